This design comes from an exercise in tuning for a short achievable clock period and few clock cycles on the open sky130 flow, not from production work.
Where RTL was checked, it was by simulation tests only, not by an equivalence proof against the original.
Order is by start time. A run may have started before the one above it ended, and the first run may already hold edits.
Some runs may be left out. An edit can pass the tests and still lose a function that they never use.
The RTL of run 1 was laid out without a check of its function.
No activity file was given, so power comes from the tool's default toggle rates.

$ cat flow/run.sh
#!/bin/bash
# synth_recipe.tcl (not shown) runs the flow's synth.tcl, then flattens the netlist and writes it again
# the make line also repeats each setting of config.mk as NAME=value (left out here)
make -C /OpenROAD-flow-scripts/flow DESIGN_CONFIG=/design/flow/config.mk WORK_HOME=/design/flow/orfs CLKGATE_MAP_FILE= SYNTH_SCRIPT=/design/flow/synth_recipe.tcl finish
$ cat flow/config.mk
export PLATFORM = sky130hd
export DESIGN_NAME = rv_core
export DESIGN_NICKNAME = rv_core
export VERILOG_FILES = /design/flow/design.v
export SDC_FILE = /design/flow/constraint.sdc
export NUM_CORES = 4
export LEC_CHECK = 0
export ABC_CLOCK_PERIOD_IN_PS = 2500
export CAP_MARGIN = 20
export CORE_MARGIN = 2
export CORE_UTILIZATION = 40
export PLACE_DENSITY = 0.6
export SETUP_SLACK_MARGIN = 5
export SLEW_MARGIN = 20
$ cat flow/constraint.sdc
create_clock -name core_clock -period 8.5 [get_ports {i_clk}]
set_input_delay 1.7000 -clock core_clock [delete_from_list [all_inputs] [get_ports {i_clk}]]
set_output_delay 1.7000 -clock core_clock [all_outputs]
set_load 0.01 [all_outputs]
$ cat flow/design.v
`timescale 1ns/10ps
module rv_core (
    input  logic        i_clk,
    input  logic        i_reset,
    input  logic [31:0] i_imem_data,
    output logic [31:0] o_imem_addr,
    output logic        o_retire_valid,
    output logic [31:0] o_retire_pc,
    output logic [4:0]  o_retire_rd,
    output logic        o_retire_wen,
    output logic [31:0] o_retire_data
);
    localparam int BI = 5;                
    localparam int BN = 1 << BI;          
    localparam int TL = BI + 2;           
    localparam int RN = 4;                
    localparam logic [1:0] K_BR  = 2'd0;
    localparam logic [1:0] K_JAL = 2'd1;
    localparam logic [1:0] K_RET = 2'd2;
    localparam logic [1:0] K_IND = 2'd3;
    logic [31:0] f_pc;
    logic        d_valid;
    logic [31:0] d_pc;
    logic [31:0] d_ir;
    logic        d_hit;
    logic [1:0]  d_ctr;
    logic        d_ptaken;
    logic [31:0] d_ptarget;
    logic        d_is_br, d_is_jal, d_is_jalr, d_is_lui, d_is_auipc, d_known;
    logic        d_b_rs2;               
    logic        d_a_rs1;               
    logic        d_wen;
    logic [31:0] d_imm;                 
    logic [31:0] d_timm;                
    logic        d_op_add, d_op_sub, d_op_sll, d_op_srl, d_op_sra, d_op_slt;
    logic        d_op_sltu, d_op_xor, d_op_or, d_op_and, d_op_link;
    logic        e_valid;
    logic        e_known;
    logic [31:0] e_pc;
    logic [31:0] e_a;
    logic [31:0] e_b;
    logic        e_byp_a;
    logic        e_byp_b;
    logic [4:0]  e_rd;
    logic        e_wen;
    logic        e_op_add, e_op_sub, e_op_sll, e_op_srl, e_op_sra, e_op_slt;
    logic        e_op_sltu, e_op_xor, e_op_or, e_op_and, e_op_link;
    logic [31:0] e_pc4;
    logic        e_is_br;
    logic        e_is_jal;
    logic        e_is_jalr;
    logic        e_ret;
    logic [2:0]  e_f3;
    logic        e_ptaken;
    logic [31:0] e_ptarget;
    logic [31:0] e_stgt;
    logic [31:0] e_pmi;
    logic        e_pok;
    logic        e_hit;
    logic [1:0]  e_ctr;
    logic        w_valid;
    logic [31:0] w_pc;
    logic [4:0]  w_rd;
    logic        w_wen;
    logic [31:0] w_res;
    logic          w_bwe;
    logic [BI-1:0] w_bidx;
    logic          w_bv;
    logic [11-TL:0] w_btag;
    logic [9:0]    w_btgt;
    logic [1:0]    w_bk;
    logic [1:0]    w_bc;
    logic [31:0] rf [1:31];
    logic        rf_v [1:31];
    logic           btb_v   [BN];
    logic [11-TL:0] btb_tag [BN];
    logic [9:0]     btb_tgt [BN];
    logic [1:0]     btb_k   [BN];
    logic [1:0]     btb_c   [BN];
    logic [9:0] ras [RN];
    logic [31:0] ea;
    logic [31:0] eb;
    logic [31:0] e_sum;
    logic        e_eq;
    logic        e_lt;
    logic        e_ltu;
    logic        e_taken;
    logic [31:0] e_res;
    logic        e_jalr_ok;
    logic        e_tok;
    logic [31:0] e_jtgt;
    logic        e_mis_jtgt;
    logic        e_mis_stgt;
    logic        e_mis_pc4;
    logic        e_redirect;
    assign ea    = e_byp_a ? w_res : e_a;
    assign eb    = e_byp_b ? w_res : e_b;
    assign e_sum = ea + (e_op_sub ? ~eb : eb) + {31'd0, e_op_sub};
    assign e_eq  = ea == eb;
    assign e_lt  = $signed(ea) < $signed(eb);
    assign e_ltu = ea < eb;
    always_comb begin
        case (e_f3)
            3'b000:  e_taken = e_eq;
            3'b001:  e_taken = !e_eq;
            3'b100:  e_taken = e_lt;
            3'b101:  e_taken = !e_lt;
            3'b110:  e_taken = e_ltu;
            3'b111:  e_taken = !e_ltu;
            default: e_taken = 1'b0;
        endcase
    end
    assign e_res = ({32{e_op_add | e_op_sub}} & e_sum)
                 | ({32{e_op_sll}}  & (ea << eb[4:0]))
                 | ({32{e_op_srl}}  & (ea >> eb[4:0]))
                 | ({32{e_op_sra}}  & 32'($signed(ea) >>> eb[4:0]))
                 | ({32{e_op_slt}}  & {31'd0, e_lt})
                 | ({32{e_op_sltu}} & {31'd0, e_ltu})
                 | ({32{e_op_xor}}  & (ea ^ eb))
                 | ({32{e_op_or}}   & (ea | eb))
                 | ({32{e_op_and}}  & (ea & eb))
                 | ({32{e_op_link}} & e_pc4);
    assign e_jtgt     = {e_sum[31:1], 1'b0};
    assign e_jalr_ok  = e_pok && ea[31:1] == e_pmi[31:1];
    assign e_tok      = e_ptarget == e_stgt;
    assign e_mis_jtgt = e_valid && e_is_jalr && !e_jalr_ok;
    assign e_mis_stgt = e_valid && (e_is_jal || (e_is_br && e_taken)) && !(e_ptaken && e_tok);
    assign e_mis_pc4  = e_valid && e_ptaken && !e_is_jal && !e_is_jalr && !(e_is_br && e_taken);
    assign e_redirect = e_mis_jtgt || e_mis_stgt || e_mis_pc4;
    logic [BI-1:0] f_idx;
    logic          f_hit;
    logic          f_ptaken;
    logic [31:0]   f_ptarget;
    logic [31:0]   f_pc4;
    assign o_imem_addr = f_pc;
    assign f_idx     = f_pc[BI+1:2];
    assign f_hit     = btb_v[f_idx] && btb_tag[f_idx] == f_pc[11:TL];
    assign f_ptaken  = f_hit && (btb_k[f_idx] != K_BR || btb_c[f_idx][1]);
    assign f_ptarget = {f_pc[31:12], (btb_k[f_idx] == K_RET) ? ras[0] : btb_tgt[f_idx], 2'b00};
    assign f_pc4     = f_pc + 32'd4;
    logic [31:0] fi;
    logic [6:0]  f_op;
    logic [2:0]  f_f3;
    logic        f_alt;
    logic        f_is_op, f_is_opi, f_is_lui, f_is_auipc, f_is_jal, f_is_jalr, f_is_br, f_arith;
    assign fi    = i_imem_data;
    assign f_op  = fi[6:0];
    assign f_f3  = fi[14:12];
    assign f_alt = fi[30];
    assign f_is_op    = f_op == 7'b0110011;
    assign f_is_opi   = f_op == 7'b0010011;
    assign f_is_lui   = f_op == 7'b0110111;
    assign f_is_auipc = f_op == 7'b0010111;
    assign f_is_jal   = f_op == 7'b1101111;
    assign f_is_jalr  = f_op == 7'b1100111;
    assign f_is_br    = f_op == 7'b1100011;
    assign f_arith    = f_is_op || f_is_opi;
    logic [4:0]  d_rd;
    logic [4:0]  d_rs1;
    logic [4:0]  d_rs2;
    logic [31:0] d_rs1v, d_rs2v;
    logic [31:0] d_pc4;
    logic [31:0] d_tgt;
    logic        d_link_rd;
    logic        d_link_rs1;
    logic        d_call;
    logic        d_ret;
    logic        d_spred;
    logic [31:0] d_starget;
    logic        d_redirect;
    logic        d_pt;
    logic [31:0] d_ptg;
    logic [31:0] d_rastgt;
    assign d_rd   = d_ir[11:7];
    assign d_rs1  = d_ir[19:15];
    assign d_rs2  = d_ir[24:20];
    assign d_rs1v = (d_rs1 == 5'd0) ? 32'd0 :
                    (w_wen && w_rd == d_rs1) ? w_res :
                    rf_v[d_rs1] ? rf[d_rs1] : 32'd0;
    assign d_rs2v = (d_rs2 == 5'd0) ? 32'd0 :
                    (w_wen && w_rd == d_rs2) ? w_res :
                    rf_v[d_rs2] ? rf[d_rs2] : 32'd0;
    assign d_pc4    = d_pc + 32'd4;
    assign d_tgt    = d_pc + d_timm;
    assign d_rastgt = {d_pc[31:12], ras[0], 2'b00};
    assign d_link_rd  = d_rd == 5'd1 || d_rd == 5'd5;
    assign d_link_rs1 = d_rs1 == 5'd1 || d_rs1 == 5'd5;
    assign d_call     = (d_is_jal || d_is_jalr) && d_link_rd;
    assign d_ret      = d_is_jalr && d_link_rs1 && !(d_link_rd && d_rd == d_rs1);
    assign d_spred    = d_is_jal || (d_is_br && d_ir[31]) || d_ret;
    assign d_starget  = d_ret ? d_rastgt : d_tgt;
    assign d_redirect = d_valid && !d_hit && d_spred;
    assign d_pt       = d_hit ? d_ptaken : d_spred;
    assign d_ptg      = d_hit ? d_ptarget : d_starget;
    always_ff @(posedge i_clk, posedge i_reset) begin
        if (i_reset) begin
            f_pc    <= 32'd0;
            d_valid <= 1'b0;
        end else begin
            if (e_mis_jtgt)      f_pc <= e_jtgt;
            else if (e_mis_stgt) f_pc <= e_stgt;
            else if (e_mis_pc4)  f_pc <= e_pc4;
            else if (d_redirect) f_pc <= d_starget;
            else if (f_ptaken)   f_pc <= f_ptarget;
            else                 f_pc <= f_pc4;
            d_valid <= !(e_redirect || d_redirect);
        end
    end
    always_ff @(posedge i_clk) begin
        d_pc      <= f_pc;
        d_ir      <= fi;
        d_hit     <= f_hit;
        d_ctr     <= btb_c[f_idx];
        d_ptaken  <= f_ptaken;
        d_ptarget <= f_ptarget;
        d_is_br    <= f_is_br;
        d_is_jal   <= f_is_jal;
        d_is_jalr  <= f_is_jalr;
        d_is_lui   <= f_is_lui;
        d_is_auipc <= f_is_auipc;
        d_known    <= f_arith || f_is_lui || f_is_auipc || f_is_jal || f_is_jalr || f_is_br;
        d_b_rs2    <= f_is_op || f_is_br;
        d_a_rs1    <= !(f_is_lui || f_is_auipc);
        d_wen      <= !f_is_br && fi[11:7] != 5'd0;
        d_imm      <= (f_is_lui || f_is_auipc) ? {fi[31:12], 12'b0} : {{20{fi[31]}}, fi[31:20]};
        d_timm     <= f_is_jal ? {{11{fi[31]}}, fi[31], fi[19:12], fi[20], fi[30:21], 1'b0}
                               : {{19{fi[31]}}, fi[31], fi[7], fi[30:25], fi[11:8], 1'b0};
        d_op_add  <= f_is_lui || f_is_auipc || (f_arith && f_f3 == 3'b000 && !(f_is_op && f_alt));
        d_op_sub  <= f_is_op && f_f3 == 3'b000 && f_alt;
        d_op_sll  <= f_arith && f_f3 == 3'b001;
        d_op_slt  <= f_arith && f_f3 == 3'b010;
        d_op_sltu <= f_arith && f_f3 == 3'b011;
        d_op_xor  <= f_arith && f_f3 == 3'b100;
        d_op_srl  <= f_arith && f_f3 == 3'b101 && !f_alt;
        d_op_sra  <= f_arith && f_f3 == 3'b101 && f_alt;
        d_op_or   <= f_arith && f_f3 == 3'b110;
        d_op_and  <= f_arith && f_f3 == 3'b111;
        d_op_link <= f_is_jal || f_is_jalr;
    end
    always_ff @(posedge i_clk, posedge i_reset) begin
        if (i_reset) begin
            for (int i = 0; i < RN; i++) ras[i] <= 10'd0;
        end else if (d_valid) begin
            if (d_call && !d_ret) begin
                ras[0] <= d_pc4[11:2];
                for (int i = 1; i < RN; i++) ras[i] <= ras[i-1];
            end else if (d_call && d_ret) begin
                ras[0] <= d_pc4[11:2];
            end else if (d_ret) begin
                for (int i = 0; i < RN - 1; i++) ras[i] <= ras[i+1];
            end
        end
    end
    always_ff @(posedge i_clk, posedge i_reset) begin
        if (i_reset) begin
            e_valid <= 1'b0;
            e_known <= 1'b0;
            e_wen   <= 1'b0;
        end else begin
            e_valid <= d_valid && !e_redirect;
            e_known <= d_valid && d_known && !e_redirect;
            e_wen   <= d_valid && d_known && !e_redirect && d_wen;
        end
    end
    always_ff @(posedge i_clk) begin
        e_pc      <= d_pc;
        e_pc4     <= d_pc4;
        e_rd      <= d_rd;
        e_f3      <= d_ir[14:12];
        e_is_br   <= d_is_br;
        e_is_jal  <= d_is_jal;
        e_is_jalr <= d_is_jalr;
        e_ret     <= d_ret;
        e_ptaken  <= d_pt;
        e_ptarget <= d_ptg;
        e_stgt    <= d_tgt;
        e_pmi     <= (d_hit ? d_ptarget : d_rastgt) - d_imm;
        e_pok     <= d_pt && !d_imm[0];
        e_hit     <= d_hit;
        e_ctr     <= d_ctr;
        e_a <= d_is_auipc ? d_pc : d_is_lui ? 32'd0 : d_rs1v;
        e_b <= d_b_rs2 ? d_rs2v : d_imm;
        e_byp_a <= e_wen && e_rd == d_rs1 && d_a_rs1;
        e_byp_b <= e_wen && e_rd == d_rs2 && d_b_rs2;
        e_op_add  <= d_op_add;
        e_op_sub  <= d_op_sub;
        e_op_sll  <= d_op_sll;
        e_op_slt  <= d_op_slt;
        e_op_sltu <= d_op_sltu;
        e_op_xor  <= d_op_xor;
        e_op_srl  <= d_op_srl;
        e_op_sra  <= d_op_sra;
        e_op_or   <= d_op_or;
        e_op_and  <= d_op_and;
        e_op_link <= d_op_link;
    end
    logic       e_ctl;
    logic [1:0] e_newc;
    assign e_ctl  = e_is_br || e_is_jal || e_is_jalr;
    always_comb begin
        if (!e_hit)                    e_newc = 2'b11;
        else if (e_taken)              e_newc = (e_ctr == 2'b11) ? 2'b11 : e_ctr + 2'd1;
        else                           e_newc = (e_ctr == 2'b00) ? 2'b00 : e_ctr - 2'd1;
    end
    always_ff @(posedge i_clk, posedge i_reset) begin
        if (i_reset) begin
            w_valid <= 1'b0;
            w_wen   <= 1'b0;
            w_bwe   <= 1'b0;
        end else begin
            w_valid <= e_known;
            w_wen   <= e_wen;
            w_bwe   <= e_valid && (e_ctl ? (!e_is_br || e_taken || e_hit) : e_hit);
        end
    end
    always_ff @(posedge i_clk) begin
        w_pc   <= e_pc;
        w_rd   <= e_rd;
        w_res  <= e_res;
        w_bidx <= e_pc[BI+1:2];
        w_bv   <= e_ctl;
        w_btag <= e_pc[11:TL];
        w_btgt <= e_is_jalr ? e_jtgt[11:2] : e_stgt[11:2];
        w_bk   <= e_is_br ? K_BR : e_is_jal ? K_JAL : e_ret ? K_RET : K_IND;
        w_bc   <= e_is_br ? e_newc : 2'b11;
    end
    always_ff @(posedge i_clk, posedge i_reset) begin
        if (i_reset) begin
            for (int i = 1; i < 32; i++) rf_v[i] <= 1'b0;
        end else if (w_wen) begin
            rf_v[w_rd] <= 1'b1;
        end
    end
    always_ff @(posedge i_clk) begin
        if (w_wen) begin
            rf[w_rd] <= w_res;
        end
    end
    always_ff @(posedge i_clk, posedge i_reset) begin
        if (i_reset) begin
            for (int i = 0; i < BN; i++) btb_v[i] <= 1'b0;
        end else if (w_bwe) begin
            btb_v[w_bidx] <= w_bv;
        end
    end
    always_ff @(posedge i_clk) begin
        if (w_bwe) begin
            btb_tag[w_bidx] <= w_btag;
            btb_tgt[w_bidx] <= w_btgt;
            btb_k[w_bidx]   <= w_bk;
            btb_c[w_bidx]   <= w_bc;
        end
    end
    always_ff @(posedge i_clk, posedge i_reset) begin
        if (i_reset) begin
            o_retire_valid <= 1'b0;
        end else begin
            o_retire_valid <= w_valid;
        end
    end
    always_ff @(posedge i_clk) begin
        o_retire_pc   <= w_pc;
        o_retire_rd   <= w_rd;
        o_retire_wen  <= w_wen;
        o_retire_data <= w_wen ? w_res : 32'd0;
    end
endmodule
==> metrics.cfg, run 1 <==
[place]
placed_area_mm2 = 0.110
place.gp.congestion = 1.01
io_buffer_count = 136
dp_hpwl_mm = 228

[yosys]
synth_edf_count = 1600
netlist_area_mm2 = 0.104
synthDistinctLibCells = 95
netlist_instances = 6959
ys_ff_latch = 2282
yosysSeqAreaShare_pct = 60.2
ys_async_sr_fraction_pct = 6.27
avgSynthCellArea_um2 = 14.9
yosys_warnings = 4
synth_flop_cell = edfxtp_1

[cts]
cts.sink_count = 2282
cts_tree = done
clock_latency_ns = 0.92
clock_path_buffers = 3
ctsHtreeMaxLevel = 4
cts_buffers = 232
cts-root-buf = clkbuf_16
clk_transition_reported_paths_ns = 0.06

[hold_path]
min_path_type = flop to flop

[worst_setup_path]
start_kind = flop
rrSetupSlack_ns = 4.15
worst_path_max_delay_cell = or4_4
worst_setup_path_end_kind = flop
cpMostUsedCell = buf_12
crit_fanout = 7
max_stage_delay_ns = 0.58
cp.arrival_ns = 5.13
path_cells = buf_12 -> buf_16 -> mux2i_4 -> ha_4 -> or4_4 -> nor4b_4 -> and4_4 -> nand2_4 -> xnor2_2 -> a41o_1 -> o211ai_1 -> clkbuf_16 -> buf_12 -> and2_4 -> buf_6 -> a31oi_1 -> a211o_1
path_class = flop to flop
required_ns = 9.29

[global_routing]
grt_pass1_vias = 66749
overflow = 0
antenna_found_initial = 13
grt_pass1_wl_mm = 510
grt_max_degree = 121
grt_usage_pct = 27.2

[route]
dr.pass1.iters = 6
wirelength_mm = 367
drcViolationCount = 0
drtAntennaViolNets = 0
wl_per_cell_um = 33.5
drt_iter0_markers = 8595
num_vias = 67773
routed_via_density = 6.18

[floorplan]
core_area_mm2 = 0.257
die_w_um = 513
fp.dieArea_mm2 = 0.263
die_y_um = 513
initial_core_util_pct = 40.3
core.rowCount = 186
boundaryPins = 137

[final_layout]
drive_gt1_share_pct = 29.4
nets = 7595
syn_to_final_growth_pct = 19.7
mostFrequentLayoutCells = edfxtp_1 (1600), mux4_2 (717), dfxtp_1 (484)
final_core_util_pct = 48.2
fin_area_mm2 = 0.124
final_common_cell = edfxtp_1
nFillCells = 21881

[sta]
setup_violations = 0
hold_viol_final = 0
rsz0062_at_grt = yes
skew_ns = 0.0868
fin_crit_sh_pct = 51.1
totalNegativeSetupSlack_ns = 0
fmax_mhz = 230
maxSlewHeadroom_pct = 25.9
worst_pin_slew_ns = 1.11
fin_crit_ns = 4.35
slew_viol_final = 0

[power]
power_uw = 33200
cellPowerDensity_mw_per_mm2 = 268
leakagePower_uw = 0.0433
ir_worst_vdd_mv = 0.251

[run_status]
run_status = no timing/DRC/antenna violations

[run]
cap_violations = 0

[metal layers]
layer	vias to the layer above	track usage, %	share of wire, %
met5	-	0	0.0035
met2	3503	41.1	45
met3	778	4.39	8.4
met4	2	15.2	6.5
met1	35433	37.5	40
li1	28057	-	-
[report_power, final]
group	internal [µW]	leakage, µW	total, µW	switching [µW]
clock	6090	0.00389	10700	4560
combinational	3520	0.0191	8220	4700
sequential	13100	0.0203	14400	1250
total	22700	0.0433	33200	10500
[cells by family after synthesis]
logic type,after synthesis,share of synthesized area (%)
xor gates and xnor gates,259,2.19
buffers and inverters,626,2.47
muxes,1144,19.8
and+or+nand+nor,1322,5.95
AOI/OAI and AO/OA,1126,6.97
DFF,2282,60.2
adders and majority gates,200,2.43
[worst paths after layout]
path                             end  cells after the start     start
hold / removal              w_pc[13]                      0  e_pc[13]
max in group asynchronous      w_wen                      3   i_reset
setup / recovery            f_pc[31]                     17   e_byp_b
hold reg to reg             w_pc[13]                      0  e_pc[13]
min in group asynchronous  ras[3][8]                      2   i_reset
setup reg to reg            f_pc[31]                     17   e_byp_b
[state kept, by name (all words and copies together), names as in the netlist, 24 cells and up]
| name | flops |
|---|---|
| btb_v | 32 |
| f_pc | 32 |
| e_pc | 30 |
| d_pc | 31 |
| e_pmi | 31 |
| rf_v | 31 |
| e_pc4 | 31 |
| btb_tag | 160 |
| d_ir | 24 |
| e_b | 32 |
| btb_tgt | 320 |
| rf | 992 |
| btb_k | 64 |
| o_retire_data | 32 |
| e_stgt | 32 |
| w_pc | 24 |
| ras | 40 |
| e_a | 32 |
| e_ptarget | 32 |
| btb_c | 64 |
| w_res | 32 |
| o_retire_pc | 32 |
| d_imm | 32 |
[critical path: cells and delay by family (launching register included)]
kind,cells,cell delay (ns)
AOI/OAI and AO/OA,4,0.82
xor gates and xnor gates,1,0.15
adders and majority gates,1,0.24
buffers and inverters,5,0.79
DFF,1,0.42
muxes,1,0.27
and+or+nand+nor,5,1.56
[cell usage after synthesis (19+ instances only)]
| master | instances | area, µm² |
|---|---|---|
| a31oi_1 | 28 | 175 |
| buf_4 | 31 | 233 |
| and2_1 | 64 | 400 |
| or2_2 | 38 | 238 |
| nand3_1 | 106 | 531 |
| xnor2_1 | 193 | 1690 |
| nand2_1 | 440 | 1650 |
| mux2i_1 | 339 | 3390 |
| edfxtp_1 | 1600 | 48000 |
| nor2b_1 | 25 | 156 |
| a211oi_1 | 32 | 240 |
| a21oi_1 | 313 | 1570 |
| xor2_1 | 66 | 578 |
| o22ai_1 | 63 | 394 |
| o211ai_1 | 38 | 285 |
| nor2_1 | 357 | 1340 |
| a221oi_1 | 31 | 272 |
| inv_1 | 167 | 627 |
| clkbuf_1 | 272 | 1020 |
| mux2_2 | 88 | 991 |
| o31ai_1 | 19 | 143 |
| nand2b_1 | 24 | 150 |
| nand4_1 | 48 | 300 |
| nor3_1 | 93 | 465 |
| buf_1 | 106 | 398 |
| ha_1 | 197 | 2460 |
| o21ai_0 | 252 | 1260 |
| a22oi_1 | 64 | 480 |
| dfxtp_1 | 539 | 10800 |
| and3_1 | 36 | 225 |
| mux4_2 | 717 | 16100 |
| dfrtp_1 | 143 | 3580 |
| a21o_1 | 76 | 571 |
| buf_2 | 39 | 195 |
| o21bai_1 | 23 | 173 |
| o221ai_1 | 23 | 201 |
[timing repair]
action                                  CTS  global route
gates resized for setup                 542           227
cloned                                   26            10
pin swaps                                87            70
hold buffers                              0             0
setup buffers                           183            76
endpoints found under the setup margin  431           201
[layout make-up]
type,instances,area [µm²],share of cell area (%)
Clock inverter,152,1710,1.38
Multi-Input combinational cell,4058,41700,33.6
Inverter,172,662,0.533
Sequential cell,2282,62600,50.4
Tap cell,3384,4230,3.41
Antenna cell,13,32.5,0.0262
Timing Repair Buffer,616,6840,5.51
Clock buffer,289,6290,5.07
[per-stage QoR]
stage,instances,setup WS [ns],hold WS [ns]
after floorplan,6959,4.43,0.310
after global placement,10215,1.80,0.310
after detailed placement,10217,2.01,0.312
after CTS,10867,4.28,0.253
after global routing,10955,4.12,0.265
final,10966,4.15,0.262
==> run 2: changes to the inputs <==
--- a/flow/design.v
+++ b/flow/design.v
@@ -1,4 +1,60 @@
 `timescale 1ns/10ps
+module rv_add32 (
+    input  logic [31:0] i_a,
+    input  logic [31:0] i_b,
+    input  logic        i_cin,
+    output logic [31:0] o_sum,
+    output logic        o_cout
+);
+    logic [31:0] p;
+    logic [31:0] g [6];
+    logic [31:0] t [6];
+    assign p = i_a ^ i_b;
+    always_comb begin
+        g[0] = i_a & i_b;
+        t[0] = p;
+        g[0][0] = (i_a[0] & i_b[0]) | (p[0] & i_cin);
+        for (int l = 0; l < 5; l++) begin
+            for (int i = 0; i < 32; i++) begin
+                if (i >= (1 << l)) begin
+                    g[l+1][i] = g[l][i] | (t[l][i] & g[l][i - (1 << l)]);
+                    t[l+1][i] = t[l][i] & t[l][i - (1 << l)];
+                end else begin
+                    g[l+1][i] = g[l][i];
+                    t[l+1][i] = t[l][i];
+                end
+            end
+        end
+    end
+    assign o_sum  = p ^ {g[5][30:0], i_cin};
+    assign o_cout = g[5][31];
+endmodule
+module rv_cmp32 (
+    input  logic [31:0] i_a,
+    input  logic [31:0] i_b,
+    output logic        o_eq,
+    output logic        o_lt,
+    output logic        o_ltu
+);
+    logic [31:0] l [6];
+    logic [31:0] e [6];
+    always_comb begin
+        l[0] = ~i_a & i_b;
+        e[0] = ~(i_a ^ i_b);
+        for (int k = 1; k < 6; k++) begin
+            l[k] = '0;
+            e[k] = '0;
+            for (int j = 0; j < (32 >> k); j++) begin
+                l[k][j] = l[k-1][2*j+1] | (e[k-1][2*j+1] & l[k-1][2*j]);
+                e[k][j] = e[k-1][2*j+1] & e[k-1][2*j];
+            end
+        end
+    end
+    assign o_eq  = e[5][0];
+    assign o_ltu = l[5][0];
+    assign o_lt  = (i_a[31] != i_b[31]) ? i_a[31] : l[5][0];
+endmodule
+`timescale 1ns/10ps
 module rv_core (
     input  logic        i_clk,
     input  logic        i_reset,
@@ -34,6 +90,7 @@
     logic [31:0] d_timm;                
     logic        d_op_add, d_op_sub, d_op_sll, d_op_srl, d_op_sra, d_op_slt;
     logic        d_op_sltu, d_op_xor, d_op_or, d_op_and, d_op_link;
+    logic        d_sub;
     logic        e_valid;
     logic        e_known;
     logic [31:0] e_pc;
@@ -45,6 +102,8 @@
     logic        e_wen;
     logic        e_op_add, e_op_sub, e_op_sll, e_op_srl, e_op_sra, e_op_slt;
     logic        e_op_sltu, e_op_xor, e_op_or, e_op_and, e_op_link;
+    logic        e_sub;
+    logic [31:0] e_bx;
     logic [31:0] e_pc4;
     logic        e_is_br;
     logic        e_is_jal;
@@ -81,7 +140,6 @@
     logic [31:0] ea;
     logic [31:0] eb;
     logic [31:0] e_sum;
-    logic        e_eq;
     logic        e_lt;
     logic        e_ltu;
     logic        e_taken;
@@ -89,25 +147,41 @@
     logic        e_jalr_ok;
     logic        e_tok;
     logic [31:0] e_jtgt;
-    logic        e_mis_jtgt;
-    logic        e_mis_stgt;
-    logic        e_mis_pc4;
     logic        e_redirect;
-    assign ea    = e_byp_a ? w_res : e_a;
-    assign eb    = e_byp_b ? w_res : e_b;
-    assign e_sum = ea + (e_op_sub ? ~eb : eb) + {31'd0, e_op_sub};
-    assign e_eq  = ea == eb;
-    assign e_lt  = $signed(ea) < $signed(eb);
-    assign e_ltu = ea < eb;
+    assign ea = e_byp_a ? w_res : e_a;
+    assign eb = e_byp_b ? w_res : e_b;
+    logic [31:0] s00, s10, s01, s11;
+    logic        eq00, lt00, ltu00, eq10, lt10, ltu10, eq01, lt01, ltu01;
+    logic        t00, t10, t01, t11;
+    rv_add32 u_a00 (.i_a(e_a),   .i_b(e_bx), .i_cin(e_sub), .o_sum(s00), .o_cout());
+    rv_add32 u_a10 (.i_a(w_res), .i_b(e_bx), .i_cin(e_sub), .o_sum(s10), .o_cout());
+    rv_add32 u_a01 (.i_a(e_a),   .i_b(e_sub ? ~w_res : w_res), .i_cin(e_sub), .o_sum(s01), .o_cout());
+    assign s11 = e_sub ? 32'd0 : {w_res[30:0], 1'b0};
+    rv_cmp32 u_c00 (.i_a(e_a),   .i_b(e_b),   .o_eq(eq00), .o_lt(lt00), .o_ltu(ltu00));
+    rv_cmp32 u_c10 (.i_a(w_res), .i_b(e_b),   .o_eq(eq10), .o_lt(lt10), .o_ltu(ltu10));
+    rv_cmp32 u_c01 (.i_a(e_a),   .i_b(w_res), .o_eq(eq01), .o_lt(lt01), .o_ltu(ltu01));
+    function automatic logic br_taken(input logic [2:0] f3, input logic eq, input logic lt,
+                                      input logic ltu);
+        case (f3)
+            3'b000:  br_taken = eq;
+            3'b001:  br_taken = !eq;
+            3'b100:  br_taken = lt;
+            3'b101:  br_taken = !lt;
+            3'b110:  br_taken = ltu;
+            3'b111:  br_taken = !ltu;
+            default: br_taken = 1'b0;
+        endcase
+    endfunction
+    assign t00 = br_taken(e_f3, eq00, lt00, ltu00);
+    assign t10 = br_taken(e_f3, eq10, lt10, ltu10);
+    assign t01 = br_taken(e_f3, eq01, lt01, ltu01);
+    assign t11 = br_taken(e_f3, 1'b1, 1'b0, 1'b0);
     always_comb begin
-        case (e_f3)
-            3'b000:  e_taken = e_eq;
-            3'b001:  e_taken = !e_eq;
-            3'b100:  e_taken = e_lt;
-            3'b101:  e_taken = !e_lt;
-            3'b110:  e_taken = e_ltu;
-            3'b111:  e_taken = !e_ltu;
-            default: e_taken = 1'b0;
+        case ({e_byp_a, e_byp_b})
+            2'b00:   begin e_sum = s00; e_taken = t00; e_lt = lt00;  e_ltu = ltu00; end
+            2'b10:   begin e_sum = s10; e_taken = t10; e_lt = lt10;  e_ltu = ltu10; end
+            2'b01:   begin e_sum = s01; e_taken = t01; e_lt = lt01;  e_ltu = ltu01; end
+            default: begin e_sum = s11; e_taken = t11; e_lt = 1'b0;  e_ltu = 1'b0;  end
         endcase
     end
     assign e_res = ({32{e_op_add | e_op_sub}} & e_sum)
@@ -120,13 +194,18 @@
                  | ({32{e_op_or}}   & (ea | eb))
                  | ({32{e_op_and}}  & (ea & eb))
                  | ({32{e_op_link}} & e_pc4);
+    logic        e_ptok;
     assign e_jtgt     = {e_sum[31:1], 1'b0};
     assign e_jalr_ok  = e_pok && ea[31:1] == e_pmi[31:1];
     assign e_tok      = e_ptarget == e_stgt;
-    assign e_mis_jtgt = e_valid && e_is_jalr && !e_jalr_ok;
-    assign e_mis_stgt = e_valid && (e_is_jal || (e_is_br && e_taken)) && !(e_ptaken && e_tok);
-    assign e_mis_pc4  = e_valid && e_ptaken && !e_is_jal && !e_is_jalr && !(e_is_br && e_taken);
-    assign e_redirect = e_mis_jtgt || e_mis_stgt || e_mis_pc4;
+    assign e_ptok     = e_ptaken && e_tok;
+    always_comb begin
+        if (!e_valid)       e_redirect = 1'b0;
+        else if (e_is_br)   e_redirect = e_taken ? !e_ptok : e_ptaken;
+        else if (e_is_jalr) e_redirect = !e_jalr_ok;
+        else if (e_is_jal)  e_redirect = !e_ptok;
+        else                e_redirect = e_ptaken;
+    end
     logic [BI-1:0] f_idx;
     logic          f_hit;
     logic          f_ptaken;
@@ -192,17 +271,26 @@
     assign d_redirect = d_valid && !d_hit && d_spred;
     assign d_pt       = d_hit ? d_ptaken : d_spred;
     assign d_ptg      = d_hit ? d_ptarget : d_starget;
+    logic [31:0] f_nxt;      
+    logic [31:0] f_brt;      
+    logic [31:0] f_brn;      
+    logic [31:0] f_next;
+    assign f_nxt = d_redirect ? d_starget : f_ptaken ? f_ptarget : f_pc4;
+    assign f_brt = e_ptok ? f_nxt : e_stgt;
+    assign f_brn = e_ptaken ? e_pc4 : f_nxt;
+    always_comb begin
+        if (e_valid && e_is_br)        f_next = e_taken ? f_brt : f_brn;
+        else if (e_valid && e_is_jalr) f_next = e_jalr_ok ? f_nxt : e_jtgt;
+        else if (e_valid && e_is_jal)  f_next = f_brt;
+        else if (e_valid && e_ptaken)  f_next = e_pc4;
+        else                           f_next = f_nxt;
+    end
     always_ff @(posedge i_clk, posedge i_reset) begin
         if (i_reset) begin
             f_pc    <= 32'd0;
             d_valid <= 1'b0;
         end else begin
-            if (e_mis_jtgt)      f_pc <= e_jtgt;
-            else if (e_mis_stgt) f_pc <= e_stgt;
-            else if (e_mis_pc4)  f_pc <= e_pc4;
-            else if (d_redirect) f_pc <= d_starget;
-            else if (f_ptaken)   f_pc <= f_ptarget;
-            else                 f_pc <= f_pc4;
+            f_pc <= f_next;
             d_valid <= !(e_redirect || d_redirect);
         end
     end
@@ -236,6 +324,7 @@
         d_op_or   <= f_arith && f_f3 == 3'b110;
         d_op_and  <= f_arith && f_f3 == 3'b111;
         d_op_link <= f_is_jal || f_is_jalr;
+        d_sub     <= f_is_op && f_f3 == 3'b000 && f_alt;
     end
     always_ff @(posedge i_clk, posedge i_reset) begin
         if (i_reset) begin
@@ -280,6 +369,7 @@
         e_ctr     <= d_ctr;
         e_a <= d_is_auipc ? d_pc : d_is_lui ? 32'd0 : d_rs1v;
         e_b <= d_b_rs2 ? d_rs2v : d_imm;
+        e_bx <= d_sub ? ~(d_b_rs2 ? d_rs2v : d_imm) : (d_b_rs2 ? d_rs2v : d_imm);
         e_byp_a <= e_wen && e_rd == d_rs1 && d_a_rs1;
         e_byp_b <= e_wen && e_rd == d_rs2 && d_b_rs2;
         e_op_add  <= d_op_add;
@@ -293,6 +383,7 @@
         e_op_or   <= d_op_or;
         e_op_and  <= d_op_and;
         e_op_link <= d_op_link;
+        e_sub     <= d_sub;
     end
     logic       e_ctl;
     logic [1:0] e_newc;
==> metrics.cfg, run 2 <==
[route]
drtAntennaViolNets = 0  ; unchanged
drt_iter0_markers = 10658  ; +24%
routed_via_density = 6.28  ; +1.6%
wl_per_cell_um = 34.5  ; +3.0%
drcViolationCount = 0  ; unchanged
num_vias = 79112  ; +17%
dr.pass1.iters = 8  ; +2
wirelength_mm = 434  ; +18%

[final_layout]
nets = 9029  ; +19%
mostFrequentLayoutCells = edfxtp_1 (1600), mux4_2 (734), nand2_1 (547)
final_common_cell = edfxtp_1
reg_top3 = rf (992), btb_tgt (320), btb_tag (160)
largest_register_ffs = 992  ; unchanged
drive_gt1_share_pct = 29.0  ; -0.46 points
syn_to_final_growth_pct = 20.1
top_register = rf

[worst_setup_path]
crit_fanout = 16  ; +9
required_ns = 9.29  ; about the same
cp-startpoint = f_pc[6]
r2r-end = f_pc[4]
cpMostUsedCell = nor2_1
cp.arrival_ns = 4.99  ; -0.14 ns
reg2reg_depth = 16  ; -1
crit_family = simple AND/OR/NAND/NOR gates
critPathBufInv = 5  ; unchanged
max_stage_delay_ns = 0.46  ; -0.12 ns
worst_setup_path_end_kind = flop
path_class = flop to flop
start_kind = flop
path_cells = buf_12 -> clkinvlp_4 -> buf_6 -> nor2_1 -> nand3_1 -> nand4_1 -> nor2_1 -> and2_4 -> or3_4 -> inv_12 -> buf_4 -> mux2_4 -> mux2i_4 -> mux2i_1 -> a211oi_2 -> a221oi_2
worst_path_max_delay_cell = or3_4
r2r-start = f_pc[6]
rrSetupSlack_ns = 4.31  ; +0.15 ns

[hold_path]
min_path_type = flop to flop
min_delay_path_depth = 0  ; unchanged
min_from = w_pc[13]
whs_endpoint = o_retire_pc[13]

[power]
comb_power_share_pct = 27.3  ; +2.6 points
cellPowerDensity_mw_per_mm2 = 255  ; -4.6%
power_uw = 34400  ; +3.6%
power_frac_seq_pct = 41.8  ; -1.4 points
p_sw_uw = 11300  ; +7.5%
netSwitchingFraction_pct = 32.8  ; +1.2 points
p_clk_share_pct = 31.0  ; -1.1 points
internal-power_uw = 23100  ; +1.8%
ir_worst_vdd_mv = 0.210  ; -16%
leakagePower_uw = 0.0484  ; +12%

[sta]
slew_viol_final = 0  ; unchanged
rsz0062_at_grt = yes
fmax_mhz = 238  ; +3.7%
fin_crit_sh_pct = 49.3  ; -1.8 points
setup_violations = 0  ; unchanged
fin_crit_ns = 4.19  ; -0.154 ns
skew_ns = 0.0946  ; +0.00786 ns
hold_viol_final = 0  ; unchanged
maxSlewHeadroom_pct = 21.3  ; -4.6 points
totalNegativeSetupSlack_ns = 0  ; unchanged
worst_pin_slew_ns = 1.17  ; +0.0624 ns

[cts]
clock_path_buffers = 4  ; +1
cts_buffers = 245  ; +5.6%
ctsHtreeMaxLevel = 4  ; unchanged
cts_tree = done
cts.sink_count = 2314  ; +1.4%
cts-root-buf = clkbuf_16
clock_latency_ns = 0.96  ; +0.04 ns
clk_transition_reported_paths_ns = 0.07  ; about the same

[floorplan]
fp.dieArea_mm2 = 0.285  ; +8.2%
die_w_um = 534  ; +4.0%
initial_core_util_pct = 40.2  ; -0.089 points
core.rowCount = 194  ; +4.3%
core_area_mm2 = 0.279  ; +8.5%
boundaryPins = 137  ; unchanged
die_y_um = 534  ; +4.0%

[yosys]
synth_top_area_share_pct = 42.8  ; -3.6 points
synth_flop_cell = edfxtp_1
yosysSeqAreaShare_pct = 56.1  ; -4.0 points
ys_async_sr_fraction_pct = 6.18  ; -0.087 points
netlist_instances = 8130  ; +17%
ys_ff_latch = 2314  ; +1.4%
synth_edf_count = 1600  ; unchanged
post-synth-top-count-cell = edfxtp_1
ys_top_cells_by_area = edfxtp_1 (43%), mux4_2 (15%), dfxtp_1 (10%)
netlist_area_mm2 = 0.112  ; +8.3%
synthDistinctLibCells = 106  ; +12%
synthTopCellsByCount = edfxtp_1 (1600), mux4_2 (734), dfxtp_1 (571), nand2_1 (559), nor2_1 (490)
yosys_warnings = 10  ; +6
avgSynthCellArea_um2 = 13.8  ; -7.3%
synth_top_area_cell = edfxtp_1

[run]
cap_violations = 0  ; unchanged

[global_routing]
grt_pass1_wl_mm = 597  ; +17%
grt_usage_pct = 29.6  ; +2.4 points
grt_pass1_vias = 76947  ; +15%
grt_max_degree = 75  ; -38%
antenna_found_initial = 33  ; +20
overflow = 0  ; unchanged

[place]
place.gp.congestion = 0.991  ; -2.0%
dp_hpwl_mm = 262  ; +15%
io_buffer_count = 136  ; unchanged

[run_status]
run_status = no timing/DRC/antenna violations

==> run 2: repair_timing <==
action                     CTS  global route
resized for setup          701           277
cloned                      28             7
setup buffers              294            83
pin swaps                  118           124
setup endpoints to repair  609           127
hold buffers                 0             0
==> run 2: cell families (layout without fill, tap and decap cells) <==
logic type	after synthesis	count (layout)	share of synthesized area (%)
AOI/OAI and AO/OA	1527	1528	8.79
buffers and inverters	779	1499	2.91
other	0	18	0
xor gates and xnor gates	283	283	2.21
muxes	1200	1200	19.0
DFF	2314	2314	56.1
adders and majority gates	358	358	4.03
and+or+nand+nor	1669	1671	6.88
==> run 2: worst max-delay path by stage <==
stage                          to  slack [ns]  depth (start not counted)
after floorplan           f_pc[8]        4.11                         25
after global placement    f_pc[3]        2.92                         15
after detailed placement  f_pc[3]        2.92                         15
after CTS                 f_pc[8]        4.32                         16
after global routing      f_pc[8]        4.25                         16
final                     f_pc[4]        4.31                         16
==> run 2: layout make-up <==
| cell class | instances | area (µm²) |
|---|---|---|
| Fill cell | 23812 | 145000 |
| Sequential cell | 2314 | 63400 |
| Multi-Input combinational cell | 5040 | 49400 |
| Timing Repair Buffer | 751 | 8260 |
| Clock buffer | 324 | 6680 |
| Tap cell | 3724 | 4660 |
| Clock inverter | 138 | 1220 |
| Inverter | 285 | 1120 |
| Antenna cell | 18 | 45.0 |
| Timing Repair inverter | 1 | 7.51 |
==> run 2: metrics by stage <==
step	cell area, µm²	setup slack, ns	hold WS (ns)	utilization, %	cells
2_1_floorplan	113000	4.11	0.310	-	8130
3_3_place_gp	119000	2.92	0.309	42.5	11701
3_5_place_dp	119000	2.92	0.312	42.5	11703
4_1_cts	133000	4.32	0.325	47.5	12487
5_1_grt	135000	4.25	0.327	48.2	12583
6_report	135000	4.31	0.324	48.3	12595
==> run 2: layer usage <==
| metal | global-route usage [%] | wire, µm |
|---|---|---|
| met3 | 5.87 | 42400 |
| met1 | 39.7 | 169000 |
| met4 | 16.8 | 29500 |
| met5 | 0 | 58 |
| met2 | 44.8 | 193000 |
==> run 2: power by group through the flow <==
stage	combinational [µW]	sequential [µW]	clock (µW)
6_report	9380	14400	10700
3_5_place_dp	7450	14800	0
3_3_place_gp	7400	14800	0
4_1_cts	8770	14400	10800
2_1_floorplan	5020	14000	0
5_1_grt	9790	14400	11200
Testbench counts for the RTL of run 2, summed over its fixed seeds: cycles 20,002.
==> run 3: changes to the inputs <==
--- a/flow/design.v
+++ b/flow/design.v
@@ -1,4 +1,19 @@
 `timescale 1ns/10ps
+module rv_and2 (input logic i_a, input logic i_b, output logic o_y);
+    assign o_y = i_a & i_b;
+endmodule
+module rv_xor2 (input logic i_a, input logic i_b, output logic o_y);
+    assign o_y = i_a ^ i_b;
+endmodule
+module rv_xnor2 (input logic i_a, input logic i_b, output logic o_y);
+    assign o_y = ~(i_a ^ i_b);
+endmodule
+module rv_andn2 (input logic i_a, input logic i_b, output logic o_y);
+    assign o_y = ~i_a & i_b;
+endmodule
+module rv_ao21 (input logic i_g1, input logic i_t1, input logic i_g0, output logic o_y);
+    assign o_y = i_g1 | (i_t1 & i_g0);
+endmodule
 module rv_add32 (
     input  logic [31:0] i_a,
     input  logic [31:0] i_b,
@@ -6,28 +21,41 @@
     output logic [31:0] o_sum,
     output logic        o_cout
 );
-    logic [31:0] p;
-    logic [31:0] g [6];
-    logic [31:0] t [6];
-    assign p = i_a ^ i_b;
-    always_comb begin
-        g[0] = i_a & i_b;
-        t[0] = p;
-        g[0][0] = (i_a[0] & i_b[0]) | (p[0] & i_cin);
-        for (int l = 0; l < 5; l++) begin
-            for (int i = 0; i < 32; i++) begin
-                if (i >= (1 << l)) begin
-                    g[l+1][i] = g[l][i] | (t[l][i] & g[l][i - (1 << l)]);
-                    t[l+1][i] = t[l][i] & t[l][i - (1 << l)];
-                end else begin
-                    g[l+1][i] = g[l][i];
-                    t[l+1][i] = t[l][i];
-                end
+    logic [31:0]  p;
+    logic [31:0]  g0;
+    logic [191:0] g;           
+    logic [191:0] t;
+    genvar l, i;
+    for (i = 0; i < 32; i++) begin : bit0
+        rv_xor2 u_p (.i_a(i_a[i]), .i_b(i_b[i]), .o_y(p[i]));
+        rv_and2 u_g (.i_a(i_a[i]), .i_b(i_b[i]), .o_y(g0[i]));
+        assign t[i] = p[i];
+        if (i == 0) begin : cin
+            rv_ao21 u_c (.i_g1(g0[0]), .i_t1(p[0]), .i_g0(i_cin), .o_y(g[0]));
+        end else begin : nocin
+            assign g[i] = g0[i];
+        end
+    end
+    for (l = 0; l < 5; l++) begin : lvl
+        for (i = 0; i < 32; i++) begin : bt
+            if (i >= (1 << l)) begin : pf
+                rv_ao21 u_g (.i_g1(g[32*l + i]), .i_t1(t[32*l + i]), .i_g0(g[32*l + i - (1 << l)]),
+                             .o_y(g[32*(l+1) + i]));
+                rv_and2 u_t (.i_a(t[32*l + i]), .i_b(t[32*l + i - (1 << l)]), .o_y(t[32*(l+1) + i]));
+            end else begin : ps
+                assign g[32*(l+1) + i] = g[32*l + i];
+                assign t[32*(l+1) + i] = t[32*l + i];
             end
         end
     end
-    assign o_sum  = p ^ {g[5][30:0], i_cin};
-    assign o_cout = g[5][31];
+    for (i = 0; i < 32; i++) begin : sm
+        if (i == 0) begin : s0
+            rv_xor2 u_s (.i_a(p[0]), .i_b(i_cin), .o_y(o_sum[0]));
+        end else begin : si
+            rv_xor2 u_s (.i_a(p[i]), .i_b(g[160 + i - 1]), .o_y(o_sum[i]));
+        end
+    end
+    assign o_cout = g[191];
 endmodule
 module rv_cmp32 (
     input  logic [31:0] i_a,
@@ -36,23 +64,49 @@
     output logic        o_lt,
     output logic        o_ltu
 );
-    logic [31:0] l [6];
-    logic [31:0] e [6];
-    always_comb begin
-        l[0] = ~i_a & i_b;
-        e[0] = ~(i_a ^ i_b);
-        for (int k = 1; k < 6; k++) begin
-            l[k] = '0;
-            e[k] = '0;
-            for (int j = 0; j < (32 >> k); j++) begin
-                l[k][j] = l[k-1][2*j+1] | (e[k-1][2*j+1] & l[k-1][2*j]);
-                e[k][j] = e[k-1][2*j+1] & e[k-1][2*j];
+    logic [62:0] l;
+    logic [62:0] e;
+    genvar k, j;
+    for (j = 0; j < 32; j++) begin : leaf
+        rv_andn2 u_l (.i_a(i_a[j]), .i_b(i_b[j]), .o_y(l[j]));
+        rv_xnor2 u_e (.i_a(i_a[j]), .i_b(i_b[j]), .o_y(e[j]));
+    end
+    for (k = 1; k < 6; k++) begin : lvl
+        for (j = 0; j < (32 >> k); j++) begin : nd
+            localparam int LO = 64 - (64 >> (k - 1)) + 2 * j;
+            localparam int HI = LO + 1;
+            localparam int O  = 64 - (64 >> k) + j;
+            rv_ao21 u_l (.i_g1(l[HI]), .i_t1(e[HI]), .i_g0(l[LO]), .o_y(l[O]));
+            rv_and2 u_e (.i_a(e[HI]), .i_b(e[LO]), .o_y(e[O]));
+        end
+    end
+    assign o_eq  = e[62];
+    assign o_ltu = l[62];
+    assign o_lt  = (i_a[31] != i_b[31]) ? i_a[31] : l[62];
+endmodule
+module rv_inc4 (
+    input  logic [31:0] i_a,
+    output logic [31:0] o_y
+);
+    logic [179:0] c;           
+    genvar l, i;
+    for (i = 0; i < 30; i++) begin : b0
+        assign c[i] = i_a[i + 2];
+    end
+    for (l = 0; l < 5; l++) begin : lvl
+        for (i = 0; i < 30; i++) begin : bt
+            if (i >= (1 << l)) begin : pf
+                rv_and2 u_c (.i_a(c[30*l + i]), .i_b(c[30*l + i - (1 << l)]), .o_y(c[30*(l+1) + i]));
+            end else begin : ps
+                assign c[30*(l+1) + i] = c[30*l + i];
             end
         end
     end
-    assign o_eq  = e[5][0];
-    assign o_ltu = l[5][0];
-    assign o_lt  = (i_a[31] != i_b[31]) ? i_a[31] : l[5][0];
+    assign o_y[1:0] = i_a[1:0];
+    assign o_y[2]   = ~i_a[2];
+    for (i = 1; i < 30; i++) begin : sm
+        rv_xor2 u_s (.i_a(i_a[i + 2]), .i_b(c[150 + i - 1]), .o_y(o_y[i + 2]));
+    end
 endmodule
 `timescale 1ns/10ps
 module rv_core (
@@ -66,7 +120,7 @@
     output logic        o_retire_wen,
     output logic [31:0] o_retire_data
 );
-    localparam int BI = 5;                
+    localparam int BI = 6;                
     localparam int BN = 1 << BI;          
     localparam int TL = BI + 2;           
     localparam int RN = 4;                
@@ -74,8 +128,11 @@
     localparam logic [1:0] K_JAL = 2'd1;
     localparam logic [1:0] K_RET = 2'd2;
     localparam logic [1:0] K_IND = 2'd3;
-    logic [31:0] f_pc;
+    logic [31:0] f_pc;                  
+    logic [31:0] f_pcn;                 
     logic        d_valid;
+    logic        d_valid_r;
+    logic        sq;                    
     logic [31:0] d_pc;
     logic [31:0] d_ir;
     logic        d_hit;
@@ -91,18 +148,20 @@
     logic        d_op_add, d_op_sub, d_op_sll, d_op_srl, d_op_sra, d_op_slt;
     logic        d_op_sltu, d_op_xor, d_op_or, d_op_and, d_op_link;
     logic        d_sub;
-    logic        e_valid;
-    logic        e_known;
+    logic        e_valid, e_valid_r;
+    logic        e_known, e_known_r;
     logic [31:0] e_pc;
     logic [31:0] e_a;
     logic [31:0] e_b;
     logic        e_byp_a;
     logic        e_byp_b;
     logic [4:0]  e_rd;
-    logic        e_wen;
+    logic        e_wen, e_wen_r;
     logic        e_op_add, e_op_sub, e_op_sll, e_op_srl, e_op_sra, e_op_slt;
     logic        e_op_sltu, e_op_xor, e_op_or, e_op_and, e_op_link;
     logic        e_sub;
+    logic [18:0] e_ts;                  
+    logic [4:0]  e_ss;                  
     logic [31:0] e_bx;
     logic [31:0] e_pc4;
     logic        e_is_br;
@@ -121,7 +180,8 @@
     logic [31:0] w_pc;
     logic [4:0]  w_rd;
     logic        w_wen;
-    logic [31:0] w_res;
+    logic [31:0] w_res;                 
+    logic [31:0] w_resn;                
     logic          w_bwe;
     logic [BI-1:0] w_bidx;
     logic          w_bv;
@@ -150,41 +210,33 @@
     logic        e_redirect;
     assign ea = e_byp_a ? w_res : e_a;
     assign eb = e_byp_b ? w_res : e_b;
-    logic [31:0] s00, s10, s01, s11;
+    logic [31:0] s00, s10, s01, s0s, s11;
     logic        eq00, lt00, ltu00, eq10, lt10, ltu10, eq01, lt01, ltu01;
-    logic        t00, t10, t01, t11;
     rv_add32 u_a00 (.i_a(e_a),   .i_b(e_bx), .i_cin(e_sub), .o_sum(s00), .o_cout());
     rv_add32 u_a10 (.i_a(w_res), .i_b(e_bx), .i_cin(e_sub), .o_sum(s10), .o_cout());
-    rv_add32 u_a01 (.i_a(e_a),   .i_b(e_sub ? ~w_res : w_res), .i_cin(e_sub), .o_sum(s01), .o_cout());
+    rv_add32 u_a01 (.i_a(e_a),   .i_b(w_res),  .i_cin(1'b0),  .o_sum(s01), .o_cout());
+    rv_add32 u_a0s (.i_a(e_a),   .i_b(w_resn), .i_cin(1'b1),  .o_sum(s0s), .o_cout());
     assign s11 = e_sub ? 32'd0 : {w_res[30:0], 1'b0};
     rv_cmp32 u_c00 (.i_a(e_a),   .i_b(e_b),   .o_eq(eq00), .o_lt(lt00), .o_ltu(ltu00));
     rv_cmp32 u_c10 (.i_a(w_res), .i_b(e_b),   .o_eq(eq10), .o_lt(lt10), .o_ltu(ltu10));
     rv_cmp32 u_c01 (.i_a(e_a),   .i_b(w_res), .o_eq(eq01), .o_lt(lt01), .o_ltu(ltu01));
-    function automatic logic br_taken(input logic [2:0] f3, input logic eq, input logic lt,
-                                      input logic ltu);
-        case (f3)
-            3'b000:  br_taken = eq;
-            3'b001:  br_taken = !eq;
-            3'b100:  br_taken = lt;
-            3'b101:  br_taken = !lt;
-            3'b110:  br_taken = ltu;
-            3'b111:  br_taken = !ltu;
-            default: br_taken = 1'b0;
-        endcase
-    endfunction
-    assign t00 = br_taken(e_f3, eq00, lt00, ltu00);
-    assign t10 = br_taken(e_f3, eq10, lt10, ltu10);
-    assign t01 = br_taken(e_f3, eq01, lt01, ltu01);
-    assign t11 = br_taken(e_f3, 1'b1, 1'b0, 1'b0);
+    assign e_taken = (e_ts[0]  & eq00) | (e_ts[1]  & !eq00) | (e_ts[2]  & lt00)
+                   | (e_ts[3]  & !lt00) | (e_ts[4]  & ltu00) | (e_ts[5]  & !ltu00)
+                   | (e_ts[6]  & eq10) | (e_ts[7]  & !eq10) | (e_ts[8]  & lt10)
+                   | (e_ts[9]  & !lt10) | (e_ts[10] & ltu10) | (e_ts[11] & !ltu10)
+                   | (e_ts[12] & eq01) | (e_ts[13] & !eq01) | (e_ts[14] & lt01)
+                   | (e_ts[15] & !lt01) | (e_ts[16] & ltu01) | (e_ts[17] & !ltu01)
+                   | e_ts[18];
     always_comb begin
         case ({e_byp_a, e_byp_b})
-            2'b00:   begin e_sum = s00; e_taken = t00; e_lt = lt00;  e_ltu = ltu00; end
-            2'b10:   begin e_sum = s10; e_taken = t10; e_lt = lt10;  e_ltu = ltu10; end
-            2'b01:   begin e_sum = s01; e_taken = t01; e_lt = lt01;  e_ltu = ltu01; end
-            default: begin e_sum = s11; e_taken = t11; e_lt = 1'b0;  e_ltu = 1'b0;  end
+            2'b00:   begin e_sum = s00; e_lt = lt00;  e_ltu = ltu00; end
+            2'b10:   begin e_sum = s10; e_lt = lt10;  e_ltu = ltu10; end
+            2'b01:   begin e_sum = s01; e_lt = lt01;  e_ltu = ltu01; end
+            default: begin e_sum = s11; e_lt = 1'b0;  e_ltu = 1'b0;  end
         endcase
     end
-    assign e_res = ({32{e_op_add | e_op_sub}} & e_sum)
+    assign e_res = ({32{e_ss[0]}} & s00) | ({32{e_ss[1]}} & s10)
+                 | ({32{e_ss[2]}} & s01) | ({32{e_ss[4]}} & s0s) | ({32{e_ss[3]}} & s11)
                  | ({32{e_op_sll}}  & (ea << eb[4:0]))
                  | ({32{e_op_srl}}  & (ea >> eb[4:0]))
                  | ({32{e_op_sra}}  & 32'($signed(ea) >>> eb[4:0]))
@@ -199,24 +251,62 @@
     assign e_jalr_ok  = e_pok && ea[31:1] == e_pmi[31:1];
     assign e_tok      = e_ptarget == e_stgt;
     assign e_ptok     = e_ptaken && e_tok;
-    always_comb begin
-        if (!e_valid)       e_redirect = 1'b0;
-        else if (e_is_br)   e_redirect = e_taken ? !e_ptok : e_ptaken;
-        else if (e_is_jalr) e_redirect = !e_jalr_ok;
-        else if (e_is_jal)  e_redirect = !e_ptok;
-        else                e_redirect = e_ptaken;
-    end
-    logic [BI-1:0] f_idx;
+    logic e_brv, e_rt, e_rn, e_ro;
+    assign e_brv = e_valid && e_is_br;
+    assign e_rt  = e_brv && !e_ptok;
+    assign e_rn  = e_brv && e_ptaken;
+    assign e_ro  = e_valid && !e_is_br && (e_is_jalr ? !e_jalr_ok : e_is_jal ? !e_ptok : e_ptaken);
+    assign e_redirect = (e_taken ? e_rt : e_rn) || e_ro;
+    logic [31:0]   fp;           
     logic          f_hit;
     logic          f_ptaken;
     logic [31:0]   f_ptarget;
     logic [31:0]   f_pc4;
+    logic [1:0]    f_k;
+    logic [1:0]    f_c;
+    logic [9:0]    f_tgt;
+    logic [3:0]    f_mode;       
+    logic [3:0]    la_hit, la_tk;
+    logic [1:0]    la_k [4];
+    logic [1:0]    la_c [4];
+    logic [9:0]    la_tgt [4];
+    logic [BI-1:0] la_idx [4];
+    logic [11-TL:0] la_tag [4];
+    always_comb begin
+        f_hit = 1'b0;
+        f_ptaken = 1'b0;
+        f_k = 2'd0;
+        f_c = 2'd0;
+        f_tgt = 10'd0;
+        for (int i = 0; i < 4; i++) begin
+            f_hit    = f_hit | (f_mode[i] & la_hit[i]);
+            f_ptaken = f_ptaken | (f_mode[i] & la_hit[i] & la_tk[i]);
+            f_k      = f_k | ({2{f_mode[i]}} & la_k[i]);
+            f_c      = f_c | ({2{f_mode[i]}} & la_c[i]);
+            f_tgt    = f_tgt | ({10{f_mode[i]}} & la_tgt[i]);
+        end
+    end
     assign o_imem_addr = f_pc;
-    assign f_idx     = f_pc[BI+1:2];
-    assign f_hit     = btb_v[f_idx] && btb_tag[f_idx] == f_pc[11:TL];
-    assign f_ptaken  = f_hit && (btb_k[f_idx] != K_BR || btb_c[f_idx][1]);
-    assign f_ptarget = {f_pc[31:12], (btb_k[f_idx] == K_RET) ? ras[0] : btb_tgt[f_idx], 2'b00};
-    assign f_pc4     = f_pc + 32'd4;
+    assign fp        = ~f_pcn;
+    assign f_ptarget = {fp[31:12], (f_k == K_RET) ? ras[0] : f_tgt, 2'b00};
+    rv_inc4 u_finc (.i_a(fp), .o_y(f_pc4));
+    assign la_idx[0] = f_pc4[BI+1:2];
+    assign la_tag[0] = f_pc4[11:TL];
+    assign la_idx[1] = f_ptarget[BI+1:2];
+    assign la_tag[1] = f_ptarget[11:TL];
+    assign la_idx[2] = e_stgt[BI+1:2];
+    assign la_tag[2] = e_stgt[11:TL];
+    assign la_idx[3] = e_pc4[BI+1:2];
+    assign la_tag[3] = e_pc4[11:TL];
+    always_ff @(posedge i_clk) begin
+        for (int i = 0; i < 4; i++) begin
+            la_hit[i] <= btb_v[la_idx[i]] && btb_tag[la_idx[i]] == la_tag[i];
+            la_tk[i]  <= btb_k[la_idx[i]] != K_BR || btb_c[la_idx[i]][1];
+            la_k[i]   <= btb_k[la_idx[i]];
+            la_c[i]   <= btb_c[la_idx[i]];
+            la_tgt[i] <= btb_tgt[la_idx[i]];
+        end
+    end
     logic [31:0] fi;
     logic [6:0]  f_op;
     logic [2:0]  f_f3;
@@ -238,6 +328,9 @@
     logic [4:0]  d_rs1;
     logic [4:0]  d_rs2;
     logic [31:0] d_rs1v, d_rs2v;
+    logic [31:0] d_pmi;
+    logic [31:1] d_oh1, d_oh2;           
+    logic        d_wb1, d_wb2;           
     logic [31:0] d_pc4;
     logic [31:0] d_tgt;
     logic        d_link_rd;
@@ -251,16 +344,34 @@
     logic [31:0] d_ptg;
     logic [31:0] d_rastgt;
     assign d_rd   = d_ir[11:7];
+    function automatic logic [2:0] brf3(input int k);
+        case (k)
+            0:       brf3 = 3'b000;
+            1:       brf3 = 3'b001;
+            2:       brf3 = 3'b100;
+            3:       brf3 = 3'b101;
+            4:       brf3 = 3'b110;
+            default: brf3 = 3'b111;
+        endcase
+    endfunction
+    logic       d_byp_a, d_byp_b;
+    logic [3:0] d_bc;                   
+    assign d_byp_a = e_wen && e_rd == d_rs1 && d_a_rs1;
+    assign d_byp_b = e_wen && e_rd == d_rs2 && d_b_rs2;
+    assign d_bc    = {d_byp_a && d_byp_b, !d_byp_a && d_byp_b, d_byp_a && !d_byp_b, !d_byp_a && !d_byp_b};
     assign d_rs1  = d_ir[19:15];
     assign d_rs2  = d_ir[24:20];
-    assign d_rs1v = (d_rs1 == 5'd0) ? 32'd0 :
-                    (w_wen && w_rd == d_rs1) ? w_res :
-                    rf_v[d_rs1] ? rf[d_rs1] : 32'd0;
-    assign d_rs2v = (d_rs2 == 5'd0) ? 32'd0 :
-                    (w_wen && w_rd == d_rs2) ? w_res :
-                    rf_v[d_rs2] ? rf[d_rs2] : 32'd0;
-    assign d_pc4    = d_pc + 32'd4;
-    assign d_tgt    = d_pc + d_timm;
+    always_comb begin
+        d_rs1v = d_wb1 ? ~w_resn : 32'd0;
+        d_rs2v = d_wb2 ? ~w_resn : 32'd0;
+        for (int i = 1; i < 32; i++) begin
+            d_rs1v = d_rs1v | (rf[i] & {32{d_oh1[i] && rf_v[i]}});
+            d_rs2v = d_rs2v | (rf[i] & {32{d_oh2[i] && rf_v[i]}});
+        end
+    end
+    rv_inc4 u_dinc (.i_a(d_pc), .o_y(d_pc4));
+    rv_add32 u_dpmi (.i_a(d_hit ? d_ptarget : d_rastgt), .i_b(~d_imm), .i_cin(1'b1), .o_sum(d_pmi), .o_cout());
+    rv_add32 u_dtgt (.i_a(d_pc), .i_b(d_timm), .i_cin(1'b0), .o_sum(d_tgt), .o_cout());
     assign d_rastgt = {d_pc[31:12], ras[0], 2'b00};
     assign d_link_rd  = d_rd == 5'd1 || d_rd == 5'd5;
     assign d_link_rs1 = d_rs1 == 5'd1 || d_rs1 == 5'd5;
@@ -271,36 +382,55 @@
     assign d_redirect = d_valid && !d_hit && d_spred;
     assign d_pt       = d_hit ? d_ptaken : d_spred;
     assign d_ptg      = d_hit ? d_ptarget : d_starget;
+    assign d_valid = d_valid_r && !sq;
+    assign e_valid = e_valid_r && !sq;
+    assign e_known = e_known_r && !sq;
+    assign e_wen   = e_wen_r && !sq;
     logic [31:0] f_nxt;      
-    logic [31:0] f_brt;      
-    logic [31:0] f_brn;      
+    logic [31:0] f_onb;      
+    logic [31:0] f_t1;       
+    logic [31:0] f_t0;       
     logic [31:0] f_next;
-    assign f_nxt = d_redirect ? d_starget : f_ptaken ? f_ptarget : f_pc4;
-    assign f_brt = e_ptok ? f_nxt : e_stgt;
-    assign f_brn = e_ptaken ? e_pc4 : f_nxt;
-    always_comb begin
-        if (e_valid && e_is_br)        f_next = e_taken ? f_brt : f_brn;
-        else if (e_valid && e_is_jalr) f_next = e_jalr_ok ? f_nxt : e_jtgt;
-        else if (e_valid && e_is_jal)  f_next = f_brt;
-        else if (e_valid && e_ptaken)  f_next = e_pc4;
-        else                           f_next = f_nxt;
-    end
+    assign f_nxt  = d_redirect ? d_starget : f_ptaken ? f_ptarget : f_pc4;
+    assign f_onb  = !e_ro ? f_nxt : e_is_jalr ? e_jtgt : e_is_jal ? e_stgt : e_pc4;
+    assign f_t1   = !e_brv ? f_onb : e_rt ? e_stgt : f_nxt;
+    assign f_t0   = !e_brv ? f_onb : e_rn ? e_pc4 : f_nxt;
+    assign f_next = e_taken ? f_t1 : f_t0;
+    logic [3:0] f_mode_next;
+    logic       e_to_stgt, e_to_pc4;
+    assign e_to_stgt = e_taken ? e_rt : (e_ro && e_is_jal);
+    assign e_to_pc4  = e_taken ? 1'b0 : (e_rn || (e_ro && !e_is_jal && !e_is_jalr));
+    assign f_mode_next = e_redirect ? {e_to_pc4, e_to_stgt, 2'b00} :
+                         d_redirect ? 4'b0000 :
+                         f_ptaken   ? 4'b0010 : 4'b0001;
     always_ff @(posedge i_clk, posedge i_reset) begin
         if (i_reset) begin
-            f_pc    <= 32'd0;
-            d_valid <= 1'b0;
+            f_pc      <= 32'd0;
+            f_pcn     <= 32'hffffffff;
+            f_mode    <= 4'd0;
+            d_valid_r <= 1'b0;
+            sq        <= 1'b0;
         end else begin
-            f_pc <= f_next;
-            d_valid <= !(e_redirect || d_redirect);
+            f_pc      <= f_next;
+            f_pcn     <= ~f_next;
+            f_mode    <= f_mode_next;
+            d_valid_r <= !d_redirect;
+            sq        <= e_redirect;
         end
     end
     always_ff @(posedge i_clk) begin
-        d_pc      <= f_pc;
+        d_pc      <= fp;
         d_ir      <= fi;
         d_hit     <= f_hit;
-        d_ctr     <= btb_c[f_idx];
+        d_ctr     <= f_c;
         d_ptaken  <= f_ptaken;
         d_ptarget <= f_ptarget;
+        for (int i = 1; i < 32; i++) begin
+            d_oh1[i] <= fi[19:15] == 5'(i) && !(e_wen && e_rd == 5'(i));
+            d_oh2[i] <= fi[24:20] == 5'(i) && !(e_wen && e_rd == 5'(i));
+        end
+        d_wb1      <= e_wen && e_rd == fi[19:15];
+        d_wb2      <= e_wen && e_rd == fi[24:20];
         d_is_br    <= f_is_br;
         d_is_jal   <= f_is_jal;
         d_is_jalr  <= f_is_jalr;
@@ -342,13 +472,13 @@
     end
     always_ff @(posedge i_clk, posedge i_reset) begin
         if (i_reset) begin
-            e_valid <= 1'b0;
-            e_known <= 1'b0;
-            e_wen   <= 1'b0;
+            e_valid_r <= 1'b0;
+            e_known_r <= 1'b0;
+            e_wen_r   <= 1'b0;
         end else begin
-            e_valid <= d_valid && !e_redirect;
-            e_known <= d_valid && d_known && !e_redirect;
-            e_wen   <= d_valid && d_known && !e_redirect && d_wen;
+            e_valid_r <= d_valid;
+            e_known_r <= d_valid && d_known;
+            e_wen_r   <= d_valid && d_known && d_wen;
         end
     end
     always_ff @(posedge i_clk) begin
@@ -363,15 +493,26 @@
         e_ptaken  <= d_pt;
         e_ptarget <= d_ptg;
         e_stgt    <= d_tgt;
-        e_pmi     <= (d_hit ? d_ptarget : d_rastgt) - d_imm;
+        e_pmi     <= d_pmi;
         e_pok     <= d_pt && !d_imm[0];
         e_hit     <= d_hit;
         e_ctr     <= d_ctr;
         e_a <= d_is_auipc ? d_pc : d_is_lui ? 32'd0 : d_rs1v;
         e_b <= d_b_rs2 ? d_rs2v : d_imm;
         e_bx <= d_sub ? ~(d_b_rs2 ? d_rs2v : d_imm) : (d_b_rs2 ? d_rs2v : d_imm);
-        e_byp_a <= e_wen && e_rd == d_rs1 && d_a_rs1;
-        e_byp_b <= e_wen && e_rd == d_rs2 && d_b_rs2;
+        e_byp_a <= d_byp_a;
+        e_byp_b <= d_byp_b;
+        e_ss    <= {!d_byp_a && d_byp_b && d_op_sub,
+                    d_byp_a && d_byp_b && (d_op_add || d_op_sub),
+                    !d_byp_a && d_byp_b && d_op_add,
+                    d_byp_a && !d_byp_b && (d_op_add || d_op_sub),
+                    !d_byp_a && !d_byp_b && (d_op_add || d_op_sub)};
+        for (int c = 0; c < 3; c++) begin
+            for (int k = 0; k < 6; k++) begin
+                e_ts[6*c + k] <= d_is_br && d_bc[c] && d_ir[14:12] == brf3(k);
+            end
+        end
+        e_ts[18] <= d_is_br && d_bc[3] && (d_ir[14:12] == 3'b000 || d_ir[14:12] == 3'b101 || d_ir[14:12] == 3'b111);
         e_op_add  <= d_op_add;
         e_op_sub  <= d_op_sub;
         e_op_sll  <= d_op_sll;
@@ -408,6 +549,7 @@
         w_pc   <= e_pc;
         w_rd   <= e_rd;
         w_res  <= e_res;
+        w_resn <= ~e_res;
         w_bidx <= e_pc[BI+1:2];
         w_bv   <= e_ctl;
         w_btag <= e_pc[11:TL];
@@ -424,7 +566,7 @@
     end
     always_ff @(posedge i_clk) begin
         if (w_wen) begin
-            rf[w_rd] <= w_res;
+            rf[w_rd] <= ~w_resn;
         end
     end
     always_ff @(posedge i_clk, posedge i_reset) begin
@@ -453,6 +595,6 @@
         o_retire_pc   <= w_pc;
         o_retire_rd   <= w_rd;
         o_retire_wen  <= w_wen;
-        o_retire_data <= w_wen ? w_res : 32'd0;
+        o_retire_data <= w_wen ? ~w_resn : 32'd0;
     end
 endmodule
==> flow/config.mk (replaced) <==
export PLATFORM = sky130hd
export DESIGN_NAME = rv_core
export DESIGN_NICKNAME = rv_core
export VERILOG_FILES = /design/flow/design.v
export SDC_FILE = /design/flow/constraint.sdc
export NUM_CORES = 4
export LEC_CHECK = 0
export CAP_MARGIN = 20
export CORE_MARGIN = 2
export CORE_UTILIZATION = 30
export PLACE_DENSITY = 0.45
export SETUP_SLACK_MARGIN = 5
export SLEW_MARGIN = 20
export SYNTH_HIERARCHICAL = 1
==> metrics.cfg, run 3 <==
[run_status]
run_status = no timing/DRC/antenna violations

[global_routing]
overflow = 0  ; unchanged
antenna_found_initial = 73  ; +120%
grt_max_degree = 101  ; +35%
grt_pass1_wl_mm = 1220  ; +110%
grt_usage_pct = 30.9  ; +1.3 points
grt_pass1_vias = 131853  ; +71%

[floorplan]
core.rowCount = 277  ; +43%
core_area_mm2 = 0.569  ; +100%
die_w_um = 759  ; +42%
boundaryPins = 137  ; unchanged
die_y_um = 759  ; +42%
initial_core_util_pct = 30.1  ; -10 points
fp.dieArea_mm2 = 0.576  ; +100%

[sta]
totalNegativeSetupSlack_ns = 0  ; unchanged
timing.hold.ws_ns = 0.226  ; -0.0987 ns
fin_crit_ns = 3.91  ; -0.279 ns
worst_pin_slew_ns = 1.28  ; +0.105 ns
maxSlewHeadroom_pct = 14.8  ; -6.5 points
slew_viol_final = 0  ; unchanged
setup_violations = 0  ; unchanged
skew_ns = 0.135  ; +0.0400 ns
fin_crit_sh_pct = 46.1  ; -3.3 points
rsz0062_at_grt = yes
hold_viol_final = 0  ; unchanged
fmax_mhz = 255  ; +7.1%

[worst_setup_path]
required_ns = 9.40  ; +0.11 ns
worst_setup_path_end_kind = flop
cp.arrival_ns = 4.82  ; -0.17 ns
start_kind = flop
rrSetupSlack_ns = 4.59  ; +0.28 ns
crit_fanout = 8  ; -8
r2r-start = e_a[1]
path_class = flop to flop
reg2reg_depth = 21  ; +5
r2r-end = f_pc[7]

[yosys]
avgSynthCellArea_um2 = 12.8  ; -7.2%
netlist_instances = 13347  ; +64%
yosys_warnings = 15  ; +5
netlist_area_mm2 = 0.171  ; +52%

[final_layout]
largest_register_ffs = 992  ; unchanged
drive_gt1_share_pct = 26.9  ; -2.0 points
top_register = rf
mostFrequentLayoutCells = edfxtp_1 (2144), mux4_2 (1142), and2_1 (1074)
final_core_util_pct = 36.1  ; -12 points
syn_to_final_growth_pct = 19.9  ; about the same
reg_top3 = rf (992), btb_tgt (640), btb_tag (256)
fin_area_mm2 = 0.205  ; +52%
final_common_cell = edfxtp_1
nets = 13810  ; +53%

[hold_path]
min_from = e_pc[14]
min_path_type = flop to flop
min_delay_path_depth = 0  ; unchanged
whs_endpoint = w_pc[14]

[power]
ir_worst_vdd_mv = 0.357  ; +70%
power_uw = 68300  ; +98%
leakagePower_uw = 0.0751  ; +55%
cellPowerDensity_mw_per_mm2 = 333  ; +30%

[cts]
cts_tree = done
clock_latency_ns = 1.09  ; +0.13 ns
clk_transition_reported_paths_ns = 0.06  ; about the same
cts.sink_count = 3110  ; +34%
ctsHtreeMaxLevel = 5  ; +1
cts-root-buf = clkbuf_16
cts_buffers = 365  ; +49%
clock_path_buffers = 4  ; unchanged

[run]
cap_violations = 0  ; unchanged

[route]
dr.pass1.iters = 9  ; +1
drcViolationCount = 0  ; unchanged
wl_per_cell_um = 43.5  ; +26%
drt_iter0_markers = 23399  ; +120%
drtAntennaViolNets = 0  ; unchanged
routed_via_density = 6.46  ; +2.8%
wirelength_mm = 941  ; +120%
num_vias = 139653  ; +77%

[place]
placed_area_mm2 = 0.183  ; +54%
dp_hpwl_mm = 565  ; +120%
place.gp.congestion = 0.961  ; -3.0%
io_buffer_count = 136  ; unchanged

==> run 3: cell count changes in the layout (fill, tap and decap cells not counted), moves of 142 or more <==
cell / change
a21o_1: +744
a221oi_1: +318
a22o_1: +261
a22oi_1: +851
and2_1: +1017
buf_4: +155
clkbuf_16: +144
dfxtp_1: +142
edfxtp_1: +544
ha_1: -237
mux4_2: +408
nand2_1: -144
nor2_1: -189
xor2_1: +331
==> run 3: layer usage <==
| layer | routed length, µm | GRT usage [%] | share of wire (%) |
|---|---|---|---|
| met1 | 345000 | 38.8 | 37 |
| met2 | 403000 | 46.1 | 43 |
| met3 | 114000 | 9.31 | 12 |
| met4 | 78400 | 20.1 | 8.3 |
| met5 | 303 | 0 | 0.032 |
==> run 3: repair_timing <==
action / 4_1_cts / 5_1_grt
cloned: 64 / 32
resized for setup: 1021 / 324
hold buffers: 0 / 0
setup buffers: 244 / 109
pin swaps: 115 / 101
setup endpoints to repair: 521 / 183
==> run 3: power breakdown <==
group | leakage [µW] | internal, µW | switching [µW] | total, µW
Combinational | 0.0412 | 13100 | 18800 | 31800
Clock | 0.00583 | 9100 | 7070 | 16200
Sequential | 0.0281 | 18100 | 2180 | 20200
Total | 0.0751 | 40200 | 28000 | 68300
==> run 3: area by class of cell <==
class	instances	area (µm²)
Antenna cell	67	168
Clock buffer	473	9980
Clock inverter	205	2060
Fill cell	54880	364000
Inverter	211	855
Multi-Input combinational cell	9042	86200
Sequential cell	3110	85300
Tap cell	7533	9430
Timing Repair Buffer	977	11200
Timing Repair inverter	2	32.5
==> run 3: metrics by stage <==
step | setup slack [ns] | std cells
final | 4.59 | 21620
after global routing | 4.47 | 21578
after CTS | 4.60 | 21412
after detailed placement | 3.13 | 20426
after global placement | 3.00 | 20426
after floorplan | 4.07 | 13358
==> run 3: how the worst max path moves through the flow <==
| stage | startpoint | cells past startpoint | end | slack, ns |
|---|---|---|---|---|
| floorplan | i_reset | 1 | btb_v[0] | 4.07 |
| global placement | e_a[8] | 19 | f_pcn[8] | 3.00 |
| detailed placement | f_mode[1] | 10 | la_tgt[1][1] | 3.13 |
| CTS | w_res[3] | 19 | f_mode[1] | 4.60 |
| global route | w_res[5] | 20 | f_pcn[7] | 4.47 |
| finish | e_a[1] | 21 | f_pc[7] | 4.59 |
==> run 3: worst max-delay path: stages (launching register included) <==
cell	delay (ns)
dfxtp_4	0.44
buf_4	0.18
nor2b_4	0.04
a21o_1	0.15
a21o_1	0.20
a21o_1	0.23
a21o_4	0.26
a21o_4	0.23
nor2_1	0.09
o21ai_1	0.10
mux2i_1	0.17
nand4_1	0.17
nor4_4	0.18
buf_6	0.22
nand2b_4	0.17
buf_12	0.12
nor2_4	0.04
buf_6	0.17
buf_12	0.13
a22o_1	0.21
a211oi_2	0.24
a21oi_1	0.06
Testbench counts for the RTL of run 3, summed over its fixed seeds: cycles 20,041.
==> run 4: changes to the inputs <==
--- a/flow/design.v
+++ b/flow/design.v
@@ -108,6 +108,21 @@
         rv_xor2 u_s (.i_a(i_a[i + 2]), .i_b(c[150 + i - 1]), .o_y(o_y[i + 2]));
     end
 endmodule
+module rv_taken (
+    input  logic [18:0] i_ts,
+    input  logic        i_eq00, i_lt00, i_ltu00,
+    input  logic        i_eq10, i_lt10, i_ltu10,
+    input  logic        i_eq01, i_lt01, i_ltu01,
+    output logic        o_taken
+);
+    assign o_taken = (i_ts[0]  & i_eq00) | (i_ts[1]  & !i_eq00) | (i_ts[2]  & i_lt00)
+                   | (i_ts[3]  & !i_lt00) | (i_ts[4]  & i_ltu00) | (i_ts[5]  & !i_ltu00)
+                   | (i_ts[6]  & i_eq10) | (i_ts[7]  & !i_eq10) | (i_ts[8]  & i_lt10)
+                   | (i_ts[9]  & !i_lt10) | (i_ts[10] & i_ltu10) | (i_ts[11] & !i_ltu10)
+                   | (i_ts[12] & i_eq01) | (i_ts[13] & !i_eq01) | (i_ts[14] & i_lt01)
+                   | (i_ts[15] & !i_lt01) | (i_ts[16] & i_ltu01) | (i_ts[17] & !i_ltu01)
+                   | i_ts[18];
+endmodule
 `timescale 1ns/10ps
 module rv_core (
     input  logic        i_clk,
@@ -120,7 +135,7 @@
     output logic        o_retire_wen,
     output logic [31:0] o_retire_data
 );
-    localparam int BI = 6;                
+    localparam int BI = 5;                
     localparam int BN = 1 << BI;          
     localparam int TL = BI + 2;           
     localparam int RN = 4;                
@@ -220,13 +235,16 @@
     rv_cmp32 u_c00 (.i_a(e_a),   .i_b(e_b),   .o_eq(eq00), .o_lt(lt00), .o_ltu(ltu00));
     rv_cmp32 u_c10 (.i_a(w_res), .i_b(e_b),   .o_eq(eq10), .o_lt(lt10), .o_ltu(ltu10));
     rv_cmp32 u_c01 (.i_a(e_a),   .i_b(w_res), .o_eq(eq01), .o_lt(lt01), .o_ltu(ltu01));
-    assign e_taken = (e_ts[0]  & eq00) | (e_ts[1]  & !eq00) | (e_ts[2]  & lt00)
-                   | (e_ts[3]  & !lt00) | (e_ts[4]  & ltu00) | (e_ts[5]  & !ltu00)
-                   | (e_ts[6]  & eq10) | (e_ts[7]  & !eq10) | (e_ts[8]  & lt10)
-                   | (e_ts[9]  & !lt10) | (e_ts[10] & ltu10) | (e_ts[11] & !ltu10)
-                   | (e_ts[12] & eq01) | (e_ts[13] & !eq01) | (e_ts[14] & lt01)
-                   | (e_ts[15] & !lt01) | (e_ts[16] & ltu01) | (e_ts[17] & !ltu01)
-                   | e_ts[18];
+    logic e_tk_p, e_tk_n;
+    rv_taken u_tk  (.i_ts(e_ts), .i_eq00(eq00), .i_lt00(lt00), .i_ltu00(ltu00),
+                    .i_eq10(eq10), .i_lt10(lt10), .i_ltu10(ltu10),
+                    .i_eq01(eq01), .i_lt01(lt01), .i_ltu01(ltu01), .o_taken(e_taken));
+    rv_taken u_tkp (.i_ts(e_ts), .i_eq00(eq00), .i_lt00(lt00), .i_ltu00(ltu00),
+                    .i_eq10(eq10), .i_lt10(lt10), .i_ltu10(ltu10),
+                    .i_eq01(eq01), .i_lt01(lt01), .i_ltu01(ltu01), .o_taken(e_tk_p));
+    rv_taken u_tkn (.i_ts(e_ts), .i_eq00(eq00), .i_lt00(lt00), .i_ltu00(ltu00),
+                    .i_eq10(eq10), .i_lt10(lt10), .i_ltu10(ltu10),
+                    .i_eq01(eq01), .i_lt01(lt01), .i_ltu01(ltu01), .o_taken(e_tk_n));
     always_comb begin
         case ({e_byp_a, e_byp_b})
             2'b00:   begin e_sum = s00; e_lt = lt00;  e_ltu = ltu00; end
@@ -390,12 +408,14 @@
     logic [31:0] f_onb;      
     logic [31:0] f_t1;       
     logic [31:0] f_t0;       
-    logic [31:0] f_next;
+    logic [31:0] f_next_p;   
+    logic [31:0] f_next_n;   
     assign f_nxt  = d_redirect ? d_starget : f_ptaken ? f_ptarget : f_pc4;
     assign f_onb  = !e_ro ? f_nxt : e_is_jalr ? e_jtgt : e_is_jal ? e_stgt : e_pc4;
     assign f_t1   = !e_brv ? f_onb : e_rt ? e_stgt : f_nxt;
     assign f_t0   = !e_brv ? f_onb : e_rn ? e_pc4 : f_nxt;
-    assign f_next = e_taken ? f_t1 : f_t0;
+    assign f_next_p = e_tk_p ? f_t1 : f_t0;
+    assign f_next_n = e_tk_n ? f_t1 : f_t0;
     logic [3:0] f_mode_next;
     logic       e_to_stgt, e_to_pc4;
     assign e_to_stgt = e_taken ? e_rt : (e_ro && e_is_jal);
@@ -411,8 +431,8 @@
             d_valid_r <= 1'b0;
             sq        <= 1'b0;
         end else begin
-            f_pc      <= f_next;
-            f_pcn     <= ~f_next;
+            f_pc      <= f_next_p;
+            f_pcn     <= ~f_next_n;
             f_mode    <= f_mode_next;
             d_valid_r <= !d_redirect;
             sq        <= e_redirect;
==> metrics.cfg, run 4 <==
[sta]
skew_ns = 0.0969  ; -0.0378 ns
fin_crit_ns = 3.91  ; -0.00204 ns
fin_crit_sh_pct = 46.0  ; about the same
totalNegativeSetupSlack_ns = 0  ; unchanged
setup_violations = 0  ; unchanged
hold_viol_final = 0  ; unchanged
fmax_mhz = 256  ; about the same
worst_pin_slew_ns = 1.33  ; +0.0520 ns
rsz0062_at_grt = yes
postLayoutSetupSlackWorst_ns = 4.59  ; +0.00204 ns
slew_viol_final = 0  ; unchanged
maxSlewHeadroom_pct = 11.3  ; -3.5 points

[hold_path]
min_path_type = flop to flop
min_delay_path_depth = 0  ; unchanged

[floorplan]
die_y_um = 681  ; -10%
fp.dieArea_mm2 = 0.464  ; -19%
initial_core_util_pct = 30.2  ; +0.067 points
die_w_um = 681  ; -10%
core_area_mm2 = 0.456  ; -20%
boundaryPins = 137  ; unchanged
core.rowCount = 248  ; -10%

[final_layout]
top_register = rf
mostFrequentLayoutCells = edfxtp_1 (1600), and2_1 (1072), a21o_1 (835)
nets = 11869  ; -14%
reg_top3 = rf (992), btb_tgt (320), btb_tag (160)
final_core_util_pct = 35.8  ; -0.29 points
syn_to_final_growth_pct = 18.7
final_common_cell = edfxtp_1
drive_gt1_share_pct = 21.9  ; -5.0 points
largest_register_ffs = 992  ; unchanged

[worst_setup_path]
path_class = flop to flop
cp.arrival_ns = 4.77  ; -0.05 ns
crit_fanout = 5  ; -3
max_stage_delay_ns = 0.53  ; +0.09 ns
reg2reg_depth = 16  ; -24%
crit_family = compound AO/OA/AOI/OAI gates
worst_setup_path_end_kind = flop
worst_path_max_delay_cell = or4_4
start_kind = flop
crit_cells = 16  ; -24%
path_cells = buf_12 -> xnor2_1 -> and2_1 -> a21o_1 -> a21o_1 -> a21o_1 -> a21o_4 -> nor2_4 -> o21ai_2 -> buf_6 -> mux2_4 -> or4_4 -> buf_12 -> mux2_4 -> a21oi_4 -> and3_4
cpMostUsedCell = a21o_1
critPathBufInv = 3  ; -2
required_ns = 9.36  ; -0.04 ns

[power]
p_clk_share_pct = 27.1  ; +3.4 points
power_frac_seq_pct = 32.8  ; +3.1 points
p_sw_uw = 20000  ; -29%
ir_worst_vdd_mv = 0.240  ; -33%
cellPowerDensity_mw_per_mm2 = 310  ; -6.9%
internal-power_uw = 30600  ; -24%
netSwitchingFraction_pct = 39.5  ; -1.5 points
leakagePower_uw = 0.0626  ; -17%
comb_power_share_pct = 40.1  ; -6.5 points

[cts]
cts.sink_count = 2534  ; -19%
cts_tree = done
clock_latency_ns = 0.99  ; -0.10 ns
ctsHtreeMaxLevel = 5  ; unchanged
ctsHoldBuffers = 0  ; unchanged
clock_path_buffers = 4  ; unchanged
cts_buffers = 299  ; -18%
clk_transition_reported_paths_ns = 0.06  ; about the same
cts-root-buf = clkbuf_16

[yosys]
avgSynthCellArea_um2 = 11.9  ; -7.2%
netlist_instances = 11574  ; -13%
netlist_area_mm2 = 0.138  ; -20%
yosys_warnings = 15  ; unchanged

[route]
wl_per_cell_um = 40.9  ; -6.0%
drt_iter0_markers = 18860  ; -19%
drcViolationCount = 0  ; unchanged
drtAntennaViolNets = 0  ; unchanged
dr.pass1.iters = 8  ; -1
wirelength_mm = 744  ; -21%
num_vias = 115171  ; -18%
routed_via_density = 6.34  ; -1.9%

[global_routing]
antenna_found_initial = 82  ; +12%
grt_max_degree = 107  ; +5.9%
overflow = 0  ; unchanged
grt_usage_pct = 30.8  ; -0.081 points
grt_pass1_wl_mm = 985  ; -19%
grt_pass1_vias = 110616  ; -16%

[run_status]
run_status = no timing/DRC/antenna violations

[run]
cap_violations = 0  ; unchanged

[place]
pre_cts_ws_ns = 3.30  ; +0.166 ns
dp_hpwl_mm = 471  ; -17%
io_buffer_count = 136  ; unchanged
place.gp.congestion = 0.995  ; +3.6%

-- run 4: final timing paths --
check,start,endpoint,slack (ns)
hold reg to reg,w_valid,o_retire_valid,0.31
hold / removal,w_valid,o_retire_valid,0.31
setup / recovery,e_a[3],f_mode[1],4.59
min in group asynchronous,i_reset,f_pc[21],1.39
setup reg to reg,e_a[3],f_mode[1],4.59
max in group asynchronous,i_reset,w_wen,5.82
-- run 4: final cells by class --
cell class / count / area, µm²
Antenna cell: 41 / 103
Clock buffer: 379 / 8200
Clock inverter: 168 / 1980
Fill cell: 44343 / 293000
Inverter: 208 / 833
Multi-Input combinational cell: 8036 / 69400
Sequential cell: 2534 / 68000
Tap cell: 6125 / 7660
Timing Repair Buffer: 689 / 7180
-- run 4: power by group through the flow --
stage | clock network (µW) | logic, µW | registers, µW
4_1_cts | 13800 | 19300 | 16500
6_report | 13700 | 20300 | 16600
5_1_grt | 14300 | 20900 | 16600
3_3_place_gp | 0 | 17900 | 16800
2_1_floorplan | 0 | 11200 | 15600
3_5_place_dp | 0 | 17900 | 16800
-- run 4: per-stage QoR --
step	instance area, µm²	instances	total power [µW]	hold slack (ns)
floorplan	138000	11585	26800	0.310
global placement	147000	17369	34800	0.315
detailed placement	147000	17374	34800	0.312
CTS	161000	18072	49600	0.309
global route	163000	18150	51800	0.320
finish	163000	18180	50600	0.308
-- run 4: routing by layer --
metal | GRT usage [%] | vias to the layer above | part of all wire [%]
met3 | 9.09 | 2276 | 12
met4 | 17.7 | 40 | 7.1
met2 | 45.2 | 9186 | 42
met1 | 40.3 | 58584 | 39
li1 | - | 45085 | -
met5 | 0 | - | 0.036
-- run 4: repair_timing --
item | in CTS | in global routing
resized for setup | 804 | 223
endpoints found under the setup margin | 311 | 201
cloned | 30 | 8
pin swaps | 71 | 66
setup buffers | 121 | 59
Testbench counts for the RTL of run 4, summed over its fixed seeds: cycles 20,184.
==> run 5: changes to the inputs <==
--- a/flow/design.v
+++ b/flow/design.v
@@ -135,7 +135,7 @@
     output logic        o_retire_wen,
     output logic [31:0] o_retire_data
 );
-    localparam int BI = 5;                
+    localparam int BI = 6;                
     localparam int BN = 1 << BI;          
     localparam int TL = BI + 2;           
     localparam int RN = 4;                
==> metrics.cfg, run 5 <==
[worst_setup_path]
path_cells = buf_12 -> a22oi_2 -> nand2_1 -> o211ai_1 -> o21ai_4 -> buf_12 -> inv_1 -> a41oi_1 -> nor4_4 -> xnor2_1 -> o41ai_4 -> nor4_1
max_stage_delay_ns = 0.54  ; about the same
worst_setup_path_end_kind = flop
crit_family = compound AO/OA/AOI/OAI gates
cp.arrival_ns = 4.76  ; about the same
start_kind = flop
critPathBufInv = 3  ; unchanged
cpMostUsedCell = buf_12
required_ns = 9.43  ; +0.07 ns
crit_fanout = 18  ; +13
worst_path_max_delay_cell = dfrtp_4
path_class = flop to flop

[final_layout]
final_common_cell = edfxtp_1
mostFrequentLayoutCells = edfxtp_1 (2144), mux4_2 (1151), and2_1 (1064)
nFillCells = 54828  ; +24%
drive_gt1_share_pct = 27.8  ; +5.8 points
multiInputGateArea_mm2 = 0.0875  ; +26%
seq_area_mm2 = 0.0853  ; +25%
nets = 13944  ; +17%
syn_to_final_growth_pct = 20.5
final_core_util_pct = 36.3  ; +0.54 points
reg_top3 = rf (992), btb_tgt (640), btb_tag (256)
top_register = rf
largest_register_ffs = 992  ; unchanged

[power]
power_frac_seq_pct = 28.6  ; -4.2 points
cellPowerDensity_mw_per_mm2 = 332  ; +7.3%
p_clk_share_pct = 23.6  ; -3.5 points
leakagePower_uw = 0.0760  ; +21%
netSwitchingFraction_pct = 41.1  ; +1.6 points
ir_worst_vdd_mv = 0.261  ; +8.9%
p_sw_uw = 28300  ; +41%
internal-power_uw = 40500  ; +32%
comb_power_share_pct = 47.8  ; +7.7 points

[route]
drt_iter0_markers = 22898  ; +21%
dr_wl_met3_mm = 124  ; +37%
drtAntennaViolNets = 0  ; unchanged
routed_via_density = 6.48  ; +2.2%
num_vias = 140698  ; +22%
wirelength_mm = 926  ; +25%
route.met2.wl_mm = 384  ; +23%
dr.pass1.iters = 8  ; unchanged
wl_per_cell_um = 42.6  ; +4.2%
routed.top_layer = met5
drcViolationCount = 0  ; unchanged
wl_met1_mm = 356  ; +23%

[cts]
cts_buffers = 356  ; +19%
ctsHtreeMaxLevel = 5  ; unchanged
cts-root-buf = clkbuf_16
clk_transition_reported_paths_ns = 0.07  ; about the same
clock_path_buffers = 4  ; unchanged
clock_latency_ns = 1.08  ; +0.09 ns
cts.sink_count = 3110  ; +23%
cts_tree = done

[hold_path]
min_path_type = flop to flop

[global_routing]
antenna_found_initial = 110  ; +34%
grt_usage_pct = 30.4  ; -0.38 points
grt_pass1_vias = 132408  ; +20%
overflow = 0  ; unchanged
grt_pass1_wl_mm = 1210  ; +23%
grt_max_degree = 109  ; +1.9%

[floorplan]
die_y_um = 761  ; +12%
boundaryPins = 137  ; unchanged
initial_core_util_pct = 30.2  ; about the same
die_w_um = 761  ; +12%
core.rowCount = 277  ; +12%
fp.dieArea_mm2 = 0.579  ; +25%
core_area_mm2 = 0.570  ; +25%

[run_status]
run_status = no timing/DRC/antenna violations

[sta]
totalNegativeSetupSlack_ns = 0  ; unchanged
fmax_mhz = 261  ; +2.0%
rsz0062_at_grt = yes
maxSlewHeadroom_pct = 12.9  ; +1.5 points
worst_pin_slew_ns = 1.31  ; -0.0231 ns
hold_viol_final = 0  ; unchanged
slew_viol_final = 0  ; unchanged
fin_crit_sh_pct = 45.1  ; -0.92 points
fin_crit_ns = 3.83  ; -0.0779 ns
setup_violations = 0  ; unchanged
skew_ns = 0.115  ; +0.0178 ns

[yosys]
netlist_area_mm2 = 0.172  ; +25%
avgSynthCellArea_um2 = 12.8  ; +7.6%
netlist_instances = 13431  ; +16%
yosys_warnings = 15  ; unchanged

[run]
cap_violations = 0  ; unchanged

[place]
dp_hpwl_mm = 560  ; +19%
io_buffer_count = 136  ; unchanged
place.gp.congestion = 0.962  ; -3.3%

-- run 5: power by group through the flow --
stage / Sequential, µW / Combinational (µW) / Clock [µW]
6_report: 19700 / 32900 / 16200
2_1_floorplan: 19100 / 16400 / 0
3_5_place_dp: 20200 / 26600 / 0
5_1_grt: 19700 / 33400 / 16900
4_1_cts: 19600 / 30700 / 16300
3_3_place_gp: 20200 / 26600 / 0
-- run 5: per-layer routing --
| layer | vias to the layer above | global-route usage, % |
|---|---|---|
| met5 | - | 0.418 |
| met4 | 64 | 15.9 |
| met3 | 2599 | 10.7 |
| met2 | 11260 | 43.7 |
| met1 | 72556 | 40.2 |
| li1 | 54219 | - |
-- run 5: worst paths after layout --
check | end | depth (start not counted) | slack [ns] | start
setup / recovery | la_hit[1] | 12 | 4.67 | f_mode[3]
min in group asynchronous | f_pc[24] | 3 | 1.24 | i_reset
setup reg to reg | la_hit[1] | 12 | 4.67 | f_mode[3]
hold / removal | w_pc[0] | 0 | 0.32 | e_pc[0]
hold reg to reg | w_pc[0] | 0 | 0.32 | e_pc[0]
max in group asynchronous | f_mode[2] | 4 | 6.03 | i_reset
-- run 5: what timing repair did --
action	CTS	global route
setup endpoints to repair	586	174
hold buffers	0	0
gates cloned	75	23
gates resized for setup	923	487
setup buffers	270	148
pin swaps	134	125
-- run 5: layout make-up --
type	count	share of cell area [%]
inverter	215	0.430
antenna	52	0.0628
tap	7533	4.55
multi-input combinational	9116	42.3
clock buffer	494	4.90
timing repair inverter	4	0.0181
clock inverter	165	0.888
sequential	3110	41.2
timing repair buffer	1040	5.71
-- run 5: through the flow --
stage | cell area (µm²) | hold WS (ns) | cells | setup WS (ns) | total power [µW]
floorplan | 172000 | 0.310 | 13442 | 4.07 | 35500
global placement | 183000 | 0.312 | 20499 | 2.68 | 46800
detailed placement | 183000 | 0.312 | 20502 | 2.58 | 46800
CTS | 203000 | 0.321 | 21506 | 4.73 | 66600
global route | 207000 | 0.326 | 21691 | 4.67 | 70000
finish | 207000 | 0.321 | 21729 | 4.67 | 68800
-- run 5: worst reg2reg max path, cell delays in order, from the launching register on --
cell and delay (ns):
dfrtp_4 0.54, buf_12 0.17, a22oi_2 0.34, nand2_1 0.29, o211ai_1 0.24, o21ai_4 0.17, buf_12 0.24, inv_1 0.36
a41oi_1 0.15, nor4_4 0.43, xnor2_1 0.25, o41ai_4 0.22, nor4_1 0.32
Testbench counts for the RTL of run 5, summed over its fixed seeds: cycles 20,041.

## port drivers added, routing unchanged
In the flow no input, the clock included, has a driving cell. The finished layouts below were timed again as built, in two steps. Step 1, drivers: a clkbuf_16 drives i_clk and a buf_2 each remaining input, both assumed. Step 2 moves the port delays by t, midway between the first and last clock arrival at a register: inputs arrive t later, outputs are due t later. That takes back most of the time a late clock gives input paths. a / b / c = ideal / step 1 / step 2; a / b = the first two.
run	shift t [ns]	setup slack, ns	worst setup path after step 2	clock arrival spread, ns	pins driven straight from the clock port
run 1	0.960	4.153 / 4.153 / 4.153	register to register	0.109 / 0.109	1
run 2	0.994	4.306 / 4.306 / 4.306	register to register	0.129 / 0.128	1
run 3	1.151	4.586 / 4.586 / 4.132	input to register	0.140 / 0.139	1
run 4	1.069	4.588 / 4.588 / 4.248	input to register	0.107 / 0.107	1
run 5	1.152	4.666 / 4.666 / 4.286	input to register	0.120 / 0.120	1
After both steps every run listed still meets setup and hold. The setup slack of run 3, which loses most, moves by 0.000 ns with the drivers and by -0.454 ns with both steps.
